Background: an optimization exercise with open tools, aiming at small area, a short achievable clock period and few clock cycles. Do not read the settings as production practice. Function was checked by simulation only, so behaviour that the tests miss may differ from the original. Order is by start time. A run may have started before the one above it ended, and the first run may already hold edits. Not every run is shown, and edits may drop behaviour that the tests do not exercise. No driver is modelled on the clock port, so clocking that relies on it looks cheaper here than on a real chip.

`design/flow/design.v`:
```
`default_nettype none
package tl_pkg;
	localparam int addr_width = 32;
	typedef logic [addr_width-1:0] addr_t;
	typedef logic [2:0] opcode_t;
	typedef logic [3:0] size_t;     
	typedef logic [0:0] source_t;
	localparam opcode_t op_put_full    = 3'd0;
	localparam opcode_t op_put_partial = 3'd1;
	localparam opcode_t op_arithmetic  = 3'd2;
	localparam opcode_t op_logical     = 3'd3;
	localparam opcode_t op_get         = 3'd4;
	localparam opcode_t op_intent      = 3'd5;
	localparam opcode_t op_access_ack      = 3'd0;
	localparam opcode_t op_access_ack_data = 3'd1;
	typedef enum logic [2:0] {
		region_none,
		region_debug,
		region_error_dev,
		region_rom,
		region_clint,
		region_plic,
		region_mmio,
		region_dtim
	} region_e;
	typedef struct packed {
		logic readable;
		logic writable;
	} perm_t;
	localparam int    region_count = 8;
	localparam addr_t dtim_base    = 32'h8000_0000;
	localparam perm_t perm_no = 2'b00;   
	localparam perm_t perm_ro = 2'b10;
	localparam perm_t perm_rw = 2'b11;
	localparam logic [region_count*addr_width-1:0] region_base = {
		dtim_base,    32'h6000_0000, 32'h0c00_0000, 32'h0200_0000,
		32'h0001_0000, 32'h0000_3000, 32'h0000_0000, 32'h0000_0000
	};
	localparam logic [region_count*addr_width-1:0] region_limit = {
		dtim_base + 32'h4000, 32'h8000_0000, 32'h1000_0000, 32'h0201_0000,
		32'h0002_0000,        32'h0000_4000, 32'h0000_1000, 32'h0000_0000
	};
	localparam logic [region_count*2-1:0] region_perm = {
		perm_rw, perm_rw, perm_rw, perm_rw, perm_ro, perm_rw, perm_rw, perm_no
	};
	localparam int reset_hold_cycles = 5;
endpackage
`default_nettype wire
`timescale 1ns/1ns
`default_nettype none
module reset_stretch (
	input  logic clock,
	input  logic reset,
	output logic int_reset
);
	localparam int hold_w = $clog2(tl_pkg::reset_hold_cycles + 1);
	logic [hold_w-1:0] hold_count;
	always_ff @(posedge clock) begin
		if (reset)
			hold_count <= hold_w'(tl_pkg::reset_hold_cycles);
		else if (hold_count != '0)
			hold_count <= hold_count - 1'b1;
	end
	assign int_reset = reset || hold_count != '0;   
endmodule
`default_nettype wire
`timescale 1ns/1ns
`default_nettype none
module pma_check #(
	parameter int data_width = 32
) (
	input  tl_pkg::addr_t req_address,
	input  tl_pkg::size_t req_size,
	input  logic          req_write,
	output logic          allowed,
	output logic          in_ram
);
	localparam int beat_log2 = $clog2(data_width / 8);
	logic [2:0]       first_region;
	logic [2:0]       last_region;
	tl_pkg::addr_t   last_address;
	tl_pkg::addr_t   align_mask;
	tl_pkg::perm_t   perm;
	logic    aligned;
	function automatic logic [2:0] region_of(input logic [31:0] address);
		int i;
		region_of = 3'd0;   
		for (i = 1; i < tl_pkg::region_count; i++) begin
			if (address >= tl_pkg::region_base[i*32 +: 32] && address < tl_pkg::region_limit[i*32 +: 32])
				region_of = 3'(i);
		end
	endfunction
	always_comb begin
		last_address = req_address + (tl_pkg::addr_t'(1) << req_size) - tl_pkg::addr_t'(1);
		first_region = region_of(req_address);
		last_region  = region_of(last_address);
		perm = tl_pkg::perm_t'(tl_pkg::region_perm[first_region*2 +: 2] & tl_pkg::region_perm[last_region*2 +: 2]);
		if (req_size > tl_pkg::size_t'(beat_log2))
			align_mask = (tl_pkg::addr_t'(1) << beat_log2) - tl_pkg::addr_t'(1);
		else
			align_mask = (tl_pkg::addr_t'(1) << req_size) - tl_pkg::addr_t'(1);
		aligned = (req_address & align_mask) == '0;
		allowed = aligned && (req_write ? perm.writable : perm.readable);
		in_ram  = first_region == tl_pkg::region_dtim && last_region == tl_pkg::region_dtim;
	end
endmodule
`default_nettype wire
`timescale 1ns/1ns
`default_nettype none
module tl_sequencer #(
	parameter int data_width = 32,
	parameter int ram_words  = 256
) (
	input  logic                         clock,
	input  logic                         int_reset,
	output logic                         a_ready,
	input  logic                         a_valid,
	input  tl_pkg::opcode_t              a_opcode,
	input  tl_pkg::size_t                a_size,
	input  tl_pkg::source_t              a_source,
	input  tl_pkg::addr_t                a_address,
	input  logic [data_width/8-1:0]      a_mask,
	input  logic [data_width-1:0]        a_data,
	input  logic                         d_ready,
	output logic                         d_valid,
	output tl_pkg::opcode_t              d_opcode,
	output tl_pkg::size_t                d_size,
	output tl_pkg::source_t              d_source,
	output logic                         d_denied,
	output logic                         d_corrupt,
	output logic [data_width-1:0]        d_data,
	output tl_pkg::addr_t                req_address,
	output tl_pkg::size_t                req_size,
	output logic                         req_write,
	input  logic                         allowed,
	input  logic                         in_ram,
	output logic                         ram_read,
	output logic                         ram_write,
	output logic [$clog2(ram_words)-1:0] ram_index,
	output logic [data_width-1:0]        ram_wdata,
	output logic [data_width/8-1:0]      ram_wmask,
	input  logic [data_width-1:0]        ram_rdata
);
	localparam int beat_bytes = data_width / 8;
	localparam int beat_log2  = $clog2(beat_bytes);
	localparam int index_w    = $clog2(ram_words);
	localparam int count_w    = 17;   
	logic                  accept_en;
	logic                  busy;
	tl_pkg::opcode_t               op_opcode;
	tl_pkg::size_t                 op_size;
	tl_pkg::source_t               op_source;
	tl_pkg::addr_t                 op_address;
	logic [beat_bytes-1:0] op_mask;
	logic [data_width-1:0] op_data;
	logic [count_w-1:0]    count;
	logic [count_w-1:0]    next_count;
	logic                  last;
	logic                  a_fire;
	logic                  d_fire;
	logic                  put_write;
	logic [index_w-1:0]    op_index;
	logic [index_w-1:0]    read_index;
	logic                  pend;
	logic [index_w-1:0]    pend_index;
	logic [data_width-1:0] pend_data;
	logic [beat_bytes-1:0] pend_mask;
	logic                  fwd_hit;
	logic [data_width-1:0] read_word;
	assign req_address = op_address;
	assign req_size    = op_size;
	assign req_write   = op_opcode == tl_pkg::op_put_full;
	assign op_index  = op_address[beat_log2 +: index_w];
	assign put_write = op_opcode == tl_pkg::op_put_full && op_size <= tl_pkg::size_t'(beat_log2)
		&& allowed && in_ram;
	assign d_valid = busy;
	assign d_fire  = d_valid && d_ready;
	assign a_ready = accept_en && (!busy || (last && d_fire));
	assign a_fire  = a_ready && a_valid;
	assign ram_read   = (a_fire && a_opcode == tl_pkg::op_get) || (d_fire && !last);
	assign read_index = a_fire ? a_address[beat_log2 +: index_w]
		: op_index + index_w'(next_count >> beat_log2);
	assign ram_write = (pend || (busy && put_write)) && !ram_read;
	assign ram_index = ram_read ? read_index : pend ? pend_index : op_index;
	assign ram_wdata = pend ? pend_data : op_data;
	assign ram_wmask = pend ? pend_mask : op_mask;
	always_comb begin
		next_count = count + count_w'(beat_bytes);
		last       = 1'b1;
		d_opcode   = tl_pkg::op_access_ack;
		d_denied   = 1'b1;   
		d_corrupt  = 1'b0;
		if (op_opcode == tl_pkg::op_get) begin
			d_opcode  = tl_pkg::op_access_ack_data;
			d_denied  = !allowed;
			d_corrupt = !allowed;
			if (allowed)
				last = next_count >= (count_w'(1) << op_size);
		end else if (op_opcode == tl_pkg::op_put_full) begin
			d_denied = !(allowed && op_size <= tl_pkg::size_t'(beat_log2));
		end
	end
	always_comb begin
		read_word = ram_rdata;
		if (fwd_hit) begin
			for (int b = 0; b < beat_bytes; b++) begin
				if (pend_mask[b])
					read_word[b*8 +: 8] = pend_data[b*8 +: 8];
			end
		end
	end
	assign d_data   = (op_opcode == tl_pkg::op_get && allowed && in_ram) ? read_word : '0;
	assign d_size   = op_size;
	assign d_source = op_source;
	always_ff @(posedge clock) begin
		if (int_reset) begin
			accept_en <= 1'b0;
			busy      <= 1'b0;
			pend      <= 1'b0;
			fwd_hit   <= 1'b0;
		end else begin
			accept_en <= 1'b1;
			if (d_fire) begin
				count <= next_count;
				if (last)
					busy <= 1'b0;
			end
			if (a_fire) begin
				busy  <= 1'b1;
				count <= '0;
			end
			if (d_fire && put_write && ram_read)
				pend <= 1'b1;
			else if (ram_write)
				pend <= 1'b0;
			if (ram_read)   
				fwd_hit <= (d_fire && put_write) ? read_index == op_index
					: pend && read_index == pend_index;
		end
	end
	always_ff @(posedge clock) begin
		if (a_fire) begin
			op_opcode  <= a_opcode;
			op_size    <= a_size;
			op_source  <= a_source;
			op_address <= a_address;
			op_mask    <= a_mask;
			op_data    <= a_data;
		end
		if (d_fire && put_write) begin
			pend_index <= op_index;
			pend_data  <= op_data;
			pend_mask  <= op_mask;
		end
	end
endmodule
`default_nettype wire
`timescale 1ns/1ns
`default_nettype none
module backing_ram #(
	parameter int data_width = 32,
	parameter int ram_words  = 256
) (
	input  logic                         clock,
	input  logic                         ram_read,
	input  logic                         ram_write,
	input  logic [$clog2(ram_words)-1:0] ram_index,
	input  logic [data_width-1:0]        ram_wdata,
	input  logic [data_width/8-1:0]      ram_wmask,
	output logic [data_width-1:0]        ram_rdata
);
	logic [data_width-1:0] mem [ram_words];
	always_ff @(posedge clock) begin
		if (ram_write) begin
			for (int b = 0; b < data_width / 8; b++) begin
				if (ram_wmask[b])
					mem[ram_index][b*8 +: 8] <= ram_wdata[b*8 +: 8];
			end
		end
		if (ram_read)
			ram_rdata <= mem[ram_index];   
	end
endmodule
`default_nettype wire
`timescale 1ns/1ns
`default_nettype none
module tl_responder #(
	parameter int data_width = 32,
	parameter int ram_words  = 128
) (
	input  logic                    clock,
	input  logic                    reset,
	output logic                    a_ready,
	input  logic                    a_valid,
	input  tl_pkg::opcode_t         a_opcode,
	input  tl_pkg::size_t           a_size,
	input  tl_pkg::source_t         a_source,
	input  tl_pkg::addr_t           a_address,
	input  logic [data_width/8-1:0] a_mask,
	input  logic [data_width-1:0]   a_data,
	input  logic                    d_ready,
	output logic                    d_valid,
	output tl_pkg::opcode_t         d_opcode,
	output tl_pkg::size_t           d_size,
	output tl_pkg::source_t         d_source,
	output logic                    d_denied,
	output logic                    d_corrupt,
	output logic [data_width-1:0]   d_data
);
	localparam int index_w = $clog2(ram_words);
	logic                    int_reset;
	tl_pkg::addr_t                   req_address;
	tl_pkg::size_t                   req_size;
	logic                    req_write;
	logic                    allowed;
	logic                    in_ram;
	logic                    ram_read;
	logic                    ram_write;
	logic [index_w-1:0]      ram_index;
	logic [data_width-1:0]   ram_wdata;
	logic [data_width/8-1:0] ram_wmask;
	logic [data_width-1:0]   ram_rdata;
	reset_stretch reset_stretch_i (
		.clock     (clock),
		.reset     (reset),
		.int_reset (int_reset)
	);
	tl_sequencer #(
		.data_width (data_width),
		.ram_words  (ram_words)
	) tl_sequencer_i (
		.clock       (clock),
		.int_reset   (int_reset),
		.a_ready     (a_ready),
		.a_valid     (a_valid),
		.a_opcode    (a_opcode),
		.a_size      (a_size),
		.a_source    (a_source),
		.a_address   (a_address),
		.a_mask      (a_mask),
		.a_data      (a_data),
		.d_ready     (d_ready),
		.d_valid     (d_valid),
		.d_opcode    (d_opcode),
		.d_size      (d_size),
		.d_source    (d_source),
		.d_denied    (d_denied),
		.d_corrupt   (d_corrupt),
		.d_data      (d_data),
		.req_address (req_address),
		.req_size    (req_size),
		.req_write   (req_write),
		.allowed     (allowed),
		.in_ram      (in_ram),
		.ram_read    (ram_read),
		.ram_write   (ram_write),
		.ram_index   (ram_index),
		.ram_wdata   (ram_wdata),
		.ram_wmask   (ram_wmask),
		.ram_rdata   (ram_rdata)
	);
	pma_check #(
		.data_width (data_width)
	) pma_check_i (
		.req_address (req_address),
		.req_size    (req_size),
		.req_write   (req_write),
		.allowed     (allowed),
		.in_ram      (in_ram)
	);
	backing_ram #(
		.data_width (data_width),
		.ram_words  (ram_words)
	) backing_ram_i (
		.clock     (clock),
		.ram_read  (ram_read),
		.ram_write (ram_write),
		.ram_index (ram_index),
		.ram_wdata (ram_wdata),
		.ram_wmask (ram_wmask),
		.ram_rdata (ram_rdata)
	);
endmodule
`default_nettype wire
```
`design/flow/config.mk`:
```
export PLATFORM = sky130hd
export DESIGN_NAME = tl_responder
export DESIGN_NICKNAME = tl_responder
export VERILOG_FILES = /design/flow/design.v
export SDC_FILE = /design/flow/constraint.sdc
export NUM_CORES = 4
export LEC_CHECK = 0
export CAP_MARGIN = 20
export CORE_MARGIN = 2
export CORE_UTILIZATION = 25
export PLACE_DENSITY = 0.35
export SLEW_MARGIN = 20
export SYNTH_MEMORY_MAX_BITS = 16384
```
`design/flow/run.sh`:
```
#!/bin/bash
# synth_recipe.tcl (not shown) runs the flow's synth.tcl, then flattens the netlist and writes it again
# the make line also repeats each setting of config.mk as NAME=value (left out here)
make -C /OpenROAD-flow-scripts/flow DESIGN_CONFIG=/design/flow/config.mk WORK_HOME=/design/flow/orfs CLKGATE_MAP_FILE= SYNTH_SCRIPT=/design/flow/synth_recipe.tcl finish
```
`design/flow/constraint.sdc`:
```
create_clock -name core_clock -period 12.0 [get_ports {clock}]
set_input_delay 2.4000 -clock core_clock [delete_from_list [all_inputs] [get_ports {clock}]]
set_output_delay 2.4000 -clock core_clock [all_outputs]
set_load 0.01 [all_outputs]
```
==> results of run 1 <==
[logic make-up after synthesis]
logic type	count (synthesis)	synth area share
and+or+nand+nor	6301	0.155
DFF	4269	0.736
AOI/OAI and AO/OA	974	0.0370
buffers and inverters	943	0.0224
muxes	689	0.0399
adders and majority gates	103	0.00749
xor gates and xnor gates	43	0.00216
other	1	0.0000215
[synthesized netlist by cell type, types with 9 or more instances]
master and number:
sky130_fd_sc_hd__o211ai_1 40, sky130_fd_sc_hd__o22ai_1 96, sky130_fd_sc_hd__o21ai_1 25, sky130_fd_sc_hd__nor2_1 591, sky130_fd_sc_hd__o221ai_1 126, sky130_fd_sc_hd__nand4_1 80, sky130_fd_sc_hd__a21oi_1 304, sky130_fd_sc_hd__clkbuf_1 514
sky130_fd_sc_hd__buf_2 227, sky130_fd_sc_hd__inv_1 96, sky130_fd_sc_hd__o21a_1 9, sky130_fd_sc_hd__edfxtp_1 4262, sky130_fd_sc_hd__nor4_1 76, sky130_fd_sc_hd__nor3_1 21, sky130_fd_sc_hd__mux2_2 36, sky130_fd_sc_hd__a21o_1 43
sky130_fd_sc_hd__nand2_1 3439, sky130_fd_sc_hd__a2111oi_0 10, sky130_fd_sc_hd__xnor2_1 29, sky130_fd_sc_hd__and2_1 21, sky130_fd_sc_hd__o21ai_0 113, sky130_fd_sc_hd__xor2_1 14, sky130_fd_sc_hd__mux2i_1 653, sky130_fd_sc_hd__nor2b_1 17
sky130_fd_sc_hd__nand3_1 1978, sky130_fd_sc_hd__ha_1 101, sky130_fd_sc_hd__buf_1 89, sky130_fd_sc_hd__buf_4 10, sky130_fd_sc_hd__a32oi_1 39, sky130_fd_sc_hd__and3_1 20, sky130_fd_sc_hd__a211oi_1 13, sky130_fd_sc_hd__o31ai_1 69
sky130_fd_sc_hd__a31oi_1 13
[through the flow]
stage	cell area [µm²]	cells	util	hold slack, ns	setup WS, ns
floorplan	174000	13300	-	0.422	4.13
finish	202000	23000	0.292	0.462	0.974
global placement	187000	22100	0.269	0.443	1.01
global route	202000	23000	0.291	0.488	0.337
detailed placement	187000	22100	0.269	0.449	1.52
CTS	202000	23000	0.291	0.462	0.608
[final timing paths]
path,slack [ns],depth (start not counted),endpoint,startpoint
worst min-delay path,0.46,1,reset_stretch_i.hold_count[2]$_SDFFE_PP1P_,reset_stretch_i.hold_count[2]$_SDFFE_PP1P_
worst min register to register,0.46,1,reset_stretch_i.hold_count[2]$_SDFFE_PP1P_,reset_stretch_i.hold_count[2]$_SDFFE_PP1P_
worst max register to register,1.33,27,backing_ram_i.mem[99][18]$_DFFE_PP_,tl_sequencer_i.op_size[1]$_DFFE_PP_
worst max-delay path,0.97,26,d_data[29],tl_sequencer_i.op_size[1]$_DFFE_PP_
[cell type report]
cell class	count	area, µm²
inverter	98	372
clock buffer	686	14100
tap	9240	11600
timing repair buffer	390	3820
fill	70300	492000
sequential	4269	128000
multi-input combinational	8112	42900
clock inverter	229	1460
antenna	7	17.5
[flip-flops by register name, summed over array words and instances, names as in the netlist, 4 cells and up]
signal	count
tl_sequencer_i.op_address	32
backing_ram_i.mem	4096
tl_sequencer_i.pend_data	32
backing_ram_i.ram_rdata	32
tl_sequencer_i.count	15
tl_sequencer_i.op_data	32
tl_sequencer_i.pend_mask	4
tl_sequencer_i.op_mask	4
tl_sequencer_i.pend_index	7
tl_sequencer_i.op_size	4
[layer usage]
metal,track usage,wire [µm]
met3,0.0187,23100
met2,0.294,306000
met5,0,27
met4,0.0321,11900
met1,0.247,295000
[critical path, cell delays in order, from the launching register on]
cell and delay, ns:
sky130_fd_sc_hd__edfxtp_1 0.59, sky130_fd_sc_hd__nor2b_1 0.36, sky130_fd_sc_hd__nand2_1 0.18, sky130_fd_sc_hd__ha_1 0.31, sky130_fd_sc_hd__inv_1 0.06, sky130_fd_sc_hd__ha_1 0.19
sky130_fd_sc_hd__fa_1 0.18, sky130_fd_sc_hd__a21oi_1 0.07, sky130_fd_sc_hd__o22ai_1 0.32, sky130_fd_sc_hd__o21ai_0 0.18, sky130_fd_sc_hd__a211oi_1 0.89, sky130_fd_sc_hd__a2bb2oi_1 0.21
sky130_fd_sc_hd__xnor2_1 0.42, sky130_fd_sc_hd__nand4_2 0.23, sky130_fd_sc_hd__nor4_1 0.50, sky130_fd_sc_hd__nand2_1 0.14, sky130_fd_sc_hd__nand2_1 0.14, sky130_fd_sc_hd__inv_1 0.05
sky130_fd_sc_hd__ha_1 0.21, sky130_fd_sc_hd__nand3b_1 0.19, sky130_fd_sc_hd__o21ai_0 0.12, sky130_fd_sc_hd__a21oi_1 0.19, sky130_fd_sc_hd__and2_1 0.18, sky130_fd_sc_hd__nand2_2 0.05
sky130_fd_sc_hd__buf_4 0.32, sky130_fd_sc_hd__a21oi_2 0.59, sky130_fd_sc_hd__clkdlybuf4s50_1 0.66
[what timing repair did]
item                                    4_1_cts  5_1_grt
endpoints found under the setup margin        0        1
gates resized for setup                       0        1
hold buffers                                  0        0
==> impl_metrics.toml, run 1 <==
[status]
outcome = "finished clean"

[placed_design]
port-buffer-count = 121
gp_routability_congestion = 0.792
detailed_place_hpwl_mm = 389

[grt]
first_global_vias = 107000
maximum_number_of_pins_on_one_net_before_global_route_repair = 137
grt_usage = 0.175
grt-ovfl-total = 0
grt_first_pass_wirelength_mm = 888
antenna_found_initial = 39

[floorplan]
die_h_um = 838
area_enclosed_by_the_die_boundary_mm2 = 0.703
floorplan.io_pins = 124
core_area_mm2 = 0.694
die_width_um = 838
number_of_placement_rows = 306
initial_utilization = 0.251

[sta]
slew_viol_final = 0
unrepaired_setup_endpoints_after_global_routing = "no"
slew-limit-headroom = 0.212
setup_violations = 0
layout_worst_path_cycle_share = 0.919
maxClockFrequency_mhz = 90.7
final.setup_skew_ns = 0.0973
fin_tns_setup_ns = 0
hold_violation_total_from_the_final_report = 0
worstMarginPinSlew_ns = 1.18
final_min_period_ns = 11.03

[setup_path]
timing.critical_path.arrival_ns = 8.63
timing.setup.critical_path_class = "flop to primary output"
timing.critical_path.required_ns = 9.60
startpoint_type = "flop"
cp_max_fo = 32
setup.worst_path.end_class = "primary output"

[yosys]
synth_seq_cells = 4269
yosys-top-cells-area = "sky130_fd_sc_hd__edfxtp_1 74%, sky130_fd_sc_hd__nand2_1 7.4%, sky130_fd_sc_hd__nand3_1 5.7%"
synth_area_per_cell_um2 = 13.1
synth_sequential_area_ratio = 0.736
synth-edff-count = 4262
synthesis.instances = 13300
synth_area_mm2 = 0.174
synthDominantCellAreaShare = 0.735
post_synth_num_cell_types = 93
synth_largest_area_cell = "sky130_fd_sc_hd__edfxtp_1"
asyncSetResetFlopFracSynth = 0
ys.flop_type = "sky130_fd_sc_hd__edfxtp_1"
number_of_warnings_printed_during_yosys_synthesis = 4

[clocking]
clockBufferDepth = 4
clkSinkCount = 4269
cts.root.buffer_cell = "sky130_fd_sc_hd__clkbuf_16"
post_cts_setup_repair_buffer_count = 0
cts_tree = "done"
h-tree-depth = 6
number_of_buffers_created_by_cts = 519
clk_transition_reported_paths_ns = 0.05
clk-insertion-delay-late_ns = 1.08

[routing]
wirelength_mm = 636
route.antenna.remaining_nets = 0
detail_route.drc_violations = 0
vias_per_cell = 4.68
first_iter_violations = 9343
dr_total_vias = 108000
detail_route.wl_per_cell_um = 27.6
dr.pass1.iters = 6

[final_layout]
flow.area_growth_from_synthesis_pct = 16.3
layout.cells.most_common = "sky130_fd_sc_hd__edfxtp_1"
num-nets-final = 13600
final_cell_mix = "4262 x sky130_fd_sc_hd__edfxtp_1, 3387 x sky130_fd_sc_hd__nand2_1, 1978 x sky130_fd_sc_hd__nand3_1"
ratio_of_cells_with_drive_above_1_in_the_final_layout = 0.0779

[worst_hold_path]
holdCritPathClass = "flop to flop"

[run]
drv.max_cap_violation_count = 0
Testbench counts, summed over its fixed seeds: cycles 50,321.
Power of run 1 is not shown: the default activity estimate is doubtful for this run.
==> run 2, diff against run 1 <==
==> design/flow/design.v (replaced) <==
`default_nettype none
package tl_pkg;
	localparam int addr_width = 32;
	typedef logic [addr_width-1:0] addr_t;
	typedef logic [2:0] opcode_t;
	typedef logic [3:0] size_t;     
	typedef logic [0:0] source_t;
	localparam opcode_t op_put_full    = 3'd0;
	localparam opcode_t op_put_partial = 3'd1;
	localparam opcode_t op_arithmetic  = 3'd2;
	localparam opcode_t op_logical     = 3'd3;
	localparam opcode_t op_get         = 3'd4;
	localparam opcode_t op_intent      = 3'd5;
	localparam opcode_t op_access_ack      = 3'd0;
	localparam opcode_t op_access_ack_data = 3'd1;
	typedef enum logic [2:0] {
		region_none,
		region_debug,
		region_error_dev,
		region_rom,
		region_clint,
		region_plic,
		region_mmio,
		region_dtim
	} region_e;
	typedef struct packed {
		logic readable;
		logic writable;
	} perm_t;
	localparam int    region_count = 8;
	localparam addr_t dtim_base    = 32'h8000_0000;
	localparam perm_t perm_no = 2'b00;   
	localparam perm_t perm_ro = 2'b10;
	localparam perm_t perm_rw = 2'b11;
	localparam logic [region_count*addr_width-1:0] region_base = {
		dtim_base,    32'h6000_0000, 32'h0c00_0000, 32'h0200_0000,
		32'h0001_0000, 32'h0000_3000, 32'h0000_0000, 32'h0000_0000
	};
	localparam logic [region_count*addr_width-1:0] region_limit = {
		dtim_base + 32'h4000, 32'h8000_0000, 32'h1000_0000, 32'h0201_0000,
		32'h0002_0000,        32'h0000_4000, 32'h0000_1000, 32'h0000_0000
	};
	localparam logic [region_count*2-1:0] region_perm = {
		perm_rw, perm_rw, perm_rw, perm_rw, perm_ro, perm_rw, perm_rw, perm_no
	};
	localparam int reset_hold_cycles = 5;
endpackage
`default_nettype wire
`timescale 1ns/1ns
`default_nettype none
module reset_stretch (
	input  logic clock,
	input  logic reset,
	output logic int_reset
);
	localparam int hold_w = $clog2(tl_pkg::reset_hold_cycles + 1);
	logic [hold_w-1:0] hold_count;
	always_ff @(posedge clock) begin
		if (reset)
			hold_count <= hold_w'(tl_pkg::reset_hold_cycles);
		else if (hold_count != '0)
			hold_count <= hold_count - 1'b1;
	end
	assign int_reset = reset || hold_count != '0;   
endmodule
`default_nettype wire
`timescale 1ns/1ns
`default_nettype none
module pma_check (
	input  tl_pkg::addr_t req_address,
	input  tl_pkg::size_t req_size,
	input  logic          req_write,
	output logic          allowed,
	output logic          in_ram
);
	tl_pkg::addr_t last_address;
	logic          first_r, first_w, first_dtim;
	logic          last_r, last_w, last_dtim;
	logic          aligned;
	function automatic logic [2:0] perm_of(input logic [31:0] a);
		logic rw, ro, dt;
		dt = a[31:14] == 18'h2_0000;
		rw = a[31:12] == 20'h0_0000            
		  || a[31:12] == 20'h0_0003            
		  || a[31:16] == 16'h0200              
		  || a[31:26] == 6'b0000_11            
		  || a[31:29] == 3'b011                
		  || dt;
		ro = a[31:16] == 16'h0001;             
		perm_of = {rw || ro, rw, dt};
	endfunction
	always_comb begin
		last_address = req_address + ((tl_pkg::addr_t'(1) << req_size) - tl_pkg::addr_t'(1));
		{first_r, first_w, first_dtim} = perm_of(req_address);
		{last_r, last_w, last_dtim}    = perm_of(last_address);
		case (req_size)
			4'd0:    aligned = 1'b1;
			4'd1:    aligned = !req_address[0];
			default: aligned = req_address[1:0] == 2'b00;
		endcase
		allowed = aligned && (req_write ? (first_w && last_w) : (first_r && last_r));
		in_ram  = first_dtim && last_dtim;
	end
endmodule
`default_nettype wire
`timescale 1ns/1ns
`default_nettype none
module tl_sequencer (
	input  logic            clock,
	input  logic            reset,
	output logic            a_ready,
	input  logic            a_valid,
	input  tl_pkg::opcode_t a_opcode,
	input  tl_pkg::size_t   a_size,
	input  tl_pkg::source_t a_source,
	input  tl_pkg::addr_t   a_address,
	input  logic [3:0]      a_mask,
	input  logic [31:0]     a_data,
	input  logic            d_ready,
	output logic            d_valid,
	output tl_pkg::opcode_t d_opcode,
	output tl_pkg::size_t   d_size,
	output tl_pkg::source_t d_source,
	output logic            d_denied,
	output logic            d_corrupt,
	output logic [31:0]     d_data,
	output tl_pkg::addr_t   req_address,
	output tl_pkg::size_t   req_size,
	output logic            req_write,
	input  logic            allowed,
	input  logic            in_ram,
	output logic            ram_write,
	output logic [6:0]      ram_windex,
	output logic [31:0]     ram_wdata,
	output logic [3:0]      ram_wmask,
	output logic [7:0]      ram_rrow,
	output logic [15:0]     ram_rcol,
	input  logic [31:0]     ram_rdata
);
	logic            av;
	tl_pkg::opcode_t a_op;
	tl_pkg::size_t   a_sz;
	tl_pkg::source_t a_src;
	tl_pkg::addr_t   a_addr;
	logic [3:0]      a_msk;
	logic [31:0]     a_dat;
	logic            bv;
	logic            b_last;
	logic [12:0]     b_rem;      
	logic [7:0]      b_row;      
	logic [15:0]     b_col;      
	logic            b_data_op;  
	logic            b_denied;
	logic            b_corrupt;
	tl_pkg::size_t   b_sz;
	tl_pkg::source_t b_src;
	logic            dv;
	logic            sv;
	logic [39:0]     s_beat;
	logic [39:0]     d_beat;
	logic            rdy;
	logic            b_free;
	logic            take;
	logic            issue;
	logic            av_n;
	logic            bv_n;
	logic            b_last_n;
	logic            sv_n;
	logic            is_get;
	logic            is_put;
	logic            get_ok;
	logic [12:0]     rem_load;
	logic [39:0]     beat;
	assign b_free = !bv || (b_last && !sv);
	assign take   = av && b_free;
	always_ff @(posedge clock)
		if (rdy) begin
			a_op   <= a_opcode;
			a_sz   <= a_size;
			a_src  <= a_source;
			a_addr <= a_address;
			a_msk  <= a_mask;
			a_dat  <= a_data;
		end
	assign req_address = a_addr;
	assign req_size    = a_sz;
	assign req_write   = a_op == tl_pkg::op_put_full;
	assign is_get = a_op == tl_pkg::op_get;
	assign is_put = a_op == tl_pkg::op_put_full;
	assign get_ok = is_get && allowed;
	always_comb begin
		rem_load = '0;
		if (get_ok && a_sz > 4'd2)
			rem_load = 13'((32'd1 << (a_sz - 4'd2)) - 32'd1);
	end
	assign ram_write  = take && is_put && a_sz <= 4'd2 && allowed && a_addr[31:14] == 18'h2_0000;
	assign ram_windex = a_addr[8:2];
	assign ram_wdata  = a_dat;
	assign ram_wmask  = a_msk;
	assign issue = bv && !sv;
	always_ff @(posedge clock) begin
		if (take) begin
			b_rem     <= rem_load;
			b_row     <= (get_ok && in_ram) ? 8'(1) << a_addr[8:6] : 8'd0;
			b_col     <= 16'(1) << a_addr[5:2];
			b_data_op <= is_get;
			b_denied  <= is_get ? !allowed : !(is_put && allowed && a_sz <= 4'd2);
			b_corrupt <= is_get && !allowed;
			b_sz      <= a_sz;
			b_src     <= a_src;
		end else if (issue) begin
			b_rem <= b_rem - 13'd1;
			b_col <= {b_col[14:0], b_col[15]};
			if (b_col[15])
				b_row <= {b_row[6:0], b_row[7]};
		end
	end
	assign ram_rrow = b_row;
	assign ram_rcol = b_col;
	assign beat = {b_data_op, b_sz, b_src, b_denied, b_corrupt, ram_rdata};
	always_ff @(posedge clock) begin
		if (!sv)
			s_beat <= beat;
		if (!dv || d_ready)
			d_beat <= sv ? s_beat : beat;
	end
	always_comb begin
		av_n     = rdy ? a_valid : av && !take;
		bv_n     = take || (bv && !(issue && b_last));
		b_last_n = take ? rem_load == '0 : (issue ? b_rem == 13'd1 : b_last);
		sv_n     = dv && !d_ready && (sv || issue);
	end
	always_ff @(posedge clock) begin
		if (reset) begin
			av     <= 1'b0;
			bv     <= 1'b0;
			dv     <= 1'b0;
			sv     <= 1'b0;
			rdy    <= 1'b1;
			b_last <= 1'b1;
		end else begin
			av     <= av_n;
			bv     <= bv_n;
			b_last <= b_last_n;
			dv     <= (dv && !d_ready) || sv || issue;
			sv     <= sv_n;
			rdy    <= !av_n || !bv_n || (b_last_n && !sv_n);
		end
	end
	assign a_ready   = rdy;
	assign d_valid   = dv;
	assign d_opcode  = {2'b00, d_beat[39]};
	assign d_size    = d_beat[38:35];
	assign d_source  = d_beat[34];
	assign d_denied  = d_beat[33];
	assign d_corrupt = d_beat[32];
	assign d_data    = d_beat[31:0];
endmodule
`default_nettype wire
`timescale 1ns/1ns
`default_nettype none
module backing_ram (
	input  logic        clock,
	input  logic        ram_write,
	input  logic [6:0]  ram_windex,
	input  logic [31:0] ram_wdata,
	input  logic [3:0]  ram_wmask,
	input  logic [7:0]  ram_rrow,
	input  logic [15:0] ram_rcol,
	output logic [31:0] ram_rdata
);
	logic [31:0] rterm [128];
	logic [7:0]  wrow;
	logic [63:0] wcol;    
	always_comb begin
		for (int r = 0; r < 8; r++)
			wrow[r] = ram_write && ram_windex[6:4] == 3'(r);
		for (int c = 0; c < 16; c++)
			for (int b = 0; b < 4; b++)
				wcol[c*4+b] = ram_windex[3:0] == 4'(c) && ram_wmask[b];
	end
	for (genvar w = 0; w < 128; w++) begin : g_word
		logic [31:0] word;
		always_ff @(posedge clock)
			for (int b = 0; b < 4; b++)
				if (wrow[w/16] && wcol[(w%16)*4+b])
					word[b*8 +: 8] <= ram_wdata[b*8 +: 8];
		assign rterm[w] = word & {32{ram_rrow[w/16] & ram_rcol[w%16]}};
	end
	always_comb begin
		ram_rdata = '0;
		for (int w = 0; w < 128; w++)
			ram_rdata = ram_rdata | rterm[w];
	end
endmodule
`default_nettype wire
`timescale 1ns/1ns
`default_nettype none
module tl_responder #(
	parameter int data_width = 32,
	parameter int ram_words  = 128
) (
	input  logic                    clock,
	input  logic                    reset,
	output logic                    a_ready,
	input  logic                    a_valid,
	input  tl_pkg::opcode_t         a_opcode,
	input  tl_pkg::size_t           a_size,
	input  tl_pkg::source_t         a_source,
	input  tl_pkg::addr_t           a_address,
	input  logic [data_width/8-1:0] a_mask,
	input  logic [data_width-1:0]   a_data,
	input  logic                    d_ready,
	output logic                    d_valid,
	output tl_pkg::opcode_t         d_opcode,
	output tl_pkg::size_t           d_size,
	output tl_pkg::source_t         d_source,
	output logic                    d_denied,
	output logic                    d_corrupt,
	output logic [data_width-1:0]   d_data
);
	tl_pkg::addr_t req_address;
	tl_pkg::size_t req_size;
	logic          req_write;
	logic          allowed;
	logic          in_ram;
	logic          ram_write;
	logic [6:0]    ram_windex;
	logic [31:0]   ram_wdata;
	logic [3:0]    ram_wmask;
	logic [7:0]    ram_rrow;
	logic [15:0]   ram_rcol;
	logic [31:0]   ram_rdata;
	tl_sequencer tl_sequencer_i (
		.clock       (clock),
		.reset       (reset),
		.a_ready     (a_ready),
		.a_valid     (a_valid),
		.a_opcode    (a_opcode),
		.a_size      (a_size),
		.a_source    (a_source),
		.a_address   (a_address),
		.a_mask      (a_mask),
		.a_data      (a_data),
		.d_ready     (d_ready),
		.d_valid     (d_valid),
		.d_opcode    (d_opcode),
		.d_size      (d_size),
		.d_source    (d_source),
		.d_denied    (d_denied),
		.d_corrupt   (d_corrupt),
		.d_data      (d_data),
		.req_address (req_address),
		.req_size    (req_size),
		.req_write   (req_write),
		.allowed     (allowed),
		.in_ram      (in_ram),
		.ram_write   (ram_write),
		.ram_windex  (ram_windex),
		.ram_wdata   (ram_wdata),
		.ram_wmask   (ram_wmask),
		.ram_rrow    (ram_rrow),
		.ram_rcol    (ram_rcol),
		.ram_rdata   (ram_rdata)
	);
	pma_check pma_check_i (
		.req_address (req_address),
		.req_size    (req_size),
		.req_write   (req_write),
		.allowed     (allowed),
		.in_ram      (in_ram)
	);
	backing_ram backing_ram_i (
		.clock      (clock),
		.ram_write  (ram_write),
		.ram_windex (ram_windex),
		.ram_wdata  (ram_wdata),
		.ram_wmask  (ram_wmask),
		.ram_rrow   (ram_rrow),
		.ram_rcol   (ram_rcol),
		.ram_rdata  (ram_rdata)
	);
endmodule
`default_nettype wire
==> run 2 against run 1 <==
Still clean. Clock skew is 0.0093 ns higher. First-iteration DRC count grew to 2.6 times the previous value. Worst setup slack better by 3.3 ns. Synthesized cell count is 33% lower. Critical path depth is 6 lower. Cell area is 6.0% lower. Hold slack worse by 0.043 ns. Sequential share of layout area is 4.3 points higher. Global-route usage is 14 points higher. Core utilization is 0.56 points higher. Via count is 3.7% higher.
==> impl_metrics.toml, run 2 <==
[status]
outcome = "finished clean"

[clocking]
cts.root.buffer_cell = "sky130_fd_sc_hd__clkbuf_16"
holdBufCountCts = 0
clk_transition_reported_paths_ns = 0.07
post_cts.resized_instances = 0
clkSinkCount = 4303
post_cts_setup_repair_buffer_count = 0
clockBufferDepth = 4
clk-insertion-delay-late_ns = 1.13
h-tree-depth = 5
cts_tree = "done"
number_of_buffers_created_by_cts = 483

[run]
drv.max_cap_violation_count = 0

[grt]
grt_first_pass_wirelength_mm = 1290
grt-ovfl-total = 0
first_global_vias = 101000
antenna_found_initial = 158
grt_usage = 0.316
maximum_number_of_pins_on_one_net_before_global_route_repair = 129

[setup_path]
worstRegToRegCells = 20
crit_chain = "inv_1, nor2_1, nand3_1, ha_1, inv_1, ha_1, and4_1, a311oi_1, o311ai_0, o31ai_1, xor2_1, o2111ai_1, nor3b_1, nand4bb_1, a21oi_1, o2111ai_4, buf_4, buf_4, buf_4, nor3_1"
cp.depth = 20
timing.setup.critical_path_class = "flop to flop"
worst_r2r_startpoint = "tl_sequencer_i.a_sz[1]$_DFFE_PP_"
worst_setup_path_startpoint = "tl_sequencer_i.a_sz[1]$_DFFE_PP_"
critical_path.max_stage_delay_ns = 0.91
startpoint_type = "flop"
critical_path.slowest_cell = "sky130_fd_sc_hd__nor3_1"
path_buf_inv = 5
timing.critical_path.max_delay_family = "compound AO/OA/AOI/OAI gates"
critPathMostFrequentCell = "sky130_fd_sc_hd__buf_4"
cp_max_fo = 29
timing.critical_path.arrival_ns = 8.46
setup.worst_path.end_class = "flop"
timing.critical_path.required_ns = 12.73

[placed_design]
detailed_place_hpwl_mm = 733
gp_routability_congestion = 1.04
placement.setup.worst_slack_ns = 4.41
port-buffer-count = 121

[routing]
route.antenna.remaining_nets = 0
dr_total_vias = 112000
first_iter_violations = 24300
detail_route.wl_per_cell_um = 58.2
vias_per_cell = 6.13
wirelength_mm = 1060
dr.pass1.iters = 9
detail_route.drc_violations = 0

[yosys]
synthesis.instances = 8886
synth-simple-area-share = 0.0596
asyncSetResetFlopFracSynth = 0
ys.flop_type = "sky130_fd_sc_hd__edfxtp_1"
post_synth_fa_ha_maj_area_fraction = 0.00467
cell_types_with_the_highest_counts_after_synthesis = "4257 x sky130_fd_sc_hd__edfxtp_1, 788 x sky130_fd_sc_hd__a22oi_1, 603 x sky130_fd_sc_hd__a221oi_1, 598 x sky130_fd_sc_hd__a22o_1, 509 x sky130_fd_sc_hd__clkbuf_1"
synthDominantCellAreaShare = 0.796
largest_family_of_logic_cells_by_synthesized_area = "compound AO/OA/AOI/OAI gates"
synth-compound-area-share = 0.113
synthMuxAreaShare = 0.000880
synth_area_mm2 = 0.161
synth_sequential_area_ratio = 0.802
synth_seq_cells = 4303
synth_area_per_cell_um2 = 18.1
post_synth_num_cell_types = 76
synth-edff-count = 4257
synth_largest_area_cell = "sky130_fd_sc_hd__edfxtp_1"
yosys-top-cells-area = "sky130_fd_sc_hd__edfxtp_1 80%, sky130_fd_sc_hd__a22oi_1 3.7%, sky130_fd_sc_hd__a221oi_1 3.3%"
yosys.cell_count.top_type = "sky130_fd_sc_hd__edfxtp_1"
xor_xnor_share_of_the_synthesized_area = 0.00158
number_of_warnings_printed_during_yosys_synthesis = 4

[final_layout]
largestRegisters = "backing_ram_i.g_word.word x4096, tl_sequencer_i.d_beat x40, tl_sequencer_i.s_beat x40"
regMostFlops = "backing_ram_i.g_word.word"
ratio_of_cells_with_drive_above_1_in_the_final_layout = 0.181
num-nets-final = 9327
layout.cells.most_common = "sky130_fd_sc_hd__edfxtp_1"
flow.area_growth_from_synthesis_pct = 18.5
final_cell_mix = "4257 x sky130_fd_sc_hd__edfxtp_1, 788 x sky130_fd_sc_hd__a22oi_1, 603 x sky130_fd_sc_hd__a221oi_1"
layout.filler_cells = 62500
largest_register_ff_count = 4096

[floorplan]
number_of_placement_rows = 294
die_width_um = 806
core_area_mm2 = 0.640
die_h_um = 806
area_enclosed_by_the_die_boundary_mm2 = 0.649
initial_utilization = 0.251
floorplan.io_pins = 124

[sta]
final_min_period_ns = 7.73
maxClockFrequency_mhz = 129
slew_viol_final = 0
fin_tns_setup_ns = 0
final.setup_skew_ns = 0.107
slew-limit-headroom = 0.0336
worstMarginPinSlew_ns = 1.45
layout_worst_path_cycle_share = 0.644
unrepaired_setup_endpoints_after_global_routing = "no"
hold_violation_total_from_the_final_report = 0
hold_ws_ns = 0.419
post-route-worst-setup-slack_ns = 4.27
setup_violations = 0

[worst_hold_path]
worst_hold_startpoint = "tl_sequencer_i.a_src$_DFFE_PP_"
holdCritPathClass = "flop to flop"
worstHoldPathCells = 0
[run 2: cells by family (layout without fill, tap and decap cells)]
group / Yosys count / in the layout
DFF: 4303 / 4303
muxes: 13 / 13
adders and majority gates: 60 / 60
and+or+nand+nor: 1512 / 1512
buffers and inverters: 730 / 1428
AOI/OAI and AO/OA: 2238 / 2238
xor gates and xnor gates: 29 / 29
other: 1 / 76
[run 2: area by class of cell]
| class | count | area [µm²] | area share |
|---|---|---|---|
| Timing Repair Buffer | 460 | 4160 | 0.0218 |
| Clock buffer | 576 | 12600 | 0.0660 |
| Clock inverter | 307 | 3110 | 0.0163 |
| Sequential cell | 4303 | 129000 | 0.677 |
| Tap cell | 8584 | 10700 | 0.0564 |
| Inverter | 85 | 322 | 0.00169 |
| Multi-Input combinational cell | 3854 | 30500 | 0.160 |
| Antenna cell | 74 | 185 | 0.000973 |
[run 2: worst paths after layout]
kind	to	slack, ns
max reg2reg	backing_ram_i.g_word[124].word[3]$_DFFE_PP_	4.27
min	tl_sequencer_i.b_src$_DFFE_PP_	0.42
max	backing_ram_i.g_word[124].word[3]$_DFFE_PP_	4.27
min reg2reg	tl_sequencer_i.b_src$_DFFE_PP_	0.42
[run 2: routing by layer]
| layer | vias to the layer above | share of wire | track usage |
|---|---|---|---|
| met5 | - | 0.00029 | 0 |
| met4 | 50 | 0.087 | 0.217 |
| met3 | 2573 | 0.11 | 0.0937 |
| met2 | 10800 | 0.42 | 0.462 |
| met1 | 60100 | 0.38 | 0.401 |
| li1 | 38300 | - | - |
[run 2: per-stage QoR]
stage | cells | area [µm²] | util
2_1_floorplan | 8887 | 161000 | -
3_3_place_gp | 17300 | 174000 | 0.272
3_5_place_dp | 17300 | 174000 | 0.272
4_1_cts | 18200 | 190000 | 0.297
5_1_grt | 18200 | 190000 | 0.297
6_report | 18200 | 190000 | 0.297
Testbench counts for the RTL of run 2, summed over its fixed seeds: cycles 50,337.
Power of run 2 is not shown: the default activity estimate is doubtful for this run.
==> run 3, diff against run 2 <==
--- a/design/flow/design.v
+++ b/design/flow/design.v
@@ -70,28 +70,37 @@
 	input  tl_pkg::addr_t req_address,
 	input  tl_pkg::size_t req_size,
-	input  logic          req_write,
+	output logic          aligned,
+	output logic          carry12,
+	input  logic [19:0]   page,       
+	input  tl_pkg::size_t size,
+	input  logic          page_carry,
+	input  logic          page_aligned,
+	input  logic          write,
 	output logic          allowed,
 	output logic          in_ram
 );
-	tl_pkg::addr_t last_address;
-	logic          first_r, first_w, first_dtim;
-	logic          last_r, last_w, last_dtim;
-	logic          aligned;
-	function automatic logic [2:0] perm_of(input logic [31:0] a);
+	logic [12:0] ones_from;    
+	logic [12:0] any_below;    
+	logic [3:0]  step;         
+	logic [4:0]  low_sum;      
+	logic        ovf;          
+	logic [19:0] p;
+	logic        first_r, first_w, first_dtim;
+	logic        last_debug, last_error, last_rom, last_clint;
+	logic        last_plic, last_mmio, last_dtim;
+	logic        last_r, last_w;
+	function automatic logic [2:0] perm_of(input logic [19:0] pg);
 		logic rw, ro, dt;
-		dt = a[31:14] == 18'h2_0000;
-		rw = a[31:12] == 20'h0_0000            
-		  || a[31:12] == 20'h0_0003            
-		  || a[31:16] == 16'h0200              
-		  || a[31:26] == 6'b0000_11            
-		  || a[31:29] == 3'b011                
+		dt = pg[19:2] == 18'h2_0000;
+		rw = pg == 20'h0_0000                  
+		  || pg == 20'h0_0003                  
+		  || pg[19:4] == 16'h0200              
+		  || pg[19:14] == 6'b0000_11           
+		  || pg[19:17] == 3'b011               
 		  || dt;
-		ro = a[31:16] == 16'h0001;             
+		ro = pg[19:4] == 16'h0001;             
 		perm_of = {rw || ro, rw, dt};
 	endfunction
 	always_comb begin
-		last_address = req_address + ((tl_pkg::addr_t'(1) << req_size) - tl_pkg::addr_t'(1));
-		{first_r, first_w, first_dtim} = perm_of(req_address);
-		{last_r, last_w, last_dtim}    = perm_of(last_address);
 		case (req_size)
 			4'd0:    aligned = 1'b1;
@@ -99,5 +108,36 @@
 			default: aligned = req_address[1:0] == 2'b00;
 		endcase
-		allowed = aligned && (req_write ? (first_w && last_w) : (first_r && last_r));
+		for (int j = 0; j <= 12; j++) begin
+			ones_from[j] = 1'b1;
+			any_below[j] = 1'b0;
+			for (int k = 0; k < 12; k++) begin
+				if (k >= j) ones_from[j] = ones_from[j] & req_address[k];
+				if (k < j)  any_below[j] = any_below[j] | req_address[k];
+			end
+		end
+		carry12 = req_size >= 4'd12 ? any_below[12]
+			: ones_from[req_size[3:0]] & any_below[req_size[3:0]];
+	end
+	always_comb begin
+		p = page;
+		case (size)
+			4'd13:   step = 4'd1 + 4'(page_carry);
+			4'd14:   step = 4'd3 + 4'(page_carry);
+			4'd15:   step = 4'd7 + 4'(page_carry);
+			default: step = 4'(page_carry);
+		endcase
+		low_sum = {1'b0, p[3:0]} + {1'b0, step};
+		ovf     = low_sum[4];
+		{first_r, first_w, first_dtim} = perm_of(p);
+		last_debug = p[19:4] == 16'h0000 && !ovf && low_sum[3:0] == 4'h0;
+		last_error = p[19:4] == 16'h0000 && !ovf && low_sum[3:0] == 4'h3;
+		last_rom   = ovf ? p[19:4] == 16'h0000 : p[19:4] == 16'h0001;
+		last_clint = ovf ? p[19:4] == 16'h01ff : p[19:4] == 16'h0200;
+		last_plic  = (ovf && p[13:4] == 10'h3ff) ? p[19:14] == 6'b0000_10 : p[19:14] == 6'b0000_11;
+		last_mmio  = (ovf && p[16:4] == 13'h1fff) ? p[19:17] == 3'b010 : p[19:17] == 3'b011;
+		last_dtim  = (ovf ? p[19:4] == 16'h7fff : p[19:4] == 16'h8000) && low_sum[3:2] == 2'b00;
+		last_w = last_debug || last_error || last_clint || last_plic || last_mmio || last_dtim;
+		last_r = last_w || last_rom;
+		allowed = page_aligned && (write ? (first_w && last_w) : (first_r && last_r));
 		in_ram  = first_dtim && last_dtim;
 	end
@@ -127,9 +167,16 @@
 	output tl_pkg::addr_t   req_address,
 	output tl_pkg::size_t   req_size,
-	output logic            req_write,
+	input  logic            req_aligned,
+	input  logic            req_carry12,
+	output logic [19:0]     chk_page,
+	output tl_pkg::size_t   chk_size,
+	output logic            chk_carry,
+	output logic            chk_aligned,
+	output logic            chk_write,
 	input  logic            allowed,
 	input  logic            in_ram,
 	output logic            ram_write,
-	output logic [6:0]      ram_windex,
+	output logic [7:0]      ram_wrow,
+	output logic [15:0]     ram_wcol,
 	output logic [31:0]     ram_wdata,
 	output logic [3:0]      ram_wmask,
@@ -139,8 +186,14 @@
 );
 	logic            av;
-	tl_pkg::opcode_t a_op;
+	logic            a_get;      
+	logic            a_put;      
+	logic [19:0]     a_page;     
+	logic            a_c12;      
+	logic            a_aln;      
+	logic            a_wr;       
 	tl_pkg::size_t   a_sz;
 	tl_pkg::source_t a_src;
-	tl_pkg::addr_t   a_addr;
+	logic [7:0]      a_row;      
+	logic [15:0]     a_col;      
 	logic [3:0]      a_msk;
 	logic [31:0]     a_dat;
@@ -160,6 +213,11 @@
 	logic [39:0]     d_beat;
 	logic            rdy;
+	logic            a_fire;
 	logic            b_free;
 	logic            take;
+	logic            take_n;
+	logic            wr_in;      
+	logic            a_wr_n;
+	logic            we;         
 	logic            issue;
 	logic            av_n;
@@ -167,6 +225,4 @@
 	logic            b_last_n;
 	logic            sv_n;
-	logic            is_get;
-	logic            is_put;
 	logic            get_ok;
 	logic [12:0]     rem_load;
@@ -174,26 +230,38 @@
 	assign b_free = !bv || (b_last && !sv);
 	assign take   = av && b_free;
+	assign a_fire = rdy && a_valid;
+	assign req_address = a_address;
+	assign req_size    = a_size;
 	always_ff @(posedge clock)
-		if (rdy) begin
-			a_op   <= a_opcode;
+		if (a_fire) begin
+			a_get  <= a_opcode == tl_pkg::op_get;
+			a_put  <= a_opcode == tl_pkg::op_put_full;
+			a_page <= a_address[31:12];
+			a_c12  <= req_carry12;
+			a_aln  <= req_aligned;
+			a_wr   <= wr_in;
 			a_sz   <= a_size;
 			a_src  <= a_source;
-			a_addr <= a_address;
+			a_row  <= 8'(1) << a_address[8:6];
+			a_col  <= 16'(1) << a_address[5:2];
 			a_msk  <= a_mask;
 			a_dat  <= a_data;
 		end
-	assign req_address = a_addr;
-	assign req_size    = a_sz;
-	assign req_write   = a_op == tl_pkg::op_put_full;
-	assign is_get = a_op == tl_pkg::op_get;
-	assign is_put = a_op == tl_pkg::op_put_full;
-	assign get_ok = is_get && allowed;
+	assign wr_in = a_opcode == tl_pkg::op_put_full && a_size <= 4'd2 && req_aligned
+		&& a_address[31:14] == 18'h2_0000;
+	assign chk_page    = a_page;
+	assign chk_size    = a_sz;
+	assign chk_carry   = a_c12;
+	assign chk_aligned = a_aln;
+	assign chk_write   = a_put;
+	assign get_ok = a_get && allowed;
 	always_comb begin
 		rem_load = '0;
-		if (get_ok && a_sz > 4'd2)
+		if (a_sz > 4'd2)
 			rem_load = 13'((32'd1 << (a_sz - 4'd2)) - 32'd1);
 	end
-	assign ram_write  = take && is_put && a_sz <= 4'd2 && allowed && a_addr[31:14] == 18'h2_0000;
-	assign ram_windex = a_addr[8:2];
+	assign ram_write  = we;
+	assign ram_wrow   = a_row;
+	assign ram_wcol   = a_col;
 	assign ram_wdata  = a_dat;
 	assign ram_wmask  = a_msk;
@@ -202,9 +270,9 @@
 		if (take) begin
 			b_rem     <= rem_load;
-			b_row     <= (get_ok && in_ram) ? 8'(1) << a_addr[8:6] : 8'd0;
-			b_col     <= 16'(1) << a_addr[5:2];
-			b_data_op <= is_get;
-			b_denied  <= is_get ? !allowed : !(is_put && allowed && a_sz <= 4'd2);
-			b_corrupt <= is_get && !allowed;
+			b_row     <= (get_ok && in_ram) ? a_row : 8'd0;
+			b_col     <= a_col;
+			b_data_op <= a_get;
+			b_denied  <= a_get ? !allowed : !(a_put && allowed && a_sz <= 4'd2);
+			b_corrupt <= a_get && !allowed;
 			b_sz      <= a_sz;
 			b_src     <= a_src;
@@ -226,8 +294,10 @@
 	end
 	always_comb begin
-		av_n     = rdy ? a_valid : av && !take;
+		av_n     = a_fire || (av && !take);
 		bv_n     = take || (bv && !(issue && b_last));
-		b_last_n = take ? rem_load == '0 : (issue ? b_rem == 13'd1 : b_last);
+		b_last_n = take ? !(get_ok && a_sz > 4'd2) : (issue ? b_rem == 13'd1 : b_last);
 		sv_n     = dv && !d_ready && (sv || issue);
+		a_wr_n   = a_fire ? wr_in : a_wr;
+		take_n   = av_n && (!bv_n || (b_last_n && !sv_n));
 	end
 	always_ff @(posedge clock) begin
@@ -239,4 +309,5 @@
 			rdy    <= 1'b1;
 			b_last <= 1'b1;
+			we     <= 1'b0;
 		end else begin
 			av     <= av_n;
@@ -245,4 +316,5 @@
 			dv     <= (dv && !d_ready) || sv || issue;
 			sv     <= sv_n;
+			we     <= take_n && a_wr_n;
 			rdy    <= !av_n || !bv_n || (b_last_n && !sv_n);
 		end
@@ -263,5 +335,6 @@
 	input  logic        clock,
 	input  logic        ram_write,
-	input  logic [6:0]  ram_windex,
+	input  logic [7:0]  ram_wrow,
+	input  logic [15:0] ram_wcol,
 	input  logic [31:0] ram_wdata,
 	input  logic [3:0]  ram_wmask,
@@ -275,8 +348,8 @@
 	always_comb begin
 		for (int r = 0; r < 8; r++)
-			wrow[r] = ram_write && ram_windex[6:4] == 3'(r);
+			wrow[r] = ram_write && ram_wrow[r];
 		for (int c = 0; c < 16; c++)
 			for (int b = 0; b < 4; b++)
-				wcol[c*4+b] = ram_windex[3:0] == 4'(c) && ram_wmask[b];
+				wcol[c*4+b] = ram_wcol[c] && ram_wmask[b];
 	end
 	for (genvar w = 0; w < 128; w++) begin : g_word
@@ -286,10 +359,15 @@
 				if (wrow[w/16] && wcol[(w%16)*4+b])
 					word[b*8 +: 8] <= ram_wdata[b*8 +: 8];
-		assign rterm[w] = word & {32{ram_rrow[w/16] & ram_rcol[w%16]}};
+		assign rterm[w] = word & {32{ram_rcol[w%16]}};
 	end
+	logic [31:0] rrow [8];
 	always_comb begin
 		ram_rdata = '0;
-		for (int w = 0; w < 128; w++)
-			ram_rdata = ram_rdata | rterm[w];
+		for (int r = 0; r < 8; r++) begin
+			rrow[r] = '0;
+			for (int c = 0; c < 16; c++)
+				rrow[r] = rrow[r] | rterm[r*16+c];
+			ram_rdata = ram_rdata | (rrow[r] & {32{ram_rrow[r]}});
+		end
 	end
 endmodule
@@ -322,9 +400,16 @@
 	tl_pkg::addr_t req_address;
 	tl_pkg::size_t req_size;
-	logic          req_write;
+	logic          req_aligned;
+	logic          req_carry12;
+	logic [19:0]   chk_page;
+	tl_pkg::size_t chk_size;
+	logic          chk_carry;
+	logic          chk_aligned;
+	logic          chk_write;
 	logic          allowed;
 	logic          in_ram;
 	logic          ram_write;
-	logic [6:0]    ram_windex;
+	logic [7:0]    ram_wrow;
+	logic [15:0]   ram_wcol;
 	logic [31:0]   ram_wdata;
 	logic [3:0]    ram_wmask;
@@ -353,9 +438,16 @@
 		.req_address (req_address),
 		.req_size    (req_size),
-		.req_write   (req_write),
+		.req_aligned (req_aligned),
+		.req_carry12 (req_carry12),
+		.chk_page    (chk_page),
+		.chk_size    (chk_size),
+		.chk_carry   (chk_carry),
+		.chk_aligned (chk_aligned),
+		.chk_write   (chk_write),
 		.allowed     (allowed),
 		.in_ram      (in_ram),
 		.ram_write   (ram_write),
-		.ram_windex  (ram_windex),
+		.ram_wrow    (ram_wrow),
+		.ram_wcol    (ram_wcol),
 		.ram_wdata   (ram_wdata),
 		.ram_wmask   (ram_wmask),
@@ -365,14 +457,21 @@
 	);
 	pma_check pma_check_i (
-		.req_address (req_address),
-		.req_size    (req_size),
-		.req_write   (req_write),
-		.allowed     (allowed),
-		.in_ram      (in_ram)
+		.req_address  (req_address),
+		.req_size     (req_size),
+		.aligned      (req_aligned),
+		.carry12      (req_carry12),
+		.page         (chk_page),
+		.size         (chk_size),
+		.page_carry   (chk_carry),
+		.page_aligned (chk_aligned),
+		.write        (chk_write),
+		.allowed      (allowed),
+		.in_ram       (in_ram)
 	);
 	backing_ram backing_ram_i (
 		.clock      (clock),
 		.ram_write  (ram_write),
-		.ram_windex (ram_windex),
+		.ram_wrow   (ram_wrow),
+		.ram_wcol   (ram_wcol),
 		.ram_wdata  (ram_wdata),
 		.ram_wmask  (ram_wmask),
==> design/flow/flow/run.sh (new file) <==
#!/bin/bash
set -euo pipefail
here=$(pwd)
cat >> config.mk <<'EOF'
export BUFFER_PORTS_ARGS = -buffer_cell sky130_fd_sc_hd__buf_4
export SETUP_SLACK_MARGIN = 8.2
EOF
res=$here/orfs/results/sky130hd/tl_responder/base
bash standard.sh "$res/3_3_place_gp.odb" > make_place_gp.log 2>&1
cp "$res/3_3_place_gp.odb" "$here/3_3_place_gp.orig.odb"
ODB_IN="$here/3_3_place_gp.orig.odb" ODB_OUT="$res/3_3_place_gp.odb" \
  openroad -no_init -exit "$here/flow/move_obufs.tcl" > move_obufs.log 2>&1
rm -f "$here/3_3_place_gp.orig.odb"
bash standard.sh > make_finish.log 2>&1
==> design/flow/flow/move_obufs.tcl (new file) <==
# Move each output port's buffer next to the flip-flop that drives it, so that
# the flip-flop sees a short wire and the (stronger) buffer drives the long
# wire to the pin. Reads and writes the global placement result.
read_db $::env(ODB_IN)
set block [ord::get_db_block]
set moved 0
foreach bterm [$block getBTerms] {
  if {[$bterm getIoType] ne "OUTPUT"} { continue }
  set net [$bterm getNet]
  if {$net eq "NULL"} { continue }
  set buf ""
  foreach it [$net getITerms] {
    if {[$it isOutputSignal]} { set buf [$it getInst] }
  }
  if {$buf eq ""} { continue }
  # the buffer's input net and its driver
  set drv ""
  foreach it [$buf getITerms] {
    if {[$it isInputSignal]} {
      set in_net [$it getNet]
      if {$in_net eq "NULL"} { continue }
      foreach it2 [$in_net getITerms] {
        if {[$it2 isOutputSignal]} { set drv [$it2 getInst] }
      }
    }
  }
  if {$drv eq ""} { continue }
  set loc [$drv getLocation]
  set x [expr {[lindex $loc 0] + [[$drv getMaster] getWidth]}]
  $buf setLocation $x [lindex $loc 1]
  $buf setPlacementStatus PLACED
  incr moved
}
puts "move_obufs: moved $moved output buffers"
write_db $::env(ODB_OUT)
==> design/flow/standard.sh (new file) <==
#!/bin/bash
# synth_recipe.tcl (not shown) runs the flow's synth.tcl, then flattens the netlist and writes it again
# the make line also repeats each setting of config.mk as NAME=value (left out here)
make -C /OpenROAD-flow-scripts/flow DESIGN_CONFIG=/design/flow/config.mk WORK_HOME=/design/flow/orfs CLKGATE_MAP_FILE= SYNTH_SCRIPT=/design/flow/synth_recipe.tcl "${@:-finish}"
--- a/design/flow/config.mk
+++ b/design/flow/config.mk
@@ -8,6 +8,10 @@
 export CAP_MARGIN = 20
 export CORE_MARGIN = 2
-export CORE_UTILIZATION = 25
-export PLACE_DENSITY = 0.35
+export CORE_UTILIZATION = 60
+export CTS_CLUSTER_DIAMETER = 100
+export CTS_CLUSTER_SIZE = 30
+export PLACE_DENSITY = 0.7
 export SLEW_MARGIN = 20
 export SYNTH_MEMORY_MAX_BITS = 16384
+export BUFFER_PORTS_ARGS = -buffer_cell sky130_fd_sc_hd__buf_4
+export SETUP_SLACK_MARGIN = 8.2
removed: design/flow/run.sh
==> run 3 against run 2 <==
Still clean on timing, DRC and antenna. Cell count decreased by 35%. First-iteration DRC count down 37%. Count of clock-buffer cells in the layout down 339. Sequential share of layout area grew 10 points. Maximum frequency up 97%. Global-route usage grew 2.2 points. Clock skew down 0.074 ns. Sequential cell count up 15. Via count decreased by 21%.
==> impl_metrics.toml, run 3 <==
[status]
outcome = "finished clean"

[yosys]
synth_largest_area_cell = "sky130_fd_sc_hd__edfxtp_1"
synth-edff-count = 4270
yosys-top-cells-area = "sky130_fd_sc_hd__edfxtp_1 82%, sky130_fd_sc_hd__a22o_1 4.9%, sky130_fd_sc_hd__a221oi_1 4.9%"
synthDominantCellAreaShare = 0.818
post_synth_num_cell_types = 63
synth_area_mm2 = 0.157
ys.flop_type = "sky130_fd_sc_hd__edfxtp_1"
asyncSetResetFlopFracSynth = 0
number_of_warnings_printed_during_yosys_synthesis = 5
cell_types_with_the_highest_counts_after_synthesis = "4270 x sky130_fd_sc_hd__edfxtp_1, 882 x sky130_fd_sc_hd__a22o_1, 873 x sky130_fd_sc_hd__a221oi_1, 547 x sky130_fd_sc_hd__nor2_1, 405 x sky130_fd_sc_hd__clkbuf_1"
yosys.cell_count.top_type = "sky130_fd_sc_hd__edfxtp_1"
synth_sequential_area_ratio = 0.824
synth_seq_cells = 4318
synth_area_per_cell_um2 = 18.6
synthesis.instances = 8415

[grt]
grt_first_pass_wirelength_mm = 632
antenna_found_initial = 9
grt_usage = 0.338
grt-ovfl-total = 0
maximum_number_of_pins_on_one_net_before_global_route_repair = 130
first_global_vias = 83900

[placed_design]
port-buffer-count = 121
gp_routability_congestion = 0.852
detailed_place_hpwl_mm = 251

[sta]
maxClockFrequency_mhz = 256
slew-limit-headroom = 0.160
hold_violation_total_from_the_final_report = 0
final_min_period_ns = 3.91
setup_violations = 0
fin_tns_setup_ns = 0
final.setup_skew_ns = 0.0324
layout_worst_path_cycle_share = 0.326
slew_viol_final = 0
worstMarginPinSlew_ns = 1.26
unrepaired_setup_endpoints_after_global_routing = "yes"

[setup_path]
setup.worst_path.end_class = "primary output"
rr_endpoint = "tl_sequencer_i.d_beat[22]$_DFFE_PN_"
r2r_slack_ns = 8.18
timing.critical_path.max_delay_family = "flip-flops"
cp_max_fo = 1
worst_r2r_startpoint = "tl_sequencer_i.b_col[15]$_DFFE_PP_"
timing.setup.critical_path_class = "flop to primary output"
timing.critical_path.required_ns = 9.60
worstRegToRegCells = 8
path_buf_inv = 1
timing.critical_path.arrival_ns = 1.51
critical_path.max_stage_delay_ns = 0.40
startpoint_type = "flop"
crit_chain = "buf_6"
critical_path.slowest_cell = "sky130_fd_sc_hd__edfxtp_1"
worst_setup_path_startpoint = "tl_sequencer_i.d_beat[4]$_DFFE_PN_"

[floorplan]
die_width_um = 515
core_area_mm2 = 0.260
area_enclosed_by_the_die_boundary_mm2 = 0.265
number_of_placement_rows = 187
die_h_um = 515
initial_utilization = 0.603
floorplan.io_pins = 124

[final_layout]
largest_register_ff_count = 4096
final_cell_mix = "4270 x sky130_fd_sc_hd__edfxtp_1, 882 x sky130_fd_sc_hd__a22o_1, 863 x sky130_fd_sc_hd__a221oi_1"
largestRegisters = "backing_ram_i.g_word.word x4096, tl_sequencer_i.d_beat x40, tl_sequencer_i.s_beat x40"
flow.area_growth_from_synthesis_pct = 6.09
num-nets-final = 8389
ratio_of_cells_with_drive_above_1_in_the_final_layout = 0.0673
regMostFlops = "backing_ram_i.g_word.word"
layout.cells.most_common = "sky130_fd_sc_hd__edfxtp_1"

[routing]
vias_per_cell = 7.50
dr_total_vias = 88400
dr.pass1.iters = 6
detail_route.wl_per_cell_um = 38.4
detail_route.drc_violations = 0
first_iter_violations = 15200
wirelength_mm = 452
route.antenna.remaining_nets = 0

[clocking]
clk_transition_reported_paths_ns = 0.12
clkSinkCount = 4318
cts.root.buffer_cell = "sky130_fd_sc_hd__clkbuf_16"
number_of_buffers_created_by_cts = 162
cts_tree = "done"
clockBufferDepth = 3
h-tree-depth = 4
clk-insertion-delay-late_ns = 0.91

[worst_hold_path]
worst_hold_startpoint = "tl_sequencer_i.a_src$_DFFE_PP_"
hold-path-endpoint = "tl_sequencer_i.b_src$_DFFE_PP_"
worstHoldPathCells = 0
holdCritPathClass = "flop to flop"

[run]
drv.max_cap_violation_count = 0
-- run 3: changes by cell type after synthesis, moves of 54 or more --
cell / previous run / this run
sky130_fd_sc_hd__and2_1: 96 / 6
sky130_fd_sc_hd__a221oi_1: 603 / 873
sky130_fd_sc_hd__nor3_1: 278 / 27
sky130_fd_sc_hd__buf_1: 78 / 157
sky130_fd_sc_hd__a22o_1: 598 / 882
sky130_fd_sc_hd__a22oi_1: 788 / 401
sky130_fd_sc_hd__nor3_2: 313 / 0
sky130_fd_sc_hd__clkbuf_1: 509 / 405
sky130_fd_sc_hd__a21oi_1: 76 / 22
sky130_fd_sc_hd__nor2_1: 57 / 547
sky130_fd_sc_hd__inv_1: 85 / 18
-- run 3: cell families after synthesis --
group / share of synthesized area
adders and majority gates: 0.000894
xor gates and xnor gates: 0.000894
and+or+nand+nor: 0.0344
AOI/OAI and AO/OA: 0.122
muxes: 0.00279
buffers and inverters: 0.0143
other: 0.0000239
DFF: 0.824
-- run 3: layout make-up --
| cell class | count | area [µm²] |
|---|---|---|
| repair buffers | 292 | 2620 |
| inverters | 19 | 75.1 |
| clock buffers | 237 | 4510 |
| flip-flops and latches | 4318 | 129000 |
| well taps | 3402 | 4260 |
| diodes | 6 | 15.0 |
| clock inverters | 6 | 70.1 |
| fillers | 17300 | 93500 |
| multi-input cells | 3507 | 25500 |
-- run 3: how the worst max path moves through the flow --
stage	end	slack, ns	cells after the start
2_1_floorplan	tl_sequencer_i.a_aln$_DFFE_PP_	7.87	2
3_3_place_gp	tl_sequencer_i.a_dat[20]$_DFFE_PP_	7.49	4
3_5_place_dp	tl_sequencer_i.a_dat[23]$_DFFE_PP_	7.42	4
4_1_cts	d_data[4]	8.03	1
5_1_grt	d_data[4]	8.04	1
6_report	d_data[4]	8.09	1
-- run 3: what timing repair did --
item / in CTS / in global routing
setup buffers: 6 / 10
setup endpoints to repair: 84 / 67
hold buffers: 0 / 0
resized for setup: 50 / 15
endpoints found under the hold margin: 0 / 0
pin swaps: 0 / 4
-- run 3: metrics by stage --
step,worst slack (ns),instance area (µm²),hold WS (ns),utilization,cells
floorplan,7.87,157000,0.400,-,8416
global route,8.04,166000,0.455,0.640,11800
detailed placement,7.42,161000,0.411,0.621,11500
finish,8.09,166000,0.450,0.640,11800
CTS,8.03,166000,0.451,0.639,11800
global placement,7.49,161000,0.422,0.621,11500
-- run 3: routing by layer --
layer / global-route usage / wire, µm / vias to the layer above
met3: 0.0834 / 62500 / 948
met1: 0.473 / 161000 / 45300
met2: 0.520 / 209000 / 7095
li1: - / - / 35100
met4: 0.130 / 20300 / 6
met5: 0 / 41 / -
Testbench counts for the RTL of run 3, summed over its fixed seeds: cycles 50,337.
Power of run 3 is not shown: the default activity estimate is doubtful for this run.
==> run 4, diff against run 3 <==
--- a/design/flow/flow/move_obufs.tcl
+++ b/design/flow/flow/move_obufs.tcl
@@ -1,5 +1,6 @@
 # Move each output port's buffer next to the flip-flop that drives it, so that
 # the flip-flop sees a short wire and the (stronger) buffer drives the long
-# wire to the pin. Reads and writes the global placement result.
+# wire to the pin; then place the pins again for the new buffer locations.
+# Reads and writes the global placement result.
 read_db $::env(ODB_IN)
 set block [ord::get_db_block]
@@ -33,3 +34,5 @@
 }
 puts "move_obufs: moved $moved output buffers"
+# Place the pins again, now next to the moved buffers
+place_pins -hor_layers met3 -ver_layers met2
 write_db $::env(ODB_OUT)
==> run 4 against run 3 <==
First-iteration DRC count increased by 2.1%. Clock skew increased by 0.011 ns. Non-clock buffer count decreased by 1. Die area unchanged. Wire length decreased by 0.70%. Area after synthesis unchanged. Hold slack improved by 0.0024 ns. Via count about the same. Largest cell class unchanged.
==> impl_metrics.toml, run 4 <==
[status]
outcome = "finished clean"

[yosys]
synth-simple-area-share = 0.0344
xor_xnor_share_of_the_synthesized_area = 0.000894
post_synth_num_cell_types = 63
cell_types_with_the_highest_counts_after_synthesis = "4270 x sky130_fd_sc_hd__edfxtp_1, 882 x sky130_fd_sc_hd__a22o_1, 873 x sky130_fd_sc_hd__a221oi_1, 547 x sky130_fd_sc_hd__nor2_1, 405 x sky130_fd_sc_hd__clkbuf_1"
synth_area_mm2 = 0.157
post_synth_fa_ha_maj_area_fraction = 0.000894
synthDominantCellAreaShare = 0.818
ys.flop_type = "sky130_fd_sc_hd__edfxtp_1"
synth_sequential_area_ratio = 0.824
asyncSetResetFlopFracSynth = 0
synth_area_per_cell_um2 = 18.6
yosys-top-cells-area = "sky130_fd_sc_hd__edfxtp_1 82%, sky130_fd_sc_hd__a22o_1 4.9%, sky130_fd_sc_hd__a221oi_1 4.9%"
largest_family_of_logic_cells_by_synthesized_area = "compound AO/OA/AOI/OAI gates"
synth_seq_cells = 4318
synthMuxAreaShare = 0.00279
synthesis.instances = 8415
synth_largest_area_cell = "sky130_fd_sc_hd__edfxtp_1"
number_of_warnings_printed_during_yosys_synthesis = 5
synth-compound-area-share = 0.122
synth-edff-count = 4270
yosys.cell_count.top_type = "sky130_fd_sc_hd__edfxtp_1"

[grt]
grt_usage = 0.334
antenna_found_initial = 13
maximum_number_of_pins_on_one_net_before_global_route_repair = 130
grt-ovfl-total = 0
grt_first_pass_wirelength_mm = 627
first_global_vias = 83600

[sta]
maxClockFrequency_mhz = 257
hold_violation_total_from_the_final_report = 0
setup_violations = 0
layout_worst_path_cycle_share = 0.324
final.setup_skew_ns = 0.0438
slew_viol_final = 0
fin_tns_setup_ns = 0
final_min_period_ns = 3.89
worstMarginPinSlew_ns = 1.23
slew-limit-headroom = 0.175
unrepaired_setup_endpoints_after_global_routing = "yes"

[setup_path]
timing.setup.critical_path_class = "flop to primary output"
timing.critical_path.required_ns = 9.60
path_buf_inv = 1
critical_path.max_stage_delay_ns = 0.42
crit_chain = "buf_6"
startpoint_type = "flop"
timing.critical_path.arrival_ns = 1.49
worst_setup_path_startpoint = "tl_sequencer_i.d_beat[13]$_DFFE_PN_"
setup.worst_path.end_class = "primary output"
cp_max_fo = 1
worst_r2r_startpoint = "tl_sequencer_i.b_col[4]$_DFFE_PP_"
timing.critical_path.max_delay_family = "flip-flops"
critical_path.slowest_cell = "sky130_fd_sc_hd__edfxtp_1"

[clocking]
clockBufferDepth = 3
number_of_buffers_created_by_cts = 162
cts.root.buffer_cell = "sky130_fd_sc_hd__clkbuf_16"
h-tree-depth = 4
cts_tree = "done"
holdBufCountCts = 0
clkSinkCount = 4318
clk_transition_reported_paths_ns = 0.12
clk-insertion-delay-late_ns = 0.91

[floorplan]
die_width_um = 515
floorplan.io_pins = 124
initial_utilization = 0.603
number_of_placement_rows = 187
core_area_mm2 = 0.260
area_enclosed_by_the_die_boundary_mm2 = 0.265
die_h_um = 515

[run]
drv.max_cap_violation_count = 0

[routing]
detail_route.wl_per_cell_um = 38.1
route.antenna.remaining_nets = 0
detail_route.drc_violations = 0
vias_per_cell = 7.50
dr_total_vias = 88400
wirelength_mm = 449
dr.pass1.iters = 7
first_iter_violations = 15500

[final_layout]
ff_latch_area_mm2 = 0.129
largest_register_ff_count = 4096
ratio_of_cells_with_drive_above_1_in_the_final_layout = 0.0669
regMostFlops = "backing_ram_i.g_word.word"
flow.area_growth_from_synthesis_pct = 6.10
layout.cells.most_common = "sky130_fd_sc_hd__edfxtp_1"
num-nets-final = 8388
final_cell_mix = "4270 x sky130_fd_sc_hd__edfxtp_1, 882 x sky130_fd_sc_hd__a22o_1, 865 x sky130_fd_sc_hd__a221oi_1"
layout.filler_cells = 17400
multi_input_area_mm2 = 0.0255
largestRegisters = "backing_ram_i.g_word.word x4096, tl_sequencer_i.d_beat x40, tl_sequencer_i.s_beat x40"

[worst_hold_path]
worst_hold_startpoint = "tl_sequencer_i.a_src$_DFFE_PP_"
holdCritPathClass = "flop to flop"

[placed_design]
gp_routability_congestion = 0.852
detailed_place_hpwl_mm = 248
port-buffer-count = 121
## run 4: area by class of cell
| type | count | share of cell area |
|---|---|---|
| Antenna cell | 8 | 0.000120 |
| Clock buffer | 237 | 0.0271 |
| Clock inverter | 8 | 0.000595 |
| Inverter | 19 | 0.000452 |
| Multi-Input combinational cell | 3507 | 0.153 |
| Sequential cell | 4318 | 0.777 |
| Tap cell | 3402 | 0.0256 |
| Timing Repair Buffer | 291 | 0.0158 |
## run 4: worst paths after layout
check | slack (ns) | to | cells after the start
setup / recovery | 8.11 | d_data[13] | 1
hold / removal | 0.45 | tl_sequencer_i.b_src$_DFFE_PP_ | 0
setup reg to reg | 8.16 | tl_sequencer_i.d_beat[15]$_DFFE_PN_ | 8
hold reg to reg | 0.45 | tl_sequencer_i.b_src$_DFFE_PP_ | 0
## run 4: repair_timing
| item | in CTS | in global routing |
|---|---|---|
| gates cloned | 0 | 1 |
| gates resized for setup | 50 | 11 |
| pin swaps | 0 | 4 |
| endpoints found under the setup margin | 83 | 66 |
| setup buffers | 6 | 8 |
## run 4: logic make-up (layout without fill, tap and decap cells)
| family | count (synthesis) | count (layout) |
|---|---|---|
| buf+inv | 591 | 555 |
| fa+ha+maj | 11 | 11 |
| xor+xnor | 16 | 16 |
| simple gates | 1152 | 1152 |
| flops | 4318 | 4318 |
| compound gates | 2287 | 2287 |
| other cells | 1 | 10 |
| mux | 39 | 39 |
## run 4: worst reg2reg max path: stages (launching register included)
cell	delay, ns
sky130_fd_sc_hd__edfxtp_1	0.44
sky130_fd_sc_hd__buf_12	0.30
sky130_fd_sc_hd__buf_4	0.49
sky130_fd_sc_hd__buf_4	0.39
sky130_fd_sc_hd__a221oi_1	0.50
sky130_fd_sc_hd__nand4_1	0.24
sky130_fd_sc_hd__a22oi_1	0.77
sky130_fd_sc_hd__nand4_1	0.16
sky130_fd_sc_hd__mux2_2	0.31
## run 4: metal layers
layer,up-vias,GRT usage,share of wire
met2,7056,0.509,0.46
met4,12,0.129,0.042
met5,-,0.00438,0.00051
met3,929,0.0802,0.14
li1,35100,-,-
met1,45200,0.473,0.36
## run 4: through the flow
stage,utilization,setup slack [ns],cell area (µm²),hold WS (ns),std cells
floorplan,-,7.87,157000,0.400,8416
global route,0.640,8.08,166000,0.454,11800
finish,0.640,8.11,166000,0.453,11800
global placement,0.621,7.49,161000,0.422,11500
detailed placement,0.621,7.44,161000,0.413,11500
CTS,0.639,8.09,166000,0.452,11800
Power of run 4 is not shown: the default activity estimate is doubtful for this run.
==> run 5, diff against run 4 <==
--- a/design/flow/design.v
+++ b/design/flow/design.v
@@ -208,7 +208,13 @@
 	tl_pkg::size_t   b_sz;
 	tl_pkg::source_t b_src;
-	logic            dv;
-	logic            sv;
-	logic [39:0]     s_beat;
+	logic            dv;         
+	logic            sv;         
+	logic [39:0]     q_beat0;
+	logic [39:0]     q_beat1;
+	logic            q_wp;
+	logic            q_rp;
+	logic            q_rp_n;
+	logic            push;
+	logic            pop;
 	logic [39:0]     d_beat;
 	logic            rdy;
@@ -287,9 +293,13 @@
 	assign ram_rcol = b_col;
 	assign beat = {b_data_op, b_sz, b_src, b_denied, b_corrupt, ram_rdata};
+	assign push   = issue;
+	assign pop    = dv && d_ready;
+	assign q_rp_n = q_rp ^ pop;
 	always_ff @(posedge clock) begin
-		if (!sv)
-			s_beat <= beat;
-		if (!dv || d_ready)
-			d_beat <= sv ? s_beat : beat;
+		if (push && !q_wp)
+			q_beat0 <= beat;
+		if (push && q_wp)
+			q_beat1 <= beat;
+		d_beat <= (push && q_wp == q_rp_n) ? beat : (q_rp_n ? q_beat1 : q_beat0);
 	end
 	always_comb begin
@@ -307,4 +317,6 @@
 			dv     <= 1'b0;
 			sv     <= 1'b0;
+			q_wp   <= 1'b0;
+			q_rp   <= 1'b0;
 			rdy    <= 1'b1;
 			b_last <= 1'b1;
@@ -316,4 +328,6 @@
 			dv     <= (dv && !d_ready) || sv || issue;
 			sv     <= sv_n;
+			q_wp   <= q_wp ^ push;
+			q_rp   <= q_rp_n;
 			we     <= take_n && a_wr_n;
 			rdy    <= !av_n || !bv_n || (b_last_n && !sv_n);
==> run 5 against run 4 <==
Critical path type is now flop to flop. Critical endpoint is now tl_sequencer_i.d_beat[29]$_DFF_P_. Sequential share of layout area is 0.20 points lower. Still clean. Wire length is 0.89% higher. Synthesized cell count is 1.1% higher.
==> impl_metrics.toml, run 5 <==
[run]
drv.max_cap_violation_count = 0

[sta]
final.setup_skew_ns = 0.0614
worstMarginPinSlew_ns = 1.25
layout_worst_path_cycle_share = 0.319
setup_violations = 0
unrepaired_setup_endpoints_after_global_routing = "yes"
hold_violation_total_from_the_final_report = 0
slew_viol_final = 0
maxClockFrequency_mhz = 261
fin_tns_setup_ns = 0
slew-limit-headroom = 0.164
final_min_period_ns = 3.83

[setup_path]
timing.critical_path.arrival_ns = 4.62
startpoint_type = "flop"
timing.critical_path.required_ns = 12.79
critical_path.max_stage_delay_ns = 0.46
timing.setup.critical_path_class = "flop to flop"
cp_max_fo = 47
setup.worst_path.end_class = "flop"
critical_path.slowest_cell = "sky130_fd_sc_hd__buf_4"
crit_chain = "buf_4, buf_4, a22o_1, a221oi_1, nand4_1, a22o_1, a221oi_2, nand4_1, o21a_1"

[yosys]
synth_largest_area_cell = "sky130_fd_sc_hd__edfxtp_1"
cell_types_with_the_highest_counts_after_synthesis = "4310 x sky130_fd_sc_hd__edfxtp_1, 968 x sky130_fd_sc_hd__a22o_1, 958 x sky130_fd_sc_hd__a221oi_1, 567 x sky130_fd_sc_hd__nor2_1, 406 x sky130_fd_sc_hd__clkbuf_1"
ys.flop_type = "sky130_fd_sc_hd__edfxtp_1"
post_synth_num_cell_types = 66
number_of_warnings_printed_during_yosys_synthesis = 5
synthDominantCellAreaShare = 0.817
synth_area_per_cell_um2 = 18.6
synth_seq_cells = 4360
synth-edff-count = 4310
yosys.cell_count.top_type = "sky130_fd_sc_hd__edfxtp_1"
synth_area_mm2 = 0.158
yosys-top-cells-area = "sky130_fd_sc_hd__edfxtp_1 82%, sky130_fd_sc_hd__a22o_1 5.4%, sky130_fd_sc_hd__a221oi_1 5.3%"
synthesis.instances = 8505
synth_sequential_area_ratio = 0.823
asyncSetResetFlopFracSynth = 0

[placed_design]
gp_routability_congestion = 0.881
port-buffer-count = 121
detailed_place.area_mm2 = 0.163
detailed_place_hpwl_mm = 260

[final_layout]
regMostFlops = "backing_ram_i.g_word.word"
layout.cell_area.non_filler_mm2 = 0.168
layout.cells.most_common = "sky130_fd_sc_hd__edfxtp_1"
postLayoutCoreUtil = 0.641
largest_register_ff_count = 4096
ratio_of_cells_with_drive_above_1_in_the_final_layout = 0.0670
flow.area_growth_from_synthesis_pct = 6.22
layout.filler_cells = 17600
num-nets-final = 8496
final_cell_mix = "4310 x sky130_fd_sc_hd__edfxtp_1, 968 x sky130_fd_sc_hd__a22o_1, 953 x sky130_fd_sc_hd__a221oi_1"

[grt]
maximum_number_of_pins_on_one_net_before_global_route_repair = 117
antenna_found_initial = 14
grt-ovfl-total = 0
first_global_vias = 84400
grt_usage = 0.332
grt_first_pass_wirelength_mm = 636

[routing]
wirelength_mm = 453
dr.pass1.iters = 7
vias_per_cell = 7.44
first_iter_violations = 15500
detail_route.wl_per_cell_um = 37.8
dr_total_vias = 89200
route.antenna.remaining_nets = 0
detail_route.drc_violations = 0

[floorplan]
die_h_um = 518
initial_utilization = 0.604
floorplan.io_pins = 124
die_width_um = 518
core_area_mm2 = 0.263
number_of_placement_rows = 188
area_enclosed_by_the_die_boundary_mm2 = 0.268

[clocking]
clk-insertion-delay-late_ns = 0.90
cts.root.buffer_cell = "sky130_fd_sc_hd__clkbuf_16"
number_of_buffers_created_by_cts = 165
clk_transition_reported_paths_ns = 0.11
h-tree-depth = 4
clockBufferDepth = 3
clkSinkCount = 4360
cts_tree = "done"

[status]
outcome = "finished clean"

[worst_hold_path]
holdCritPathClass = "flop to flop"
==> run 5: what timing repair did <==
action,CTS,global route
setup buffers,16,18
resized for setup,36,23
hold buffers,0,0
pin swaps,14,3
endpoints found under the setup margin,92,59
==> run 5: per-stage QoR <==
stage               hold slack (ns)  setup WS [ns]  std cells
floorplan                     0.400           7.87       8506
global placement              0.452           7.21      11700
detailed placement            0.436           7.22      11700
CTS                           0.462           8.19      11900
global route                  0.483           8.19      12000
finish                        0.460           8.17      12000
==> run 5: logic make-up (layout without fill, tap and decap cells) <==
kind of cell / Yosys count / after routing / synth area share
fa+ha+maj: 11 / 11 / 0.000916
xor+xnor: 20 / 20 / 0.00111
mux: 41 / 41 / 0.00259
compound gates: 2314 / 2314 / 0.124
simple gates: 1160 / 1160 / 0.0338
flops: 4360 / 4360 / 0.823
buf+inv: 598 / 544 / 0.0146
other cells: 1 / 16 / 0.0000237
==> run 5: worst paths after layout <==
kind	endpoint	depth (start not counted)	slack (ns)	from
worst max register to register	tl_sequencer_i.d_beat[29]$_DFF_P_	9	8.17	tl_sequencer_i.b_col[4]$_DFFE_PP_
worst min-delay path	tl_sequencer_i.b_src$_DFFE_PP_	0	0.46	tl_sequencer_i.a_src$_DFFE_PP_
worst min register to register	tl_sequencer_i.b_src$_DFFE_PP_	0	0.46	tl_sequencer_i.a_src$_DFFE_PP_
worst max-delay path	tl_sequencer_i.d_beat[29]$_DFF_P_	9	8.17	tl_sequencer_i.b_col[4]$_DFFE_PP_
==> run 5: metal layers <==
metal | wire (µm) | global-route usage | share of wire
met5 | 38 | 0 | 0.000084
met4 | 20100 | 0.123 | 0.044
met3 | 60500 | 0.0780 | 0.13
met2 | 210000 | 0.511 | 0.46
met1 | 162000 | 0.467 | 0.36
==> run 5: cell type report <==
class                      instances  area, µm²  area share
antenna                           14       35.0    0.000208
clock buffer                     196       4290      0.0255
clock inverter                    18        310     0.00184
inverter                          15       60.1    0.000357
multi-input combinational       3548      26000       0.154
sequential                      4360     130000       0.775
tap                             3515       4400      0.0261
timing repair buffer             315       2790      0.0165
==> run 5: critical path: cells and delay by family (launching register included) <==
| kind | cells | cell delay (ns) |
|---|---|---|
| compound gates | 5 | 1.73 |
| flops | 1 | 0.40 |
| buf+inv | 2 | 0.84 |
| simple gates | 2 | 0.67 |
Testbench counts for the RTL of run 5, summed over its fixed seeds: cycles 50,337.
Power of run 5 is not shown: the default activity estimate is doubtful for this run.
==> run 6, diff against run 5 <==
--- a/design/flow/design.v
+++ b/design/flow/design.v
@@ -208,13 +208,7 @@
 	tl_pkg::size_t   b_sz;
 	tl_pkg::source_t b_src;
-	logic            dv;         
-	logic            sv;         
-	logic [39:0]     q_beat0;
-	logic [39:0]     q_beat1;
-	logic            q_wp;
-	logic            q_rp;
-	logic            q_rp_n;
-	logic            push;
-	logic            pop;
+	logic            dv;
+	logic            sv;
+	logic [39:0]     s_beat;
 	logic [39:0]     d_beat;
 	logic            rdy;
@@ -240,5 +234,5 @@
 	assign req_size    = a_size;
 	always_ff @(posedge clock)
-		if (a_fire) begin
+		if (rdy) begin
 			a_get  <= a_opcode == tl_pkg::op_get;
 			a_put  <= a_opcode == tl_pkg::op_put_full;
@@ -293,13 +287,9 @@
 	assign ram_rcol = b_col;
 	assign beat = {b_data_op, b_sz, b_src, b_denied, b_corrupt, ram_rdata};
-	assign push   = issue;
-	assign pop    = dv && d_ready;
-	assign q_rp_n = q_rp ^ pop;
 	always_ff @(posedge clock) begin
-		if (push && !q_wp)
-			q_beat0 <= beat;
-		if (push && q_wp)
-			q_beat1 <= beat;
-		d_beat <= (push && q_wp == q_rp_n) ? beat : (q_rp_n ? q_beat1 : q_beat0);
+		if (!sv)
+			s_beat <= beat;
+		if (!dv || d_ready)
+			d_beat <= sv ? s_beat : beat;
 	end
 	always_comb begin
@@ -317,6 +307,4 @@
 			dv     <= 1'b0;
 			sv     <= 1'b0;
-			q_wp   <= 1'b0;
-			q_rp   <= 1'b0;
 			rdy    <= 1'b1;
 			b_last <= 1'b1;
@@ -328,6 +316,4 @@
 			dv     <= (dv && !d_ready) || sv || issue;
 			sv     <= sv_n;
-			q_wp   <= q_wp ^ push;
-			q_rp   <= q_rp_n;
 			we     <= take_n && a_wr_n;
 			rdy    <= !av_n || !bv_n || (b_last_n && !sv_n);
--- a/design/flow/flow/run.sh
+++ b/design/flow/flow/run.sh
@@ -6,4 +6,5 @@
 export SETUP_SLACK_MARGIN = 8.2
 EOF
+echo "export POST_CTS_TCL = $here/flow/post_cts.tcl" >> config.mk
 res=$here/orfs/results/sky130hd/tl_responder/base
 bash standard.sh "$res/3_3_place_gp.odb" > make_place_gp.log 2>&1
--- a/design/flow/flow/move_obufs.tcl
+++ b/design/flow/flow/move_obufs.tcl
@@ -1,6 +1,5 @@
 # Move each output port's buffer next to the flip-flop that drives it, so that
 # the flip-flop sees a short wire and the (stronger) buffer drives the long
-# wire to the pin; then place the pins again for the new buffer locations.
-# Reads and writes the global placement result.
+# wire to the pin. Reads and writes the global placement result.
 read_db $::env(ODB_IN)
 set block [ord::get_db_block]
@@ -34,5 +33,3 @@
 }
 puts "move_obufs: moved $moved output buffers"
-# Place the pins again, now next to the moved buffers
-place_pins -hor_layers met3 -ver_layers met2
 write_db $::env(ODB_OUT)
==> design/flow/flow/post_cts.tcl (new file) <==
set block [ord::get_db_block]
set root [$block findInst clkbuf_0_clock]
if {$root ne "NULL"} {
  set master [$root getMaster]
  set in_net ""; set out_net ""
  foreach it [$root getITerms] {
    if {[$it isInputSignal]} { set in_net [$it getNet] }
    if {[$it isOutputSignal]} { set out_net [$it getNet] }
  }
  set rl [$root getLocation]
  set rx [lindex $rl 0]; set ry [lindex $rl 1]
  # the loads in order of their angle around the root, cut into four runs
  set keyed {}
  foreach it [$out_net getITerms] {
    if {[$it isInputSignal]} {
      set l [[$it getInst] getLocation]
      lappend keyed [list [expr {atan2([lindex $l 1] - $ry, [lindex $l 0] - $rx)}] $it]
    }
  }
  set keyed [lsort -real -index 0 $keyed]
  set n 4
  set per [expr {int(ceil([llength $keyed] / double($n)))}]
  for {set g 1} {$g < $n} {incr g} {
    set b [odb::dbInst_create $block $master "clkbuf_0_${g}_clock"]
    $b setLocation [expr {$rx + $g * [$master getWidth]}] $ry
    $b setPlacementStatus PLACED
    set net [odb::dbNet_create $block "clknet_0_${g}_clock"]
    $net setSigType CLOCK
    foreach it [$b getITerms] {
      if {[$it isInputSignal]} { $it connect $in_net }
      if {[$it isOutputSignal]} { $it connect $net }
    }
    foreach k [lrange $keyed [expr {$g * $per}] [expr {($g + 1) * $per - 1}]] {
      set it [lindex $k 1]
      $it disconnect
      $it connect $net
    }
  }
  puts "post_cts: [llength $keyed] root loads split over $n root buffers"
  detailed_placement
  estimate_parasitics -placement
  repair_timing_helper
  detailed_placement
  check_placement -verbose
  report_clock_latency -clock core_clock
}
--- a/design/flow/config.mk
+++ b/design/flow/config.mk
@@ -16,2 +16,3 @@
 export BUFFER_PORTS_ARGS = -buffer_cell sky130_fd_sc_hd__buf_4
 export SETUP_SLACK_MARGIN = 8.2
+export POST_CTS_TCL = /design/flow/flow/post_cts.tcl
==> run 6 against run 5 <==
Still clean on timing, DRC and antenna. Core utilization shrank 0.40 points. Via count shrank 0.77%. Synthesized cell count shrank 0.68%. Hold slack lost 0.036 ns. First-iteration DRC count shrank 1.0%. Critical path depth shrank 2. Cell count shrank 0.23%. Clock skew shrank 0.0078 ns. Register-to-register slack is essentially flat. Global-route usage grew 0.47 points. Maximum frequency is essentially flat. Area after synthesis shrank 0.70%. Largest cell class unchanged.
==> impl_metrics.toml, run 6 <==
[status]
outcome = "finished clean"

[yosys]
post_synth_num_cell_types = 56
synth_area_per_cell_um2 = 18.6
yosys-top-cells-area = "sky130_fd_sc_hd__edfxtp_1 82%, sky130_fd_sc_hd__a22o_1 4.6%, sky130_fd_sc_hd__a221oi_1 4.4%"
synthesis.instances = 8447
synth_largest_area_cell = "sky130_fd_sc_hd__edfxtp_1"
synth-edff-count = 4271
synth_seq_cells = 4318
asyncSetResetFlopFracSynth = 0
cell_types_with_the_highest_counts_after_synthesis = "4271 x sky130_fd_sc_hd__edfxtp_1, 821 x sky130_fd_sc_hd__a22o_1, 796 x sky130_fd_sc_hd__a221oi_1, 548 x sky130_fd_sc_hd__nor2_1, 513 x sky130_fd_sc_hd__a22oi_1"
yosys.cell_count.top_type = "sky130_fd_sc_hd__edfxtp_1"
synthDominantCellAreaShare = 0.815
ys.flop_type = "sky130_fd_sc_hd__edfxtp_1"
synth_area_mm2 = 0.157
number_of_warnings_printed_during_yosys_synthesis = 5
synth_sequential_area_ratio = 0.821

[final_layout]
layout.cell_area.non_filler_mm2 = 0.167
regMostFlops = "backing_ram_i.g_word.word"
layout.cells.most_common = "sky130_fd_sc_hd__edfxtp_1"
flow.area_growth_from_synthesis_pct = 5.92
ratio_of_cells_with_drive_above_1_in_the_final_layout = 0.0687
largest_register_ff_count = 4096
largestRegisters = "backing_ram_i.g_word.word x4096, tl_sequencer_i.d_beat x40, tl_sequencer_i.s_beat x40"
final_cell_mix = "4271 x sky130_fd_sc_hd__edfxtp_1, 821 x sky130_fd_sc_hd__a22o_1, 792 x sky130_fd_sc_hd__a221oi_1"
num-nets-final = 8431

[setup_path]
timing.critical_path.max_delay_family = "compound AO/OA/AOI/OAI gates"
timing.critical_path.arrival_ns = 4.23
startpoint_type = "flop"
crit_chain = "buf_4, buf_12, a221oi_1, nand3_1, o21ai_0, nand4_1, mux2_2"
critical_path.max_stage_delay_ns = 0.65
path_buf_inv = 2
timing.setup.critical_path_class = "flop to flop"
critical_path.slowest_cell = "sky130_fd_sc_hd__o21ai_0"
cp_max_fo = 96
setup.worst_path.end_class = "flop"
timing.critical_path.required_ns = 12.40

[routing]
detail_route.drc_violations = 0
detail_route.wl_per_cell_um = 38.0
dr_total_vias = 88500
dr.pass1.iters = 7
vias_per_cell = 7.40
wirelength_mm = 454
route.antenna.remaining_nets = 0
first_iter_violations = 15300

[worst_hold_path]
holdCritPathClass = "flop to flop"

[sta]
hold_violation_total_from_the_final_report = 0
setup_violations = 0
final_min_period_ns = 3.83
final.setup_skew_ns = 0.0536
layout_worst_path_cycle_share = 0.319
slew_viol_final = 0
fin_tns_setup_ns = 0
hold_ws_ns = 0.424
slew-limit-headroom = 0.176
maxClockFrequency_mhz = 261
unrepaired_setup_endpoints_after_global_routing = "no"
worstMarginPinSlew_ns = 1.23

[clocking]
clk_transition_reported_paths_ns = 0.12
clk-insertion-delay-late_ns = 0.66
clkSinkCount = 4318
cts_tree = "done"

[floorplan]
initial_utilization = 0.602
die_width_um = 516
area_enclosed_by_the_die_boundary_mm2 = 0.266
floorplan.io_pins = 124
die_h_um = 516
core_area_mm2 = 0.262
number_of_placement_rows = 188

[grt]
grt-ovfl-total = 0
grt_first_pass_wirelength_mm = 636
antenna_found_initial = 7
grt_usage = 0.336
maximum_number_of_pins_on_one_net_before_global_route_repair = 115
first_global_vias = 85100

[placed_design]
gp_routability_congestion = 0.865
detailed_place.area_mm2 = 0.162
detailed_place_hpwl_mm = 253
port-buffer-count = 121

[run]
drv.max_cap_violation_count = 0
==> run 6: final cells by class, without the clock buffers <==
| type | instances | area, µm² |
|---|---|---|
| flip-flops and latches | 4318 | 129000 |
| fillers | 17800 | 94900 |
| diodes | 6 | 15.0 |
| clock inverters | 12 | 150 |
| multi-input cells | 3544 | 25500 |
| plain buffers | 3 | 75.1 |
| inverters | 16 | 60.1 |
| repair buffers | 295 | 2700 |
| well taps | 3515 | 4400 |
==> run 6: layer usage <==
metal,global-route usage,part of all wire
met2,0.515,0.46
met4,0.139,0.050
met5,0,0.00012
met1,0.469,0.36
met3,0.0820,0.13
==> run 6: worst paths after layout <==
check | end | start | slack [ns] | depth (start not counted)
min reg2reg | tl_sequencer_i.b_src$_DFFE_PP_ | tl_sequencer_i.a_src$_DFFE_PP_ | 0.42 | 0
max | tl_sequencer_i.d_beat[3]$_DFFE_PN_ | tl_sequencer_i.b_col[0]$_DFFE_PP_ | 8.17 | 7
max reg2reg | tl_sequencer_i.d_beat[3]$_DFFE_PN_ | tl_sequencer_i.b_col[0]$_DFFE_PP_ | 8.17 | 7
min | tl_sequencer_i.b_src$_DFFE_PP_ | tl_sequencer_i.a_src$_DFFE_PP_ | 0.42 | 0
==> run 6: worst register-to-register path: stages (launching register included) <==
cell and delay (ns):
sky130_fd_sc_hd__edfxtp_1 0.41, sky130_fd_sc_hd__buf_4 0.43, sky130_fd_sc_hd__buf_12 0.49, sky130_fd_sc_hd__a221oi_1 0.57, sky130_fd_sc_hd__nand3_1 0.22, sky130_fd_sc_hd__o21ai_0 0.65, sky130_fd_sc_hd__nand4_1 0.41, sky130_fd_sc_hd__mux2_2 0.40
==> run 6: cells by family after synthesis <==
group           share of synthesized area
simple gates                       0.0352
flops                               0.821
buf+inv                            0.0177
other cells                     0.0000238
fa+ha+maj                        0.000891
mux                               0.00271
xor+xnor                         0.000891
compound gates                      0.122
==> run 6: metrics by stage <==
stage / utilization / instances / setup slack [ns]
final: 0.637 / 12000 / 8.17
after global routing: 0.637 / 11900 / 8.20
after detailed placement: 0.618 / 11700 / 7.88
after global placement: 0.617 / 11700 / 7.84
after floorplan: - / 8448 / 8.03
Testbench counts for the RTL of run 6, summed over its fixed seeds: cycles 50,337.
Power of run 6 is not shown: the default activity estimate is doubtful for this run.
==> run 7, diff against run 6 <==
--- a/design/flow/design.v
+++ b/design/flow/design.v
@@ -182,5 +182,5 @@
 	output logic [3:0]      ram_wmask,
 	output logic [7:0]      ram_rrow,
-	output logic [15:0]     ram_rcol,
+	output logic [31:0]     ram_rcol,
 	input  logic [31:0]     ram_rdata
 );
@@ -202,5 +202,8 @@
 	logic [12:0]     b_rem;      
 	logic [7:0]      b_row;      
-	logic [15:0]     b_col;      
+	logic [31:0]     b_col;      
+	logic [15:0]     col_any;
+	logic [15:0]     col_next;
+	logic            half_n;
 	logic            b_data_op;  
 	logic            b_denied;
@@ -271,5 +274,5 @@
 			b_rem     <= rem_load;
 			b_row     <= (get_ok && in_ram) ? a_row : 8'd0;
-			b_col     <= a_col;
+			b_col     <= (|a_row[7:4]) ? {a_col, 16'd0} : {16'd0, a_col};
 			b_data_op <= a_get;
 			b_denied  <= a_get ? !allowed : !(a_put && allowed && a_sz <= 4'd2);
@@ -279,9 +282,12 @@
 		end else if (issue) begin
 			b_rem <= b_rem - 13'd1;
-			b_col <= {b_col[14:0], b_col[15]};
-			if (b_col[15])
+			b_col <= half_n ? {col_next, 16'd0} : {16'd0, col_next};
+			if (col_any[15])
 				b_row <= {b_row[6:0], b_row[7]};
 		end
 	end
+	assign col_any  = b_col[15:0] | b_col[31:16];
+	assign col_next = {col_any[14:0], col_any[15]};
+	assign half_n   = (|b_col[31:16]) ^ (col_any[15] && (b_row[3] || b_row[7]));
 	assign ram_rrow = b_row;
 	assign ram_rcol = b_col;
@@ -340,5 +346,5 @@
 	input  logic [3:0]  ram_wmask,
 	input  logic [7:0]  ram_rrow,
-	input  logic [15:0] ram_rcol,
+	input  logic [31:0] ram_rcol,    
 	output logic [31:0] ram_rdata
 );
@@ -359,5 +365,5 @@
 				if (wrow[w/16] && wcol[(w%16)*4+b])
 					word[b*8 +: 8] <= ram_wdata[b*8 +: 8];
-		assign rterm[w] = word & {32{ram_rcol[w%16]}};
+		assign rterm[w] = word & {32{ram_rcol[(w/64)*16 + w%16]}};
 	end
 	logic [31:0] rrow [8];
@@ -415,5 +421,5 @@
 	logic [3:0]    ram_wmask;
 	logic [7:0]    ram_rrow;
-	logic [15:0]   ram_rcol;
+	logic [31:0]   ram_rcol;
 	logic [31:0]   ram_rdata;
 	tl_sequencer tl_sequencer_i (
--- a/design/flow/flow/run.sh
+++ b/design/flow/flow/run.sh
@@ -4,5 +4,5 @@
 cat >> config.mk <<'EOF'
 export BUFFER_PORTS_ARGS = -buffer_cell sky130_fd_sc_hd__buf_4
-export SETUP_SLACK_MARGIN = 8.2
+export SETUP_SLACK_MARGIN = 8.4
 EOF
 echo "export POST_CTS_TCL = $here/flow/post_cts.tcl" >> config.mk
--- a/design/flow/config.mk
+++ b/design/flow/config.mk
@@ -15,4 +15,4 @@
 export SYNTH_MEMORY_MAX_BITS = 16384
 export BUFFER_PORTS_ARGS = -buffer_cell sky130_fd_sc_hd__buf_4
-export SETUP_SLACK_MARGIN = 8.2
+export SETUP_SLACK_MARGIN = 8.4
 export POST_CTS_TCL = /design/flow/flow/post_cts.tcl
==> run 7 against run 6 <==
Still clean. Wire length increased by 0.19%. Die area about the same. Maximum frequency increased by 3.7%. Area after synthesis about the same. Cell area increased by 0.43%. Synthesized cell count decreased by 0.84%. Clock skew increased by 0.014 ns. Worst setup slack improved by 0.14 ns. Critical path type unchanged. Critical endpoint is now tl_sequencer_i.d_beat[9]$_DFFE_PN_.
==> impl_metrics.toml, run 7 <==
[status]
outcome = "finished clean"

[routing]
first_iter_violations = 15400
detail_route.drc_violations = 0
vias_per_cell = 7.43
dr.pass1.iters = 6
wirelength_mm = 455
route.antenna.remaining_nets = 0
detail_route.wl_per_cell_um = 38.2
dr_total_vias = 88600

[floorplan]
floorplan.io_pins = 124
core_area_mm2 = 0.262
die_width_um = 516
area_enclosed_by_the_die_boundary_mm2 = 0.267
number_of_placement_rows = 188
die_h_um = 516
initial_utilization = 0.602

[final_layout]
largestRegisters = "backing_ram_i.g_word.word x4096, tl_sequencer_i.d_beat x40, tl_sequencer_i.s_beat x40"
num-nets-final = 8388
largest_register_ff_count = 4096
flow.area_growth_from_synthesis_pct = 6.32
ratio_of_cells_with_drive_above_1_in_the_final_layout = 0.0699
layout.cells.most_common = "sky130_fd_sc_hd__edfxtp_1"
regMostFlops = "backing_ram_i.g_word.word"
final_cell_mix = "4287 x sky130_fd_sc_hd__edfxtp_1, 1035 x sky130_fd_sc_hd__a22o_1, 1024 x sky130_fd_sc_hd__a221oi_1"

[yosys]
synthDominantCellAreaShare = 0.818
synth_sequential_area_ratio = 0.824
number_of_warnings_printed_during_yosys_synthesis = 5
post_synth_num_cell_types = 65
synth_area_mm2 = 0.157
post_synth_fa_ha_maj_area_fraction = 0.000890
synthMuxAreaShare = 0.00292
synthesis.instances = 8376
synth-compound-area-share = 0.125
synth_area_per_cell_um2 = 18.8
ys.flop_type = "sky130_fd_sc_hd__edfxtp_1"
synth-edff-count = 4287
yosys-top-cells-area = "sky130_fd_sc_hd__edfxtp_1 82%, sky130_fd_sc_hd__a22o_1 5.8%, sky130_fd_sc_hd__a221oi_1 5.7%"
asyncSetResetFlopFracSynth = 0
cell_types_with_the_highest_counts_after_synthesis = "4287 x sky130_fd_sc_hd__edfxtp_1, 1035 x sky130_fd_sc_hd__a22o_1, 1024 x sky130_fd_sc_hd__a221oi_1, 552 x sky130_fd_sc_hd__nor2_1, 489 x sky130_fd_sc_hd__clkbuf_1"
synth-simple-area-share = 0.0319
yosys.cell_count.top_type = "sky130_fd_sc_hd__edfxtp_1"
synth_seq_cells = 4334
xor_xnor_share_of_the_synthesized_area = 0.00111
largest_family_of_logic_cells_by_synthesized_area = "compound AO/OA/AOI/OAI gates"
synth_largest_area_cell = "sky130_fd_sc_hd__edfxtp_1"

[sta]
fin_tns_setup_ns = 0
worstMarginPinSlew_ns = 1.22
final_min_period_ns = 3.69
maxClockFrequency_mhz = 271
final.setup_skew_ns = 0.0673
unrepaired_setup_endpoints_after_global_routing = "yes"
hold_violation_total_from_the_final_report = 0
slew_viol_final = 0
setup_violations = 0
slew-limit-headroom = 0.182
layout_worst_path_cycle_share = 0.308

[clocking]
clk_transition_reported_paths_ns = 0.11
cts_tree = "done"
clk-insertion-delay-late_ns = 0.68
clkSinkCount = 4334

[placed_design]
gp_routability_congestion = 0.878
detailed_place_hpwl_mm = 264
port-buffer-count = 121

[worst_hold_path]
holdCritPathClass = "flop to flop"
worstHoldPathCells = 0

[setup_path]
worst_setup_path_startpoint = "tl_sequencer_i.b_col[29]$_DFFE_PP_"
startpoint_type = "flop"
worst_setup_path_endpoint = "tl_sequencer_i.d_beat[9]$_DFFE_PN_"
setup.worst_path.end_class = "flop"
timing.critical_path.required_ns = 12.41
cp_max_fo = 46
rr_endpoint = "tl_sequencer_i.d_beat[9]$_DFFE_PN_"
r2r_slack_ns = 8.31
worst_r2r_startpoint = "tl_sequencer_i.b_col[29]$_DFFE_PP_"
timing.setup.critical_path_class = "flop to flop"
worstRegToRegCells = 8
timing.critical_path.arrival_ns = 4.10

[grt]
antenna_found_initial = 10
first_global_vias = 83300
grt_first_pass_wirelength_mm = 633
grt-ovfl-total = 0
grt_usage = 0.336
maximum_number_of_pins_on_one_net_before_global_route_repair = 106

[run]
drv.max_cap_violation_count = 0
run 7: how the worst min path moves through the flow:
stage | start | end
2_1_floorplan | tl_sequencer_i.a_src$_DFFE_PP_ | tl_sequencer_i.b_src$_DFFE_PP_
3_5_place_dp | tl_sequencer_i.a_src$_DFFE_PP_ | tl_sequencer_i.b_src$_DFFE_PP_
6_report | tl_sequencer_i.a_src$_DFFE_PP_ | tl_sequencer_i.b_src$_DFFE_PP_
5_1_grt | tl_sequencer_i.a_src$_DFFE_PP_ | tl_sequencer_i.b_src$_DFFE_PP_
3_3_place_gp | tl_sequencer_i.a_src$_DFFE_PP_ | tl_sequencer_i.b_src$_DFFE_PP_
run 7: metrics by stage:
| stage | util | setup slack [ns] | instances | instance area (µm²) | hold WS (ns) |
|---|---|---|---|---|---|
| after floorplan | - | 7.76 | 8377 | 157000 | 0.400 |
| after global placement | 0.620 | 7.49 | 11600 | 162000 | 0.402 |
| after detailed placement | 0.620 | 7.59 | 11600 | 162000 | 0.420 |
| after global routing | 0.640 | 8.30 | 11900 | 167000 | 0.446 |
| final | 0.640 | 8.31 | 11900 | 167000 | 0.445 |
run 7: area by class of cell, without the clock buffers:
cell class | count | area [µm²]
plain buffers | 3 | 75.1
multi-input cells | 3457 | 25700
inverters | 18 | 67.6
diodes | 2 | 5.00
clock inverters | 7 | 105
repair buffers | 322 | 2760
fillers | 17700 | 94200
flip-flops and latches | 4334 | 130000
well taps | 3515 | 4400
run 7: cells by family (layout without fill, tap and decap cells):
kind of cell / count (synthesis) / after routing
DFF: 4334 / 4334
AOI/OAI and AO/OA: 2315 / 2315
and+or+nand+nor: 1068 / 1068
buffers and inverters: 586 / 611
muxes: 41 / 41
xor gates and xnor gates: 20 / 20
adders and majority gates: 11 / 11
other: 1 / 4
run 7: routing by layer:
| layer | wire length, µm | up-vias | track usage |
|---|---|---|---|
| met2 | 204000 | 6850 | 0.502 |
| met4 | 21800 | 16 | 0.134 |
| met5 | 111 | - | 0 |
| met1 | 166000 | 45500 | 0.480 |
| met3 | 63400 | 916 | 0.0881 |
| li1 | - | 35300 | - |
run 7: worst max-delay path, cell delays in order (launching register included):
cell and delay, ns:
sky130_fd_sc_hd__edfxtp_1 0.39, sky130_fd_sc_hd__buf_4 0.42, sky130_fd_sc_hd__buf_4 0.47, sky130_fd_sc_hd__a22o_1 0.28, sky130_fd_sc_hd__a221oi_1 0.26, sky130_fd_sc_hd__nand4_1 0.23
sky130_fd_sc_hd__a22oi_1 0.52, sky130_fd_sc_hd__nand4_1 0.43, sky130_fd_sc_hd__mux2_2 0.41
Testbench counts for the RTL of run 7, summed over its fixed seeds: cycles 50,337.
Power of run 7 is not shown: the default activity estimate is doubtful for this run.
==> run 8, diff against run 7 <==
--- a/design/flow/flow/run.sh
+++ b/design/flow/flow/run.sh
@@ -4,5 +4,5 @@
 cat >> config.mk <<'EOF'
 export BUFFER_PORTS_ARGS = -buffer_cell sky130_fd_sc_hd__buf_4
-export SETUP_SLACK_MARGIN = 8.4
+export SETUP_SLACK_MARGIN = 8.7
 EOF
 echo "export POST_CTS_TCL = $here/flow/post_cts.tcl" >> config.mk
--- a/design/flow/config.mk
+++ b/design/flow/config.mk
@@ -15,4 +15,4 @@
 export SYNTH_MEMORY_MAX_BITS = 16384
 export BUFFER_PORTS_ARGS = -buffer_cell sky130_fd_sc_hd__buf_4
-export SETUP_SLACK_MARGIN = 8.4
+export SETUP_SLACK_MARGIN = 8.7
 export POST_CTS_TCL = /design/flow/flow/post_cts.tcl
==> run 8 against run 7 <==
Synthesized cell count stayed put. Worst setup slack worse by 0.0092 ns. Sequential cell count stayed put. Hold slack worse by 0.012 ns. Highest routed layer unchanged.
==> impl_metrics.toml, run 8 <==
[grt]
maximum_number_of_pins_on_one_net_before_global_route_repair = 120
first_global_vias = 84500
grt_first_pass_wirelength_mm = 644
grt_usage = 0.344
antenna_found_initial = 20
grt-ovfl-total = 0

[routing]
route.top_layer_used = "met5"
dr.pass1.iters = 6
first_iter_violations = 15500
dr_total_vias = 89100
detail_route.wl_per_cell_um = 39.0
route.antenna.remaining_nets = 0
detail_route.drc_violations = 0
dr_wl_met2_mm = 209
detailroute.wirelength.met3_mm = 66.2
drt-met1-wl_mm = 165
vias_per_cell = 7.47
wirelength_mm = 465

[worst_hold_path]
hold-path-endpoint = "tl_sequencer_i.b_src$_DFFE_PP_"
worst_hold_startpoint = "tl_sequencer_i.a_src$_DFFE_PP_"
holdCritPathClass = "flop to flop"
worstHoldPathCells = 0

[yosys]
synth_seq_cells = 4334
ys.flop_type = "sky130_fd_sc_hd__edfxtp_1"
number_of_warnings_printed_during_yosys_synthesis = 5
synth_largest_area_cell = "sky130_fd_sc_hd__edfxtp_1"
synthDominantCellAreaShare = 0.818
synth_area_mm2 = 0.157
synthesis.instances = 8376
yosys.cell_count.top_type = "sky130_fd_sc_hd__edfxtp_1"
synth-edff-count = 4287
post_synth_num_cell_types = 65
synth_area_per_cell_um2 = 18.8
asyncSetResetFlopFracSynth = 0
cell_types_with_the_highest_counts_after_synthesis = "4287 x sky130_fd_sc_hd__edfxtp_1, 1035 x sky130_fd_sc_hd__a22o_1, 1024 x sky130_fd_sc_hd__a221oi_1, 552 x sky130_fd_sc_hd__nor2_1, 489 x sky130_fd_sc_hd__clkbuf_1"
yosys-top-cells-area = "sky130_fd_sc_hd__edfxtp_1 82%, sky130_fd_sc_hd__a22o_1 5.8%, sky130_fd_sc_hd__a221oi_1 5.7%"
synth_sequential_area_ratio = 0.824

[sta]
layout_worst_path_cycle_share = 0.308
maxClockFrequency_mhz = 270
fin_tns_setup_ns = 0
worstMarginPinSlew_ns = 1.22
final_min_period_ns = 3.70
setup_violations = 0
slew-limit-headroom = 0.181
unrepaired_setup_endpoints_after_global_routing = "yes"
hold_violation_total_from_the_final_report = 0
slew_viol_final = 0
final.setup_skew_ns = 0.0732

[setup_path]
timing.critical_path.max_delay_family = "flip-flops"
setup.worst_path.end_class = "primary output"
worstRegToRegCells = 2
critical_path.max_stage_delay_ns = 0.41
rr_endpoint = "backing_ram_i.g_word[4].word[6]$_DFFE_PP_"
timing.critical_path.required_ns = 9.60
critical_path.slowest_cell = "sky130_fd_sc_hd__edfxtp_1"
startpoint_type = "flop"
crit_chain = "buf_6"
cp.depth = 1
worst_r2r_startpoint = "tl_sequencer_i.a_col[4]$_SDFFCE_PP0P_"
timing.setup.critical_path_class = "flop to primary output"
cp_max_fo = 1
r2r_slack_ns = 8.60
worst_setup_path_startpoint = "tl_sequencer_i.d_beat[20]$_DFFE_PN_"
path_buf_inv = 1
timing.critical_path.arrival_ns = 1.30

[clocking]
clkSinkCount = 4334
clk-insertion-delay-late_ns = 0.69
cts_tree = "done"
clk_transition_reported_paths_ns = 0.11

[floorplan]
number_of_placement_rows = 188
die_h_um = 516
initial_utilization = 0.602
die_width_um = 516
area_enclosed_by_the_die_boundary_mm2 = 0.267
floorplan.io_pins = 124
core_area_mm2 = 0.262

[final_layout]
layout.filler_cells = 17600
largestRegisters = "backing_ram_i.g_word.word x4096, tl_sequencer_i.d_beat x40, tl_sequencer_i.s_beat x40"
ratio_of_cells_with_drive_above_1_in_the_final_layout = 0.0754
flow.area_growth_from_synthesis_pct = 6.69
multi_input_area_mm2 = 0.0260
ff_latch_area_mm2 = 0.130
num-nets-final = 8383
regMostFlops = "backing_ram_i.g_word.word"
largest_register_ff_count = 4096
final_cell_mix = "4287 x sky130_fd_sc_hd__edfxtp_1, 1035 x sky130_fd_sc_hd__a22o_1, 1006 x sky130_fd_sc_hd__a221oi_1"
layout.cells.most_common = "sky130_fd_sc_hd__edfxtp_1"

[status]
outcome = "finished clean"

[placed_design]
detailed_place_hpwl_mm = 266
gp_routability_congestion = 0.887
port-buffer-count = 121

[run]
drv.max_cap_violation_count = 0
## run 8: how the worst max path moves through the flow
stage / slack [ns] / to
final: 8.30 / d_data[20]
after global routing: 8.29 / d_data[20]
after detailed placement: 7.64 / tl_sequencer_i.a_c12$_DFFE_PP_
after global placement: 7.57 / tl_sequencer_i.a_c12$_DFFE_PP_
after floorplan: 7.76 / tl_sequencer_i.a_c12$_DFFE_PP_
## run 8: kinds of logic after synthesis
group / after synthesis / share of synthesized area
XOR/XNOR: 20 / 0.00111
AO/OA/AOI/OAI: 2315 / 0.125
adder cells (fa/ha/maj): 11 / 0.000890
other: 1 / 0.0000238
buffers and inverters: 586 / 0.0140
AND/OR/NAND/NOR: 1068 / 0.0319
flip-flops: 4334 / 0.824
multiplexers: 41 / 0.00292
## run 8: stage by stage
step	cell area, µm²	cells	util	hold WS (ns)	setup slack [ns]
2_1_floorplan	157000	8377	-	0.400	7.76
3_3_place_gp	162000	11600	0.620	0.404	7.57
3_5_place_dp	162000	11600	0.620	0.406	7.64
5_1_grt	168000	11900	0.642	0.448	8.29
6_report	168000	11900	0.642	0.433	8.30
## run 8: cell type report, without the clock buffers
type,instances,share of cell area
flip-flops and latches,4334,0.772
multi-input cells,3457,0.155
well taps,3515,0.0262
clock inverters,18,0.00189
inverters,18,0.000425
plain buffers,3,0.000447
diodes,10,0.000149
repair buffers,316,0.0175
## run 8: metal layers
layer,GRT usage,up-vias
met5,0,-
met4,0.145,14
met3,0.0891,1069
met2,0.516,7300
met1,0.483,45400
li1,-,35300
Power of run 8 is not shown: the default activity estimate is doubtful for this run.

static timing again, ports no longer ideal:
Ports are ideal in the flow. The routed layouts listed here were re-timed in OpenROAD. Step 1, drivers: a clkbuf_16 drives clock and a buf_2 each remaining input, both assumed. Step 2, shift: input delay + t, output delay - t, t = (earliest + latest rising clock arrival at the registers) / 2. This alone moves slack from input paths to output paths. a / b / c = no drivers / after step 1 / after step 2; a / b = the first two.
run	shift t [ns]	setup WS [ns]	hold WS [ns]	pins driven straight from the clock port
run 1	1.159	0.974 / 0.847 / 1.328	0.462 / 0.462 / 0.462	1
run 2	1.232	4.275 / 4.275 / 4.275	0.419 / 0.419 / 0.419	1
run 3	0.998	8.088 / 7.990 / 7.442	0.450 / 0.450 / 0.450	1
run 4	1.002	8.113 / 8.000 / 7.470	0.453 / 0.453 / 0.453	1
run 5	0.970	8.172 / 8.123 / 7.566	0.460 / 0.460 / 0.460	1
run 6	0.775	8.172 / 8.172 / 7.878	0.424 / 0.424 / 0.424	4
run 7	0.778	8.309 / 8.191 / 7.698	0.445 / 0.445 / 0.445	4
run 8	0.787	8.300 / 8.168 / 7.789	0.433 / 0.433 / 0.433	4
After both steps every run listed still meets setup and hold. For run 3, which loses most, drivers alone change the setup slack by -0.098 ns; drivers and shift together by -0.646 ns.
